This design comes from an exercise in tuning for small area and a short achievable clock period on the open sky130 flow, not from production work.
Only simulation tests tie the RTL to the original design; equivalence was not proved.
The runs stand in the order in which they began. Some may have run side by side, so a run need not build on the results above it, and the first need not be the original design.
Not every run is shown, and edits may drop behaviour that the tests do not exercise.
Power and IR drop assume default switching activity.

$ cat flow/run.sh
#!/bin/bash
# synth_recipe.tcl (not shown) runs the flow's synth.tcl, then flattens the netlist and writes it again
# the make line also repeats each setting of config.mk as NAME=value (left out here)
make -C /OpenROAD-flow-scripts/flow DESIGN_CONFIG=/design/flow/config.mk WORK_HOME=/design/flow/orfs CLKGATE_MAP_FILE= SYNTH_SCRIPT=/design/flow/synth_recipe.tcl finish
$ cat flow/config.mk
export PLATFORM = sky130hd
export DESIGN_NAME = decode_issue
export DESIGN_NICKNAME = decode_issue
export VERILOG_FILES = /design/flow/design.v
export SDC_FILE = /design/flow/constraint.sdc
export NUM_CORES = 4
export LEC_CHECK = 0
export CAP_MARGIN = 20
export CORE_MARGIN = 2
export CORE_UTILIZATION = 35
export SLEW_MARGIN = 20
$ cat flow/constraint.sdc
create_clock -name core_clock -period 5.0 [get_ports {clk_i}]
set_input_delay 1.0000 -clock core_clock [delete_from_list [all_inputs] [get_ports {clk_i}]]
set_output_delay 1.0000 -clock core_clock [all_outputs]
set_load 0.01 [all_outputs]
$ cat flow/design.v
package decode_issue_pkg;
    localparam logic [6:0] OPC_OP     = 7'b0110011;
    localparam logic [6:0] OPC_OP_IMM = 7'b0010011;
    localparam logic [6:0] OPC_LUI    = 7'b0110111;
    localparam logic [6:0] OPC_AUIPC  = 7'b0010111;
    localparam logic [2:0] F3_ADD  = 3'b000;
    localparam logic [2:0] F3_SLL  = 3'b001;
    localparam logic [2:0] F3_SLT  = 3'b010;
    localparam logic [2:0] F3_SLTU = 3'b011;
    localparam logic [2:0] F3_XOR  = 3'b100;
    localparam logic [2:0] F3_SR   = 3'b101;
    localparam logic [2:0] F3_OR   = 3'b110;
    localparam logic [2:0] F3_AND  = 3'b111;
    typedef enum logic [1:0] {
        IMM_NONE  = 2'd0,
        IMM_I     = 2'd1,
        IMM_SHAMT = 2'd2,
        IMM_U     = 2'd3
    } imm_fmt_e;
    typedef struct packed {
        logic [31:0] a;
        logic [31:0] b;
        logic [2:0]  funct3;
        logic        funct7;
        logic        pc_add;
        logic [4:0]  rd;
    } ex_op_t;
    function automatic logic is_shift(input logic [2:0] funct3);
        is_shift = (funct3 == decode_issue_pkg::F3_SLL) || (funct3 == decode_issue_pkg::F3_SR);
    endfunction
    function automatic logic [31:0] gen_imm(input imm_fmt_e fmt, input logic [31:0] instr);
        logic [31:0] imm;
        case (fmt)
            decode_issue_pkg::IMM_I:     imm = {{20{instr[31]}}, instr[31:20]};
            decode_issue_pkg::IMM_SHAMT: imm = {27'd0, instr[24:20]};
            decode_issue_pkg::IMM_U:     imm = {instr[31:12], 12'd0};
            default:   imm = 32'd0;
        endcase
        gen_imm = imm;
    endfunction
endpackage
module regfile (
    input  logic        clk_i,
    input  logic        rst_ni,
    input  logic [4:0]  ra1_i,
    output logic [31:0] rd1_o,
    input  logic [4:0]  ra2_i,
    output logic [31:0] rd2_o,
    input  logic        we_i,
    input  logic [4:0]  wa_i,
    input  logic [31:0] wd_i
);
    logic [31:0] regs_q [0:31];
    assign rd1_o = (ra1_i == 5'd0) ? 32'd0 : regs_q[ra1_i];
    assign rd2_o = (ra2_i == 5'd0) ? 32'd0 : regs_q[ra2_i];
    always_ff @(posedge clk_i or negedge rst_ni) begin
        if (!rst_ni) begin
            for (int i = 0; i < 32; i++) begin
                regs_q[i] <= 32'd0;
            end
        end else if (we_i && (wa_i != 5'd0)) begin
            regs_q[wa_i] <= wd_i;
        end else begin
            regs_q[0] <= 32'd0;
        end
    end
endmodule
module decode_issue #(
    parameter bit FWD_EN = 1'b1
) (
    input  logic        clk_i,
    input  logic        rst_ni,
    input  logic        instr_valid_i,
    output logic        instr_ready_o,
    input  logic [31:0] instr_i,
    input  logic [31:0] pc_i,
    output logic        ex_valid_o,
    input  logic        ex_ready_i,
    output logic [31:0] a_o,
    output logic [31:0] b_o,
    output logic [2:0]  funct3_o,
    output logic        funct7_o,
    output logic        pc_add_o,
    output logic [4:0]  rd_o,
    input  logic        wb_valid_i,
    input  logic [4:0]  wb_rd_i,
    input  logic [31:0] wb_data_i,
    output logic        illegal_o
);
    logic [6:0]  opcode_s;
    logic [4:0]  rd_s;
    logic [4:0]  rs1_s;
    logic [4:0]  rs2_s;
    logic [2:0]  funct3_s;
    logic [31:0] rf_rd1_s;
    logic [31:0] rf_rd2_s;
    logic [31:0] rs1_val_s;
    logic [31:0] rs2_val_s;
    logic        fwd1_s;
    logic        fwd2_s;
    logic        use_rs1_s;
    logic        use_rs2_s;
    logic        legal_s;
    logic        hazard_s;
    logic        accept_s;
    decode_issue_pkg::imm_fmt_e    imm_fmt_s;
    decode_issue_pkg::ex_op_t      op_s;
    decode_issue_pkg::ex_op_t      op_d, op_q;
    logic        ex_valid_d, ex_valid_q;
    logic        illegal_d, illegal_q;
    logic [31:0] pend_d, pend_q;
    assign opcode_s = instr_i[6:0];
    assign rd_s     = instr_i[11:7];
    assign funct3_s = instr_i[14:12];
    assign rs1_s    = instr_i[19:15];
    assign rs2_s    = instr_i[24:20];
    regfile u_regfile (
        .clk_i (clk_i),
        .rst_ni(rst_ni),
        .ra1_i (rs1_s),
        .rd1_o (rf_rd1_s),
        .ra2_i (rs2_s),
        .rd2_o (rf_rd2_s),
        .we_i  (wb_valid_i),
        .wa_i  (wb_rd_i),
        .wd_i  (wb_data_i)
    );
    always_comb begin
        legal_s   = 1'b0;
        use_rs1_s = 1'b1;
        use_rs2_s = 1'b0;
        imm_fmt_s = decode_issue_pkg::IMM_NONE;
        case (opcode_s)
            decode_issue_pkg::OPC_OP: begin
                legal_s   = 1'b1;
                use_rs2_s = 1'b1;
            end
            decode_issue_pkg::OPC_OP_IMM: begin
                legal_s   = 1'b1;
                imm_fmt_s = decode_issue_pkg::is_shift(funct3_s) ? decode_issue_pkg::IMM_SHAMT : decode_issue_pkg::IMM_I;
            end
            decode_issue_pkg::OPC_LUI, decode_issue_pkg::OPC_AUIPC: begin
                legal_s   = 1'b1;
                use_rs1_s = 1'b0;
                imm_fmt_s = decode_issue_pkg::IMM_U;
            end
            default: begin
                legal_s = 1'b0;
            end
        endcase
    end
    assign fwd1_s = FWD_EN && wb_valid_i && (wb_rd_i == rs1_s) && (rs1_s != 5'd0);
    assign fwd2_s = FWD_EN && wb_valid_i && (wb_rd_i == rs2_s) && (rs2_s != 5'd0);
    assign rs1_val_s = fwd1_s ? wb_data_i : rf_rd1_s;
    assign rs2_val_s = fwd2_s ? wb_data_i : rf_rd2_s;
    assign hazard_s = (use_rs1_s && pend_q[rs1_s] && !fwd1_s) ||
                      (use_rs2_s && pend_q[rs2_s] && !fwd2_s);
    assign instr_ready_o = (!ex_valid_q || ex_ready_i) && !hazard_s;
    assign accept_s      = instr_valid_i && instr_ready_o;
    always_comb begin
        op_s.a      = rs1_val_s;
        op_s.b      = decode_issue_pkg::gen_imm(imm_fmt_s, instr_i);
        op_s.funct3 = funct3_s;
        op_s.funct7 = 1'b1;
        op_s.pc_add = 1'b0;
        op_s.rd     = rd_s;
        case (opcode_s)
            decode_issue_pkg::OPC_OP: begin
                op_s.b      = decode_issue_pkg::is_shift(funct3_s) ? {27'd0, rs2_val_s[4:0]} : rs2_val_s;
                op_s.funct7 = ~instr_i[30];
            end
            decode_issue_pkg::OPC_OP_IMM: begin
                if (decode_issue_pkg::is_shift(funct3_s)) begin
                    op_s.funct7 = ~instr_i[30];
                end else begin
                    op_s.funct7 = 1'b1;
                end
            end
            decode_issue_pkg::OPC_LUI: begin
                op_s.a      = 32'd0;
                op_s.funct3 = decode_issue_pkg::F3_ADD;
            end
            decode_issue_pkg::OPC_AUIPC: begin
                op_s.a      = pc_i;
                op_s.funct3 = decode_issue_pkg::F3_ADD;
                op_s.pc_add = 1'b1;
            end
            default: begin
                op_s.pc_add = 1'b0;
            end
        endcase
    end
    always_comb begin
        op_d       = op_q;
        ex_valid_d = ex_valid_q;
        illegal_d  = 1'b0;
        pend_d     = pend_q;
        if (wb_valid_i) begin
            pend_d[wb_rd_i] = 1'b0;
        end else begin
            pend_d = pend_q;
        end
        if (accept_s) begin
            if (legal_s) begin
                op_d         = op_s;
                ex_valid_d   = 1'b1;
                pend_d[rd_s] = 1'b1;
            end else begin
                ex_valid_d = 1'b0;
                illegal_d  = 1'b1;
            end
        end else if (ex_ready_i) begin
            ex_valid_d = 1'b0;
        end else begin
            ex_valid_d = ex_valid_q;
        end
        pend_d[0] = 1'b0;
    end
    always_ff @(posedge clk_i or negedge rst_ni) begin
        if (!rst_ni) begin
            op_q       <= '0;
            ex_valid_q <= 1'b0;
            illegal_q  <= 1'b0;
            pend_q     <= 32'd0;
        end else begin
            op_q       <= op_d;
            ex_valid_q <= ex_valid_d;
            illegal_q  <= illegal_d;
            pend_q     <= pend_d;
        end
    end
    assign ex_valid_o = ex_valid_q;
    assign illegal_o  = illegal_q;
    assign a_o        = op_q.a;
    assign b_o        = op_q.b;
    assign funct3_o   = op_q.funct3;
    assign funct7_o   = op_q.funct7;
    assign pc_add_o   = op_q.pc_add;
    assign rd_o       = op_q.rd;
endmodule
==> key figures, run 1 <==
Run status
  • Status: complete, no violations

Placed design
  • Dpl hpwl: about 190,000 um
  • Input/output buffers: 182
  • Final Wtd Congestion: between 0.9 and 1
  • Placed cell areas: 62,300 um^2

Worst setup path
  • CP Buf/Inv Count: 2
  • Worst Setup End Kind: output port
  • Top cell by count, worst path: clkdlybuf4s50_1
  • Cell family with most CP delay: buffers and inverters
  • Slowest cell delay on critical path: between 700 and 800 ps
  • Critical path type: in2out
  • CP cell instances: clkdlybuf4s50_1, mux2_2, a221o_1, a221oi_1, a2111oi_2, nor2_1, clkdlybuf4s50_1
  • Crit-path max FO: 7
  • CP max-delay cell: clkdlybuf4s50_1
  • CP startpoint kind: input port
  • Crit path arrival time: 3830 ps
  • Req. time, crit path: roughly 4000 ps

Clock tree
  • Max Buffers Root-to-Sink: 3
  • Post-CTS sizing: 0
  • Sink Count: 1,099
  • H-Tree Level Count: 3
  • Skew-Pair Late Insertion Delay: approximately 800 ps
  • CTS tree: done
  • Setup bufs post-CTS: 0
  • TritonCTS Buffers: 120
  • Post-CTS Hold Buffers: 0
  • Clock-pin slew on the worst setup and hold paths: 60 ps
  • Clock root buffer master: clkbuf_16

Logic synthesis
  • Post-synth EDFFs: 0
  • Async S/R FF share, synth: 100%
  • Top_reg_cell synth: dfrtp_1
  • Compound-gate portion of the synthesized area: 15.6%
  • Area share of fa/ha/maj cells after synthesis: less than 1%
  • Largest family of logic cells by synthesized area: multiplexers
  • Xor/xnor share of the synthesized area: less than 1%
  • Syn Inst Count: around 4,800
  • Cell area after synthesis: roughly 56,000 um^2
  • Yosys reg bits: about 1,100
  • Mux cell area share after synthesis: about a fifth
  • Sequential area share after synthesis: 49.5%
  • Post-synthesis simple-gate area fraction: 9.30%
  • Syn Area/Cell: between 10 and 15 um^2
  • Net Count, Synth: 4,867
  • Synth warn: 3
  • Count of cell types in the netlist: about 70

Pwr
  • Peak supply drop: about 320 uV
  • Leakage power: 29.1 nW
  • Pwr Density: between 300 and 400 nW/um^2
  • Final Power: 25.7 mW

STA
  • Period Utilization, post-route: between 90% and 100%
  • Clock period minus worst slack: 4830 ps
  • Setup Viol. Count Final: 0
  • Worst-margin pin slew: 1290 ps
  • Final Hold Fails: 0
  • Slew Limit Fails: 0
  • RSZ-0062 raised after global routing: no
  • Rel. slew slack: between 10 and 15%
  • Fmax achieved: ~210 MHz
  • Setup Skew: 40.4 ps
  • WHS: between 300 and 400 ps

Drt
  • Final Routed Wirelength: approximately 300,000 um
  • Routed length per instance: roughly 42 um
  • Routed Antenna Nets: 0
  • Vias: slightly above 50,000
  • Vias per cell: 7.22
  • Drt first pass iters: 11
  • Initial DRC count: just under 10,000
  • Remaining DRCs: 0

Floorplan
  • Die area: between 150,000 and 200,000 um^2
  • Die X: ~400 um
  • Floorplan row count: about 150
  • Die H: a little over 400 um
  • Starting Density: 35.1%
  • Core Box Area: approximately 160,000 um^2
  • Ports: between 150 and 200

Job
  • Max_cap viols: 0

Final layout
  • Final net count: around 5,000
  • Area grow syn2layout: 19.7%
  • Area of the multi-input gates: about 26,000 um^2
  • Reg area: about 28,000 um^2
  • Share of layout cells above drive strength 1: a little over a third
  • Design Area, Final: between 60,000 and 70,000 um^2
  • Fill count: roughly 15,000
  • Finished Core Util: ~42%

Global routing
  • Initial antenna violation count: 43
  • Via count of the first global-routing pass: approximately 50,000
  • First-pass GRT wire length: about 400,000 um
  • Largest net degree at the start of global routing: about 140
  • Gr usage total: about 36%
  • Remaining global-route overflow: 0

Hold path
  • Worst min path class: in2async
==> area by class of cell <==
cell class | count | share of cell area [%]
Sequential cell | 1099 | 41.4
Tap cell | 2072 | 3.90
Inverter | 13 | 0.0734
Antenna cell | 27 | 0.102
Timing Repair Buffer | 591 | 9.06
Clock buffer | 163 | 5.08
Clock inverter | 62 | 1.17
Multi-Input combinational cell | 3133 | 39.3
==> kinds of logic (layout without fill, tap and decap cells) <==
group,count (synthesis),in the layout
other,0,27
AND/OR/NAND/NOR,906,906
adder cells (fa/ha/maj),9,9
buffers and inverters,520,829
XOR/XNOR,17,17
AO/OA/AOI/OAI,1179,1179
flip-flops,1099,1099
multiplexers,1022,1022
==> metal layers <==
layer	up-vias	part of all wire, %	global-route usage [%]
met5	-	0.13	0.595
met4	31	7.9	21.8
met3	1578	16	17.1
met2	5208	39	48.8
met1	26068	37	46.7
li1	18793	-	-
==> cell usage after synthesis (49+ instances only) <==
master	instances	area share, %
dfrtp_1	1099	50
a21oi_1	73	0.66
clkbuf_1	336	2.3
a22oi_1	738	10
buf_2	73	0.66
o21a_1	49	0.66
and3_1	237	2.7
and2_1	55	0.62
nand3_1	138	1.2
nand4_1	145	1.6
a2111oi_0	78	1.2
mux2_2	1007	20
buf_1	64	0.43
nand2_1	80	0.54
nor2_1	89	0.60
o21ai_0	95	0.86
nor4_1	56	0.63
==> power breakdown <==
part	total (mW)	internal, mW	switching (mW)
sequential	12.3	10.6	1.71
clock	9.57	5.51	4.06
combinational	3.81	1.97	1.84
total	25.7	18.1	7.61
==> cell usage in the layout (no fill, tap or decap), drive strengths merged, types with 57 or more instances in the layout <==
master and count:
mux2 1007, nor2 89, nand2 80, a21oi 73, nand4 145, and2 64
o21ai 100, buf 413, nand3 138, and3 238, a2111oi 79, clkdlybuf4s50 178
dfrtp 1099, nor4 57, clkbuf 163, a22oi 738
==> state kept, by name, indices dropped and copies added, names as in the netlist <==
register / cells
ex_valid_q: 1
pend_q: 31
op_q: 74
u_regfile.regs_q: 992
illegal_q: 1
==> metrics by stage <==
| step | std cells | setup TNS, ps | setup WS [ps] |
|---|---|---|---|
| floorplan | 4752 | 0 | 1210 |
| global route | 7135 | 0 | 93.1 |
| CTS | 7131 | 0 | 64.1 |
| global placement | 6906 | -260 | -108 |
| detailed placement | 6906 | -174 | -124 |
| finish | 7160 | 0 | 172 |
==> worst register-to-register path: cells and delay by family (launching register included) <==
kind	cells	cell delay, ps
mux	2	750
compound gates	4	1180
buf+inv	2	550
flops	1	420
simple gates	1	330
==> final timing paths <==
path | slack, ps | endpoint | cells past startpoint | start
worst max register to register | 1630 | op_q[25] | 9 | pend_q[7]
worst max-delay path | 170 | instr_ready_o | 7 | instr_i[16]
max in group asynchronous | 3260 | u_regfile.regs_q[10][16] | 2 | rst_ni
worst min register to register | 490 | op_q[49] | 1 | op_q[49]
min in group core_clock | 490 | op_q[49] | 1 | op_q[49]
worst min-delay path | 300 | pend_q[25] | 1 | rst_ni
==> inputs of run 2 (changes only) <==
==> flow/design.v (replaced) <==
package decode_issue_pkg;
    localparam logic [6:0] OPC_OP     = 7'b0110011;
    localparam logic [6:0] OPC_OP_IMM = 7'b0010011;
    localparam logic [6:0] OPC_LUI    = 7'b0110111;
    localparam logic [6:0] OPC_AUIPC  = 7'b0010111;
endpackage
module regfile (
    input  logic          clk_i,
    input  logic          rst_ni,
    input  logic          we_i,
    input  logic [4:0]    wa_i,
    input  logic [31:0]   wd_i,
    output logic [1023:0] regs_o,
    output logic [31:0]   vld_o
);
    logic [31:0] regs_q [1:31];
    logic [31:1] vld_q;
    logic [31:1] wen_s;
    for (genvar i = 1; i < 32; i++) begin : g_row
        assign wen_s[i] = we_i && (wa_i == i);
        always_ff @(posedge clk_i) begin
            if (wen_s[i]) regs_q[i] <= wd_i;
        end
        always_ff @(posedge clk_i or negedge rst_ni) begin
            if (!rst_ni)       vld_q[i] <= 1'b0;
            else if (wen_s[i]) vld_q[i] <= 1'b1;
        end
        assign regs_o[32*i +: 32] = regs_q[i];
    end
    assign regs_o[31:0] = 32'd0;
    assign vld_o        = {vld_q, 1'b0};
endmodule
module decode_issue (
    input  logic        clk_i,
    input  logic        rst_ni,
    input  logic        instr_valid_i,
    output logic        instr_ready_o,
    input  logic [31:0] instr_i,
    input  logic [31:0] pc_i,
    output logic        ex_valid_o,
    input  logic        ex_ready_i,
    output logic [31:0] a_o,
    output logic [31:0] b_o,
    output logic [2:0]  funct3_o,
    output logic        funct7_o,
    output logic        pc_add_o,
    output logic [4:0]  rd_o,
    input  logic        wb_valid_i,
    input  logic [4:0]  wb_rd_i,
    input  logic [31:0] wb_data_i,
    output logic        illegal_o
);
    logic [6:0]  opcode_s;
    logic [4:0]  rd_s, rs1_s, rs2_s;
    logic [2:0]  funct3_s;
    logic        is_op, is_imm, is_lui, is_auipc, legal_s, shift_s;
    logic        use_rs1_s, use_rs2_s;
    logic        fwd1_s, fwd2_s;
    logic        hazard_s, ex_free_s, accept_s;
    logic [1023:0] regs_s;
    logic [31:0] vld_s;
    logic [31:0] dec1_s, dec2_s, sel1_s, sel2_s;
    logic [31:0] rf1_s, rf2_s;
    logic [31:0] a_d, b_d, imm_s;
    logic [31:0] a_q, b_q;
    logic [2:0]  funct3_q;
    logic        funct7_q, pc_add_q;
    logic [4:0]  rd_q;
    logic        ex_valid_q, illegal_q;
    logic [31:1] pend_q;
    logic [31:0] pend_s;
    assign opcode_s = instr_i[6:0];
    assign rd_s     = instr_i[11:7];
    assign funct3_s = instr_i[14:12];
    assign rs1_s    = instr_i[19:15];
    assign rs2_s    = instr_i[24:20];
    regfile u_regfile (
        .clk_i (clk_i),
        .rst_ni(rst_ni),
        .we_i  (wb_valid_i),
        .wa_i  (wb_rd_i),
        .wd_i  (wb_data_i),
        .regs_o(regs_s),
        .vld_o (vld_s)
    );
    assign is_op     = (opcode_s == decode_issue_pkg::OPC_OP);
    assign is_imm    = (opcode_s == decode_issue_pkg::OPC_OP_IMM);
    assign is_lui    = (opcode_s == decode_issue_pkg::OPC_LUI);
    assign is_auipc  = (opcode_s == decode_issue_pkg::OPC_AUIPC);
    assign legal_s   = is_op || is_imm || is_lui || is_auipc;
    assign shift_s   = (funct3_s[1:0] == 2'b01);
    assign use_rs1_s = !(is_lui || is_auipc);
    assign use_rs2_s = is_op;
    assign fwd1_s = wb_valid_i && (wb_rd_i == rs1_s) && (rs1_s != 5'd0);
    assign fwd2_s = wb_valid_i && (wb_rd_i == rs2_s) && (rs2_s != 5'd0);
    for (genvar i = 0; i < 32; i++) begin : g_dec
        assign dec1_s[i] = (rs1_s == i);
        assign dec2_s[i] = (rs2_s == i);
    end
    assign sel1_s = dec1_s & vld_s & {32{!fwd1_s}};
    assign sel2_s = dec2_s & vld_s & {32{!fwd2_s}};
    always_comb begin
        rf1_s = 32'd0;
        rf2_s = 32'd0;
        for (int i = 1; i < 32; i++) begin
            rf1_s = rf1_s | (regs_s[32*i +: 32] & {32{sel1_s[i]}});
            rf2_s = rf2_s | (regs_s[32*i +: 32] & {32{sel2_s[i]}});
        end
    end
    assign pend_s   = {pend_q, 1'b0};
    assign hazard_s = (use_rs1_s && pend_s[rs1_s] && !fwd1_s) ||
                      (use_rs2_s && pend_s[rs2_s] && !fwd2_s);
    assign ex_free_s     = !ex_valid_q || ex_ready_i;
    assign instr_ready_o = ex_free_s && !hazard_s;
    assign accept_s      = instr_valid_i && instr_ready_o;
    assign a_d = ({32{use_rs1_s}} & (rf1_s | ({32{fwd1_s}} & wb_data_i))) |
                 ({32{is_auipc}} & pc_i);
    always_comb begin
        if (is_op) begin
            b_d = rf2_s | ({32{fwd2_s}} & wb_data_i);
            if (shift_s) b_d[31:5] = 27'd0;
        end else if (is_lui || is_auipc) begin
            b_d = {instr_i[31:12], 12'd0};
        end else if (shift_s) begin
            b_d = {27'd0, instr_i[24:20]};
        end else begin
            b_d = {{20{instr_i[31]}}, instr_i[31:20]};
        end
    end
    always_ff @(posedge clk_i) begin
        if (ex_free_s) begin
            a_q      <= a_d;
            b_q      <= b_d;
            funct3_q <= (is_lui || is_auipc) ? 3'b000 : funct3_s;
            funct7_q <= ((is_op || is_imm) && shift_s) || is_op ? ~instr_i[30] : 1'b1;
            pc_add_q <= is_auipc;
            rd_q     <= rd_s;
        end
    end
    always_ff @(posedge clk_i or negedge rst_ni) begin
        if (!rst_ni) begin
            ex_valid_q <= 1'b0;
            illegal_q  <= 1'b0;
        end else begin
            ex_valid_q <= !ex_free_s || (accept_s && legal_s);
            illegal_q  <= accept_s && !legal_s;
        end
    end
    for (genvar i = 1; i < 32; i++) begin : g_pend
        always_ff @(posedge clk_i or negedge rst_ni) begin
            if (!rst_ni) begin
                pend_q[i] <= 1'b0;
            end else if (accept_s && legal_s && (rd_s == i)) begin
                pend_q[i] <= 1'b1;
            end else if (wb_valid_i && (wb_rd_i == i)) begin
                pend_q[i] <= 1'b0;
            end
        end
    end
    assign ex_valid_o = ex_valid_q;
    assign illegal_o  = illegal_q;
    assign a_o        = a_q;
    assign b_o        = b_q;
    assign funct3_o   = funct3_q;
    assign funct7_o   = funct7_q;
    assign pc_add_o   = pc_add_q;
    assign rd_o       = rd_q;
endmodule
==> key figures, run 2 <==
Run status
  • Status: complete, no violations

Hold path
  • Worst min path class: in2async

Clock tree
  • Clock-pin slew on the worst setup and hold paths: approximately 60 ps
  • Max Buffers Root-to-Sink: 3
  • Sink Count: between 1,000 and 1,500
  • H-Tree Level Count: 4
  • Setup bufs post-CTS: 0
  • CTS tree: done
  • Clock root buffer master: clkbuf_16
  • Skew-Pair Late Insertion Delay: 820 ps
  • TritonCTS Buffers: 130

Floorplan
  • Ports: between 150 and 200
  • Core Box Area: around 140,000 um^2
  • Die X: 383 um
  • Floorplan row count: roughly 140
  • Starting Density: a little over a third
  • Die area: around 150,000 um^2
  • Die H: ~380 um

Worst setup path
  • CP Launch Point: instr_i[17]
  • Crit path to: instr_ready_o
  • R2r endpoint: b_q[22]
  • Crit-path max FO: 12
  • Top cell by count, worst path: clkdlybuf4s50_1
  • Critical path type: in2out
  • Req. time, crit path: ~4000 ps
  • CP startpoint kind: input port
  • Reg-to-reg startpoint: u_regfile.vld_q[22]
  • FF-to-FF setup slack: 910 ps
  • CP cell instances: clkdlybuf4s50_1, nor2_1, a22oi_1, nand3_1, o2111ai_1, a41oi_2, and2_1, clkdlybuf4s50_1
  • Worst Setup End Kind: output port
  • CP max-delay cell: clkdlybuf4s50_1
  • Cells on worst reg2reg path: 9
  • Slowest cell delay on critical path: between 700 and 800 ps
  • Crit path arrival time: between 3000 and 4000 ps

Global routing
  • Remaining global-route overflow: 0
  • GRT met3 Usage: 21.4%
  • Initial antenna violation count: between 50 and 60
  • First-pass GRT wire length: between 400,000 and 500,000 um
  • Largest net degree at the start of global routing: between 60 and 70
  • GRT Max-Usage Layer: met2
  • Met2 Usage GRT: between 60% and 70%
  • Via count of the first global-routing pass: between 40,000 and 50,000
  • M1 GR Usage: 58.4%
  • Gr usage total: between 40% and 50%

STA
  • RSZ-0062 raised after global routing: no
  • Fmax achieved: just over 200 MHz
  • Slew Limit Fails: 0
  • Rel. slew slack: 8.50%
  • Period Utilization, post-route: between 90% and 100%
  • Worst-margin pin slew: 1370 ps
  • Setup Viol. Count Final: 0
  • Setup Skew: 36.8 ps
  • Final Hold Fails: 0
  • Setup TNS: 0 ps
  • Final WS setup: 90.1 ps
  • Clock period minus worst slack: 4910 ps

Drt
  • Vias: approximately 48,000
  • Final Routed Wirelength: ~350,000 um
  • Routed Antenna Nets: 0
  • Drt first pass iters: 13
  • Routed length per instance: 56.4 um
  • Remaining DRCs: 0
  • Vias per cell: approximately 7.7
  • Initial DRC count: ~12,000

Logic synthesis
  • Top cells by area, synth: edfxtp_1, a22oi_1, dfrtp_1, a22o_1, a221oi_1
  • Area share of fa/ha/maj cells after synthesis: 0%
  • Top_reg_cell synth: edfxtp_1
  • Count of cell types in the netlist: 86
  • Largest family of logic cells by synthesized area: compound AO/OA/AOI/OAI gates
  • Count leader, synth: edfxtp_1
  • Syn Area/Cell: ~14 um^2
  • Area leader, netlist: edfxtp_1
  • Async S/R FF share, synth: 5.66%
  • Yosys reg bits: roughly 1,100
  • Mux cell area share after synthesis: less than 1%
  • Compound-gate portion of the synthesized area: between 20 and 25%
  • Post-synth EDFFs: between 1,000 and 1,500
  • Synth warn: 3
  • Sequential area share after synthesis: between 60% and 70%
  • Post-synthesis simple-gate area fraction: 7.94%
  • Top cell type's share of synthesized area: 63.6%
  • Top cells by count, synth: edfxtp_1, a22oi_1, clkbuf_1
  • Xor/xnor share of the synthesized area: less than 1%
  • Cell area after synthesis: a little over 50,000 um^2
  • Syn Inst Count: roughly 3,700
  • Net Count, Synth: between 3,000 and 4,000

Final layout
  • Largest registers: u_regfile.regs_q x992, a_q x32, b_q x32
  • Area grow syn2layout: 25.5%
  • Most frequent cells in the layout: edfxtp_1, a22oi_1, buf_4, nand2_1, clkdlybuf4s50_1
  • Share of layout cells above drive strength 1: 20.0%
  • Final cell count without fillers: between 6,000 and 7,000
  • Commonest non-fill, non-tap cell in the layout: edfxtp_1
  • Largest register FFs: ~990
  • Biggest register: u_regfile.regs_q
  • Final net count: ~4,300

Pwr
  • Final Power: roughly 23 mW
  • Pwr Density: 367 nW/um^2
  • Leakage power: 20.8 nW
  • Peak supply drop: 267 uV

Placed design
  • Dpl hpwl: 242,000 um
  • Input/output buffers: 182
  • Pre-CTS WS: -379 ps
  • Placed insts: between 5,000 and 6,000
  • Final Wtd Congestion: between 1 and 1.5

Job
  • Max_cap viols: 0
-- run 2: cell count changes after synthesis, sizes merged, moves of 54 or more --
| cell | change |
|---|---|
| edfxtp | +1066 |
| dfrtp | -1035 |
| mux2 | -1002 |
| a22oi | -249 |
| and3 | -147 |
| clkbuf | -146 |
| nand2 | +122 |
| a22o | +106 |
| nand4 | -85 |
| a221oi | +84 |
| a31oi | +74 |
| a21oi | +72 |
| a2111oi | -54 |
-- run 2: critical path: cells and delay by family --
family                 cells  cell delay, ps
AND/OR/NAND/NOR            3             930
AO/OA/AOI/OAI              3             670
buffers and inverters      2            1290
-- run 2: power breakdown --
group / switching [mW] / internal (mW) / total (mW)
combinational: 1.74 / 0.800 / 2.54
sequential: 0.325 / 10.6 / 10.9
clock: 4.19 / 5.49 / 9.68
total: 6.25 / 16.9 / 23.2
-- run 2: cells by family (layout without fill, tap and decap cells) --
group / Yosys count / count (layout)
AOI/OAI and AO/OA: 1443 / 1443
muxes: 22 / 22
xor gates and xnor gates: 8 / 8
other: 0 / 34
buffers and inverters: 330 / 969
DFF: 1130 / 1130
and+or+nand+nor: 742 / 742
-- run 2: layer usage --
metal,share of wire [%],up-vias
met5,0.11,-
met4,9.3,28
met3,16,1484
met2,39,5819
met1,35,24239
li1,-,16631
-- run 2: final cells by class --
cell class	count	area [um^2]
antenna	34	85.1
clock buffer	167	3570
clock inverter	68	638
fill	12921	80000
inverter	21	92.6
multi-input combinational	2215	15800
sequential	1130	33600
tap	1903	2380
timing repair buffer	713	6920
-- run 2: stage by stage --
step	cell area (um^2)	hold WS (ps)	utilization [%]
6_report	63100	361	44.1
5_1_grt	63000	413	44.0
4_1_cts	63000	385	44.0
3_5_place_dp	58800	509	41.1
3_3_place_gp	58800	484	41.1
2_1_floorplan	50300	439	-
-- run 2: worst min-delay path by stage --
stage                            start            endpoint  slack [ps]  cells past startpoint
floorplan           u_regfile.vld_q[2]  u_regfile.vld_q[2]         440                      1
global placement             pend_q[6]           pend_q[6]         480                      2
detailed placement           pend_q[5]           pend_q[5]         510                      2
CTS                             rst_ni           illegal_q         390                      1
global route                    rst_ni          pend_q[23]         410                      1
finish                          rst_ni          pend_q[23]         360                      1
-- run 2: repair_timing --
action | CTS | global route
endpoints found under the setup margin | 1 | 1
resized for setup | 1 | 1
hold buffers | 0 | 0
==> inputs of run 3 (changes only) <==
==> flow/flow/run.sh (new file) <==
#!/bin/bash
# Standard layout, with the port buffers made of buf_2 cells instead of the
# delay buffers buffer_ports picks on its own. The whole make output is kept
# in standard.log; each ORFS step keeps its own log under orfs/logs/.
set -uo pipefail
export BUFFER_PORTS_ARGS="-buffer_cell sky130_fd_sc_hd__buf_2"
bash standard.sh > standard.log 2>&1
==> flow/standard.sh (new file) <==
#!/bin/bash
# synth_recipe.tcl (not shown) runs the flow's synth.tcl, then flattens the netlist and writes it again
# the make line also repeats each setting of config.mk as NAME=value (left out here)
make -C /OpenROAD-flow-scripts/flow DESIGN_CONFIG=/design/flow/config.mk WORK_HOME=/design/flow/orfs CLKGATE_MAP_FILE= SYNTH_SCRIPT=/design/flow/synth_recipe.tcl "${@:-finish}"
--- a/flow/config.mk
+++ b/flow/config.mk
@@ -7,5 +7,6 @@
 export LEC_CHECK = 0
 export CAP_MARGIN = 20
 export CORE_MARGIN = 2
-export CORE_UTILIZATION = 35
+export CORE_UTILIZATION = 45
+export SETUP_SLACK_MARGIN = 1.5
 export SLEW_MARGIN = 20
removed: flow/run.sh
==> key figures, run 3 <==
Run status
  • Status: complete, no violations

STA
  • Final WS setup: 1020 ps
  • Period Utilization, post-route: roughly four fifths
  • RSZ-0062 raised after global routing: yes
  • Setup Viol. Count Final: 0
  • Worst-margin pin slew: about 1300 ps
  • Setup Skew: 62.1 ps
  • Setup TNS: 0 ps
  • Slew Limit Fails: 0
  • Final Hold Fails: 0
  • Fmax achieved: 251 MHz
  • Clock period minus worst slack: a little under 4000 ps
  • Rel. slew slack: between 10% and 20%

Logic synthesis
  • Net Count, Synth: 3,781
  • Top cells by area, synth: edfxtp_1, a22oi_1, dfrtp_1, a22o_1, a221oi_1
  • Syn Area/Cell: 13.7 um^2
  • Count of cell types in the netlist: 86
  • Cell area after synthesis: around 50,000 um^2
  • Sequential area share after synthesis: between 60% and 70%
  • Async S/R FF share, synth: 5.66%
  • Top cell type's share of synthesized area: a little under two thirds
  • Yosys reg bits: roughly 1,100
  • Area leader, netlist: edfxtp_1
  • Count leader, synth: edfxtp_1
  • Post-synth EDFFs: 1,066
  • Synth warn: 3
  • Top_reg_cell synth: edfxtp_1
  • Syn Inst Count: 3,675
  • Top cells by count, synth: edfxtp_1, a22oi_1, clkbuf_1

Clock tree
  • Sink Count: between 1,000 and 1,500
  • Max Buffers Root-to-Sink: 3
  • Clock root buffer master: clkbuf_16
  • CTS tree: done
  • Clock-pin slew on the worst setup and hold paths: ~60 ps
  • H-Tree Level Count: 3
  • TritonCTS Buffers: 120
  • Skew-Pair Late Insertion Delay: 800 ps

Pwr
  • Sw frac: between 20% and 30%
  • Power share of the sequential group: roughly 47%
  • Switch Pwr: between 6 and 7 mW
  • Pwr Density: 381 nW/um^2
  • Leakage power: 20.3 nW
  • Internal power: roughly 17 mW
  • Peak supply drop: 363 uV
  • Combinational share of power: 10.4%
  • Clock power frac: 42.6%

Final layout
  • Share of layout cells above drive strength 1: between 20% and 30%
  • Area grow syn2layout: 21.2%
  • Largest registers: u_regfile.regs_q x992, a_q x32, b_q x32
  • Biggest register: u_regfile.regs_q
  • Largest register FFs: around 990
  • Final net count: 4,204
  • Fill count: 9,242
  • Most frequent cells in the layout: edfxtp_1, a22oi_1, buf_4, nand2_1, buf_2
  • Commonest non-fill, non-tap cell in the layout: edfxtp_1

Global routing
  • Initial antenna violation count: 57
  • Gr usage total: 58.5%
  • First-pass GRT wire length: ~440,000 um
  • Via count of the first global-routing pass: between 40,000 and 50,000
  • Remaining global-route overflow: 0
  • Largest net degree at the start of global routing: 65

Worst setup path
  • Worst Setup End Kind: output port
  • Req. time, crit path: 4000 ps
  • CP startpoint kind: input port
  • Critical path type: in2out
  • Crit path arrival time: between 2000 and 3000 ps
  • Crit-path max FO: 17

Drt
  • Drt first pass iters: 10
  • Final Routed Wirelength: about 340,000 um
  • Vias: around 50,000
  • Vias per cell: 8.50
  • Routed length per instance: 59.7 um
  • Initial DRC count: between 10,000 and 15,000
  • Remaining DRCs: 0
  • Routed Antenna Nets: 0

Floorplan
  • Floorplan row count: ~120
  • Die area: about 110,000 um^2
  • Core Box Area: 111,000 um^2
  • Die H: between 300 and 400 um
  • Starting Density: a little under half
  • Die X: 338 um
  • Ports: about 180

Placed design
  • Final Wtd Congestion: approximately 1.1
  • Dpl hpwl: ~230,000 um
  • Pre-CTS WS: ~300 ps
  • Input/output buffers: between 150 and 200

Job
  • Max_cap viols: 0

Hold path
  • Worst min path class: in2async
## run 3: timing repair
action,4_1_cts,5_1_grt
setup buffers,21,6
pin swaps,5,2
endpoints found under the setup margin,40,28
gates cloned,1,0
hold buffers,0,0
resized for setup,38,35
## run 3: layout make-up
cell class,count,area (um^2),area share (%)
repair buffers,610,4860,7.96
multi-input cells,2215,16000,26.3
diodes,78,195,0.320
well taps,1488,1860,3.05
flip-flops and latches,1130,33600,55.1
inverters,21,97.6,0.160
clock buffers,144,3260,5.35
clock inverters,83,1060,1.74
## run 3: final timing paths
kind / slack [ps] / from / endpoint / cells past startpoint
worst max-delay path: 1020 / instr_i[20] / instr_ready_o / 8
worst min-delay path: 360 / rst_ni / pend_q[18] / 1
worst max register to register: 1610 / u_regfile.vld_q[18] / a_q[18] / 8
worst min register to register: 520 / pend_q[5] / pend_q[5] / 2
max in group asynchronous: 3960 / rst_ni / u_regfile.vld_q[21] / 1
min in group core_clock: 520 / pend_q[5] / pend_q[5] / 2
## run 3: logic make-up after synthesis
| family | synth area share (%) |
|---|---|
| mux | 0.774 |
| buf+inv | 2.72 |
| compound gates | 21.6 |
| simple gates | 7.94 |
| flops | 66.8 |
| xor+xnor | 0.139 |
## run 3: metrics by stage
step / util (%) / power, mW / std cells / area, um^2 / hold slack (ps)
CTS: 54.7 / 22.8 / 5685 / 60600 / 405
detailed placement: 50.4 / 13.2 / 5436 / 55900 / 507
global placement: 50.4 / 13.2 / 5436 / 55900 / 505
global route: 54.9 / 23.4 / 5712 / 60800 / 431
finish: 55.0 / 23.2 / 5769 / 61000 / 364
floorplan: - / 11.7 / 3675 / 50300 / 439
## run 3: per-layer routing
layer	vias to the layer above	share of wire [%]	global-route usage (%)
met5	-	0.23	4.88
met4	30	11	50.5
met3	1863	19	34.5
met2	6516	37	73.9
met1	24143	32	69.2
li1	16459	-	-
## run 3: worst max-delay path, stage by stage
cell,delay [ps]
buf_6,240
mux4_2,550
o21bai_1,170
a2bb2oi_1,340
a2111oi_4,130
a41oi_4,250
and2_4,190
buf_6,90
## run 3: power by group through the flow
stage / Combinational (mW) / Sequential, mW / Clock (mW)
final: 2.42 / 10.9 / 9.89
after global routing: 2.34 / 10.9 / 10.1
after CTS: 2.19 / 10.9 / 9.77
after detailed placement: 2.16 / 11.1 / 0
after global placement: 2.15 / 11.1 / 0
after floorplan: 0.765 / 10.9 / 0
==> inputs of run 4 (changes only) <==
--- a/flow/design.v
+++ b/flow/design.v
@@ -59,8 +59,11 @@
     logic        hazard_s, ex_free_s, accept_s;
     logic [1023:0] regs_s;
     logic [31:0] vld_s;
-    logic [31:0] dec1_s, dec2_s, sel1_s, sel2_s;
-    logic [31:0] rf1_s, rf2_s;
+    logic [31:0] dec1_s, dec2_s, sel1_s, sel2lo_s, sel2hi_s;
+    logic [31:0] wbdec_s, rowok_s, pclr_s;
+    logic [31:0] rf1_s;
+    logic [4:0]  rf2lo_s;
+    logic [26:0] rf2hi_s;
     logic [31:0] a_d, b_d, imm_s;
     logic [31:0] a_q, b_q;
     logic [2:0]  funct3_q;
@@ -93,40 +96,46 @@
     assign use_rs2_s = is_op;
     assign fwd1_s = wb_valid_i && (wb_rd_i == rs1_s) && (rs1_s != 5'd0);
     assign fwd2_s = wb_valid_i && (wb_rd_i == rs2_s) && (rs2_s != 5'd0);
-    for (genvar i = 0; i < 32; i++) begin : g_dec
-        assign dec1_s[i] = (rs1_s == i);
-        assign dec2_s[i] = (rs2_s == i);
+    for (genvar i = 0; i < 32; i++) begin : g_row
+        assign wbdec_s[i]  = wb_valid_i && (wb_rd_i == i);
+        assign rowok_s[i]  = vld_s[i] && !wbdec_s[i];
+        assign pclr_s[i]   = pend_s[i] && !wbdec_s[i];
+        assign dec1_s[i]   = (rs1_s == i);
+        assign dec2_s[i]   = (rs2_s == i);
     end
-    assign sel1_s = dec1_s & vld_s & {32{!fwd1_s}};
-    assign sel2_s = dec2_s & vld_s & {32{!fwd2_s}};
+    assign sel1_s   = dec1_s & rowok_s & {32{use_rs1_s}};
+    assign sel2lo_s = dec2_s & rowok_s & {32{is_op}};
+    assign sel2hi_s = dec2_s & rowok_s & {32{is_op && !shift_s}};
     always_comb begin
-        rf1_s = 32'd0;
-        rf2_s = 32'd0;
+        rf1_s   = 32'd0;
+        rf2lo_s = 5'd0;
+        rf2hi_s = 27'd0;
         for (int i = 1; i < 32; i++) begin
-            rf1_s = rf1_s | (regs_s[32*i +: 32] & {32{sel1_s[i]}});
-            rf2_s = rf2_s | (regs_s[32*i +: 32] & {32{sel2_s[i]}});
+            rf1_s   = rf1_s   | (regs_s[32*i +: 32]   & {32{sel1_s[i]}});
+            rf2lo_s = rf2lo_s | (regs_s[32*i +: 5]    & {5{sel2lo_s[i]}});
+            rf2hi_s = rf2hi_s | (regs_s[32*i+5 +: 27] & {27{sel2hi_s[i]}});
         end
     end
-    assign pend_s   = {pend_q, 1'b0};
-    assign hazard_s = (use_rs1_s && pend_s[rs1_s] && !fwd1_s) ||
-                      (use_rs2_s && pend_s[rs2_s] && !fwd2_s);
+    assign pend_s = {pend_q, 1'b0};
+    assign hazard_s = (use_rs1_s && |(dec1_s & pclr_s)) ||
+                      (use_rs2_s && |(dec2_s & pclr_s));
     assign ex_free_s     = !ex_valid_q || ex_ready_i;
     assign instr_ready_o = ex_free_s && !hazard_s;
     assign accept_s      = instr_valid_i && instr_ready_o;
-    assign a_d = ({32{use_rs1_s}} & (rf1_s | ({32{fwd1_s}} & wb_data_i))) |
-                 ({32{is_auipc}} & pc_i);
     always_comb begin
         if (is_op) begin
-            b_d = rf2_s | ({32{fwd2_s}} & wb_data_i);
-            if (shift_s) b_d[31:5] = 27'd0;
+            imm_s = 32'd0;
         end else if (is_lui || is_auipc) begin
-            b_d = {instr_i[31:12], 12'd0};
+            imm_s = {instr_i[31:12], 12'd0};
         end else if (shift_s) begin
-            b_d = {27'd0, instr_i[24:20]};
+            imm_s = {27'd0, instr_i[24:20]};
         end else begin
-            b_d = {{20{instr_i[31]}}, instr_i[31:20]};
+            imm_s = {{20{instr_i[31]}}, instr_i[31:20]};
         end
     end
+    assign a_d = rf1_s | ({32{use_rs1_s && fwd1_s}} & wb_data_i) | ({32{is_auipc}} & pc_i);
+    assign b_d[4:0]  = rf2lo_s | ({5{is_op && fwd2_s}} & wb_data_i[4:0]) | imm_s[4:0];
+    assign b_d[31:5] = rf2hi_s | ({27{is_op && !shift_s && fwd2_s}} & wb_data_i[31:5]) | imm_s[31:5];
     always_ff @(posedge clk_i) begin
         if (ex_free_s) begin
             a_q      <= a_d;
@@ -152,7 +161,7 @@
                 pend_q[i] <= 1'b0;
             end else if (accept_s && legal_s && (rd_s == i)) begin
                 pend_q[i] <= 1'b1;
-            end else if (wb_valid_i && (wb_rd_i == i)) begin
+            end else if (wbdec_s[i]) begin
                 pend_q[i] <= 1'b0;
             end
         end
==> key figures, run 4 <==
Global routing
  • GRT Max-Usage Layer: met2
  • Met2 Usage GRT: 58.8%
  • Initial antenna violation count: 13
  • Gr usage total: between 40% and 50%
  • GRT met3 Usage: around a fifth
  • Via count of the first global-routing pass: around 40,000
  • Largest net degree at the start of global routing: between 40 and 50
  • Remaining global-route overflow: 0
  • M1 GR Usage: ~56%
  • First-pass GRT wire length: 329,000 um

Logic synthesis
  • Syn Area/Cell: around 15 um^2
  • Net Count, Synth: 3,457
  • Top cell type's share of synthesized area: between 60% and 70%
  • Area leader, netlist: edfxtp_1
  • Sequential area share after synthesis: about two thirds
  • Top_reg_cell synth: edfxtp_1
  • Xor/xnor share of the synthesized area: less than 1%
  • Post-synth EDFFs: 1,066
  • Async S/R FF share, synth: 5.66%
  • Syn Inst Count: about 3,400
  • Top cells by count, synth: edfxtp_1, a22oi_1, a22o_1
  • Synth warn: 3
  • Post-synthesis simple-gate area fraction: approximately 9.3%
  • Mux cell area share after synthesis: 0%
  • Count of cell types in the netlist: between 70 and 80
  • Yosys reg bits: around 1,100
  • Area share of fa/ha/maj cells after synthesis: 0%
  • Cell area after synthesis: slightly below 50,000 um^2
  • Top cells by area, synth: edfxtp_1, a22oi_1, a22o_1, a221oi_1, dfrtp_1
  • Count leader, synth: edfxtp_1
  • Compound-gate portion of the synthesized area: 19.8%
  • Largest family of logic cells by synthesized area: compound AO/OA/AOI/OAI gates

Worst setup path
  • Slowest cell delay on critical path: between 500 and 600 ps
  • Req. time, crit path: roughly 4000 ps
  • Critical path type: in2out
  • Crit-path max FO: 5
  • CP Buf/Inv Count: 3
  • Cell family with most CP delay: simple AND/OR/NAND/NOR gates
  • Crit path arrival time: between 3000 and 4000 ps
  • CP startpoint kind: input port
  • CP cell instances: buf_12, buf_4, or4b_4, o2111ai_2, nand4_1, or4_4, o21ai_2, and3_4, buf_6
  • Worst Setup End Kind: output port
  • CP max-delay cell: or4b_4

Clock tree
  • H-Tree Level Count: 3
  • Sink Count: 1,130
  • Clock root buffer master: clkbuf_16
  • Clock-pin slew on the worst setup and hold paths: ~60 ps
  • Max Buffers Root-to-Sink: 3
  • Skew-Pair Late Insertion Delay: ~760 ps
  • CTS tree: done
  • TritonCTS Buffers: ~110
  • Post-CTS Hold Buffers: 0

Drt
  • Final Routed Wirelength: about 250,000 um
  • Remaining DRCs: 0
  • Drt first pass iters: 9
  • Vias per cell: 8.26
  • Vias: about 43,000
  • Routed length per instance: a little under 50 um
  • Initial DRC count: 11,423
  • Routed Antenna Nets: 0

Pwr
  • Leakage power: around 19 nW
  • Pwr Density: 365 nW/um^2
  • Sw frac: between 20% and 30%
  • Switch Pwr: roughly 5.0 mW
  • Power share of the sequential group: between 50% and 60%
  • Clock power frac: between 40 and 50%
  • Internal power: around 16 mW
  • Final Power: 21.3 mW
  • Combinational share of power: 6.4%
  • Peak supply drop: around 330 uV

Job
  • Max_cap viols: 0

Floorplan
  • Ports: 183
  • Die H: roughly 330 um
  • Floorplan row count: 121
  • Core Box Area: 109,000 um^2
  • Die area: 112,000 um^2
  • Die X: between 300 and 400 um
  • Starting Density: 45.3%

STA
  • WHS: around 360 ps
  • Setup Skew: slightly above 50 ps
  • Worst-margin pin slew: between 1000 and 1500 ps
  • Clock period minus worst slack: around 4100 ps
  • Setup Viol. Count Final: 0
  • Rel. slew slack: 14.1%
  • Slew Limit Fails: 0
  • Fmax achieved: roughly 240 MHz
  • Final WS setup: ~870 ps
  • Final Hold Fails: 0
  • Period Utilization, post-route: 82.6%
  • Setup TNS: 0 ps
  • RSZ-0062 raised after global routing: yes

Final layout
  • Final cell count without fillers: between 5,000 and 6,000
  • Area grow syn2layout: 18.6%
  • Largest registers: u_regfile.regs_q x992, a_q x32, b_q x32
  • Largest register FFs: 992
  • Final net count: about 3,800
  • Biggest register: u_regfile.regs_q
  • Fill count: ~8,900
  • Commonest non-fill, non-tap cell in the layout: edfxtp_1
  • Most frequent cells in the layout: edfxtp_1, a22oi_1, a22o_1, a221oi_1, buf_4
  • Share of layout cells above drive strength 1: a little over a fifth

Placed design
  • Pre-CTS WS: roughly 450 ps
  • Placed insts: 4,925
  • Input/output buffers: around 180
  • Dpl hpwl: roughly 140,000 um
  • Final Wtd Congestion: between 1 and 1.5

Run status
  • Status: complete, no violations

Hold path
  • Worst min path class: in2async
-- run 4: changes by cell type after synthesis, sizes merged, moves of 70 or more --
| cell | previous run | this run |
|---|---|---|
| a31oi | 76 | 2 |
| a221oi | 109 | 228 |
| nand2 | 202 | 65 |
| a21oi | 145 | 5 |
| a22o | 111 | 230 |
| and3 | 91 | 21 |
| nand4 | 60 | 156 |
-- run 4: through the flow --
step	area (um^2)	util, %
floorplan	49400	-
global placement	54000	49.6
detailed placement	54000	49.6
CTS	58100	53.5
global route	58400	53.7
finish	58400	53.7
-- run 4: layout make-up --
type / instances / area [um^2] / area share, %
flip-flops and latches: 1130 / 33600 / 57.6
multi-input cells: 1936 / 15100 / 26.0
repair buffers: 449 / 3770 / 6.46
clock buffers: 126 / 2920 / 5.00
well taps: 1414 / 1770 / 3.03
clock inverters: 82 / 1060 / 1.82
inverters: 18 / 67.6 / 0.116
diodes: 9 / 22.5 / 0.0386
-- run 4: logic make-up (layout without fill, tap and decap cells) --
| family | after synthesis | after routing |
|---|---|---|
| DFF | 1130 | 1130 |
| other | 0 | 9 |
| AOI/OAI and AO/OA | 1201 | 1201 |
| and+or+nand+nor | 724 | 727 |
| xor gates and xnor gates | 8 | 8 |
| buffers and inverters | 288 | 675 |
-- run 4: path summary, 6_finish.rpt --
| path | start | to | slack (ps) | depth (start not counted) |
|---|---|---|---|---|
| setup / recovery | wb_rd_i[2] | instr_ready_o | 870 | 9 |
| hold / removal | rst_ni | pend_q[19] | 360 | 1 |
| setup reg to reg | u_regfile.vld_q[4] | a_q[25] | 2110 | 7 |
| hold reg to reg | u_regfile.vld_q[19] | u_regfile.vld_q[19] | 470 | 1 |
| max in group asynchronous | rst_ni | u_regfile.vld_q[24] | 3590 | 2 |
| min in group core_clock | u_regfile.vld_q[19] | u_regfile.vld_q[19] | 470 | 1 |
-- run 4: layer usage --
layer | vias up | wire, um
li1 | 15224 | -
met1 | 20775 | 83500
met2 | 5272 | 98100
met3 | 1364 | 46300
met4 | 22 | 19900
met5 | - | 310
-- run 4: power groups by stage --
stage               combinational (mW)  clock (mW)  sequential [mW]
floorplan                        0.487           0             10.9
global placement                  1.24           0             10.9
detailed placement                1.24           0             10.9
CTS                               1.26        9.18             10.7
global route                      1.37        9.56             10.7
finish                            1.36        9.22             10.7
-- run 4: what timing repair did --
action	in CTS	in global routing
pin swaps	6	10
resized for setup	21	33
endpoints found under the setup margin	30	36
cloned	1	3
setup buffers	11	7
==> inputs of run 5 (changes only) <==
--- a/flow/config.mk
+++ b/flow/config.mk
@@ -8,5 +8,7 @@
 export CAP_MARGIN = 20
 export CORE_MARGIN = 2
 export CORE_UTILIZATION = 45
+export CTS_BUF_LIST = sky130_fd_sc_hd__clkbuf_8
+export CTS_CLUSTER_SIZE = 24
 export SETUP_SLACK_MARGIN = 1.5
 export SLEW_MARGIN = 20
==> key figures, run 5 <==
Run status
  • Status: complete, no violations

Pwr
  • Pwr Density: 344 nW/um^2
  • Leakage power: between 15 and 20 nW
  • Peak supply drop: 253 uV

Final layout
  • Biggest register: u_regfile.regs_q
  • Most frequent cells in the layout: edfxtp_1, a22oi_1, a22o_1, a221oi_1, buf_4
  • Largest registers: u_regfile.regs_q x992, a_q x32, b_q x32
  • Largest register FFs: slightly below 1,000
  • Area grow syn2layout: 17.1%
  • Share of layout cells above drive strength 1: 21.9%
  • Commonest non-fill, non-tap cell in the layout: edfxtp_1
  • Final net count: 3,818
  • Finished Core Util: roughly 53%

Global routing
  • Initial antenna violation count: 14
  • First-pass GRT wire length: 331,000 um
  • Largest net degree at the start of global routing: 46
  • Remaining global-route overflow: 0
  • Gr usage total: between 40% and 50%
  • Via count of the first global-routing pass: around 40,000

STA
  • Final Hold Fails: 0
  • Setup Viol. Count Final: 0
  • Final WS setup: around 840 ps
  • Fmax achieved: between 200 and 250 MHz
  • RSZ-0062 raised after global routing: yes
  • Rel. slew slack: 14.1%
  • Setup TNS: 0 ps
  • Setup Skew: between 60 and 70 ps
  • Clock period minus worst slack: around 4200 ps
  • Worst-margin pin slew: between 1000 and 1500 ps
  • Slew Limit Fails: 0
  • Period Utilization, post-route: between 80 and 90%

Clock tree
  • H-Tree Level Count: 4
  • Clock-pin slew on the worst setup and hold paths: about 60 ps
  • Clock root buffer master: clkbuf_8
  • CTS tree: done
  • Max Buffers Root-to-Sink: 3
  • Sink Count: 1,130
  • TritonCTS Buffers: between 150 and 200
  • Post-CTS Hold Buffers: 0
  • Skew-Pair Late Insertion Delay: slightly above 900 ps

Worst setup path
  • FF-to-FF setup slack: 2010 ps
  • Crit-path max FO: 5
  • Req. time, crit path: roughly 4000 ps
  • R2r endpoint: a_q[25]
  • Reg-to-reg startpoint: u_regfile.vld_q[4]
  • Critical path type: in2out
  • Crit path arrival time: 3160 ps
  • CP startpoint kind: input port
  • Worst Setup End Kind: output port
  • Cells on worst reg2reg path: 7

Logic synthesis
  • Sequential area share after synthesis: 68.3%
  • Yosys reg bits: about 1,100
  • Top cell type's share of synthesized area: approximately 65%
  • Area leader, netlist: edfxtp_1
  • Cell area after synthesis: just under 50,000 um^2
  • Net Count, Synth: roughly 3,500
  • Top cells by count, synth: edfxtp_1, a22oi_1, a22o_1
  • Post-synth EDFFs: approximately 1,100
  • Count of cell types in the netlist: 74
  • Top cells by area, synth: edfxtp_1, a22oi_1, a22o_1, a221oi_1, dfrtp_1
  • Syn Inst Count: roughly 3,400
  • Top_reg_cell synth: edfxtp_1
  • Async S/R FF share, synth: about 5.7%
  • Count leader, synth: edfxtp_1
  • Syn Area/Cell: 14.7 um^2
  • Synth warn: 3

Floorplan
  • Floorplan row count: 121
  • Die X: approximately 330 um
  • Die H: between 300 and 400 um
  • Ports: approximately 180
  • Core Box Area: approximately 110,000 um^2
  • Starting Density: a little under half
  • Die area: roughly 110,000 um^2

Placed design
  • Final Wtd Congestion: approximately 1.0
  • Dpl hpwl: between 100,000 and 150,000 um
  • Pre-CTS WS: between 400 and 500 ps
  • Input/output buffers: between 150 and 200

Drt
  • Remaining DRCs: 0
  • Initial DRC count: 11,319
  • Routed Antenna Nets: 0
  • Final Routed Wirelength: about 250,000 um
  • Vias per cell: 8.19
  • Routed length per instance: about 47 um
  • Vias: 43,230
  • Drt first pass iters: 12

Hold path
  • Worst min path class: in2async

Job
  • Max_cap viols: 0
==> run 5: logic make-up (layout without fill, tap and decap cells) <==
logic type	after synthesis	count (layout)	synth area share [%]
DFF	1130	1130	68.3
buffers and inverters	288	787	2.49
and+or+nand+nor	724	727	9.29
AOI/OAI and AO/OA	1201	1201	19.8
xor gates and xnor gates	8	8	0.142
other	0	12	0
==> run 5: repair_timing <==
action                     in CTS  in global routing
setup buffers                  14                  0
pin swaps                       7                  2
setup endpoints to repair       2                 11
cloned                          3                  0
resized for setup              22                  6
==> run 5: per-layer routing <==
| metal | share of wire (%) | GRT usage (%) | wire (um) | vias up |
|---|---|---|---|---|
| li1 | - | - | - | 15394 |
| met1 | 33 | 55.6 | 83300 | 21030 |
| met2 | 40 | 59.1 | 98500 | 5383 |
| met3 | 19 | 20.1 | 46800 | 1407 |
| met4 | 8.1 | 26.7 | 20300 | 16 |
| met5 | 0.13 | 1.78 | 330 | - |
==> run 5: stage by stage <==
| stage | instance area (um^2) | cells | hold slack [ps] | total power, mW |
|---|---|---|---|---|
| after global routing | 57600 | 5270 | 250 | 20.2 |
| after global placement | 54000 | 4925 | 446 | 12.2 |
| after detailed placement | 54000 | 4925 | 448 | 12.2 |
| final | 57600 | 5279 | 190 | 19.8 |
| after CTS | 57600 | 5267 | 174 | 19.7 |
| after floorplan | 49400 | 3351 | 431 | 11.4 |
==> run 5: worst max-delay path by stage <==
stage,from,end,cells after the start
2_1_floorplan,wb_rd_i[0],instr_ready_o,10
3_3_place_gp,wb_rd_i[3],a_q[28],8
3_5_place_dp,wb_rd_i[3],a_q[28],8
4_1_cts,wb_rd_i[4],instr_ready_o,8
5_1_grt,wb_rd_i[4],instr_ready_o,8
6_report,wb_rd_i[4],instr_ready_o,8
==> run 5: layout make-up <==
| type | count | area (um^2) |
|---|---|---|
| diodes | 12 | 30.0 |
| clock inverters | 139 | 843 |
| well taps | 1414 | 1770 |
| fillers | 9101 | 51100 |
| multi-input cells | 1936 | 15100 |
| clock buffers | 186 | 2560 |
| inverters | 18 | 67.6 |
| repair buffers | 444 | 3680 |
| flip-flops and latches | 1130 | 33600 |
==> run 5: power by group <==
| part | total (mW) | switching [mW] | internal, mW | leakage, nW |
|---|---|---|---|---|
| registers | 10.7 | 0.139 | 10.6 | 10.6 |
| logic | 1.34 | 0.956 | 0.381 | 6.49 |
| clock network | 7.75 | 3.90 | 3.84 | 1.94 |
| total | 19.8 | 5.00 | 14.8 | 19.0 |
==> run 5: critical path, stage by stage <==
cell and delay, ps:
buf_12 110, or4b_4 580, o2111a_1 290, nor4bb_2 310, o2111ai_2 220, o31ai_4 300
and3_4 240, buf_6 100
==> inputs of run 6 (changes only) <==
--- a/flow/design.v
+++ b/flow/design.v
@@ -60,7 +60,7 @@
     logic [1023:0] regs_s;
     logic [31:0] vld_s;
     logic [31:0] dec1_s, dec2_s, sel1_s, sel2lo_s, sel2hi_s;
-    logic [31:0] wbdec_s, rowok_s, pclr_s;
+    logic [31:0] wbdec_s, rowok_s;
     logic [31:0] rf1_s;
     logic [4:0]  rf2lo_s;
     logic [26:0] rf2hi_s;
@@ -99,7 +99,6 @@
     for (genvar i = 0; i < 32; i++) begin : g_row
         assign wbdec_s[i]  = wb_valid_i && (wb_rd_i == i);
         assign rowok_s[i]  = vld_s[i] && !wbdec_s[i];
-        assign pclr_s[i]   = pend_s[i] && !wbdec_s[i];
         assign dec1_s[i]   = (rs1_s == i);
         assign dec2_s[i]   = (rs2_s == i);
     end
@@ -117,8 +116,8 @@
         end
     end
     assign pend_s = {pend_q, 1'b0};
-    assign hazard_s = (use_rs1_s && |(dec1_s & pclr_s)) ||
-                      (use_rs2_s && |(dec2_s & pclr_s));
+    assign hazard_s = (use_rs1_s && |(dec1_s & pend_s) && !fwd1_s) ||
+                      (use_rs2_s && |(dec2_s & pend_s) && !fwd2_s);
     assign ex_free_s     = !ex_valid_q || ex_ready_i;
     assign instr_ready_o = ex_free_s && !hazard_s;
     assign accept_s      = instr_valid_i && instr_ready_o;
--- a/flow/config.mk
+++ b/flow/config.mk
@@ -8,7 +8,5 @@
 export CAP_MARGIN = 20
 export CORE_MARGIN = 2
 export CORE_UTILIZATION = 45
-export CTS_BUF_LIST = sky130_fd_sc_hd__clkbuf_8
-export CTS_CLUSTER_SIZE = 24
 export SETUP_SLACK_MARGIN = 1.5
 export SLEW_MARGIN = 20
==> key figures, run 6 <==
Logic synthesis
  • Area leader, netlist: edfxtp_1
  • Syn Inst Count: around 3,300
  • Synth warn: 3
  • Post-synth EDFFs: 1,066
  • Async S/R FF share, synth: 5.66%
  • Yosys reg bits: approximately 1,100
  • Post-synthesis simple-gate area fraction: about 8.6%
  • Count leader, synth: edfxtp_1
  • Largest family of logic cells by synthesized area: compound AO/OA/AOI/OAI gates
  • Net Count, Synth: approximately 3,400
  • Top cell type's share of synthesized area: roughly 66%
  • Top cells by area, synth: edfxtp_1, a22oi_1, dfrtp_1, a22o_1, nand4_1
  • Mux cell area share after synthesis: less than 1%
  • Xor/xnor share of the synthesized area: less than 1%
  • Compound-gate portion of the synthesized area: between 10% and 20%
  • Syn Area/Cell: 14.8 um^2
  • Area share of fa/ha/maj cells after synthesis: 0%
  • Sequential area share after synthesis: a little over two thirds
  • Top_reg_cell synth: edfxtp_1
  • Top cells by count, synth: edfxtp_1, a22oi_1, nand4_1
  • Cell area after synthesis: roughly 48,000 um^2
  • Count of cell types in the netlist: 78

STA
  • RSZ-0062 raised after global routing: yes
  • Rel. slew slack: approximately 17%
  • Final WS setup: between 1000 and 1500 ps
  • Worst-margin pin slew: between 1000 and 1500 ps
  • Setup TNS: 0 ps
  • Slew Limit Fails: 0
  • Final Hold Fails: 0
  • Fmax achieved: between 200 and 300 MHz
  • Setup Viol. Count Final: 0
  • Clock period minus worst slack: 3690 ps
  • Setup Skew: slightly below 60 ps
  • Period Utilization, post-route: 73.9%

Worst setup path
  • Crit-path max FO: 2
  • Req. time, crit path: approximately 4000 ps
  • Worst Setup End Kind: output port
  • CP max-delay cell: dfrtp_1
  • Reg-to-reg startpoint: u_regfile.vld_q[19]
  • CP startpoint kind: register
  • Critical path type: reg2out
  • Slowest cell delay on critical path: 420 ps
  • Crit path arrival time: between 2000 and 3000 ps
  • Cells on worst reg2reg path: 7
  • CP cell instances: mux2i_4, nor3_1, nor4bb_2, o2111ai_2, o311ai_2, nand2_2, inv_2, buf_6
  • FF-to-FF setup slack: 2140 ps
  • R2r endpoint: b_q[22]

Placed design
  • Input/output buffers: approximately 180
  • Final Wtd Congestion: about 1.0
  • Placed insts: 4,865
  • Pre-CTS WS: roughly 270 ps
  • Dpl hpwl: ~140,000 um

Floorplan
  • Ports: 183
  • Floorplan row count: 120
  • Starting Density: between 40% and 50%
  • Die X: 332 um
  • Die area: 110,000 um^2
  • Core Box Area: between 100,000 and 150,000 um^2
  • Die H: 332 um

Clock tree
  • CTS tree: done
  • Sink Count: ~1,100
  • Clock root buffer master: clkbuf_16
  • TritonCTS Buffers: between 100 and 150
  • Clock-pin slew on the worst setup and hold paths: ~70 ps
  • Post-CTS Hold Buffers: 0
  • Skew-Pair Late Insertion Delay: roughly 780 ps
  • Max Buffers Root-to-Sink: 3
  • H-Tree Level Count: 3

Drt
  • Vias per cell: between 8 and 9
  • Routed length per instance: between 40 and 50 um
  • Initial DRC count: around 12,000
  • Remaining DRCs: 0
  • Vias: between 40,000 and 50,000
  • Final Routed Wirelength: 254,000 um
  • Routed Antenna Nets: 0
  • Drt first pass iters: 13

Global routing
  • Remaining global-route overflow: 0
  • Gr usage total: 44.7%
  • Via count of the first global-routing pass: between 30,000 and 40,000
  • Largest net degree at the start of global routing: 46
  • First-pass GRT wire length: between 300,000 and 400,000 um
  • Initial antenna violation count: 14

Pwr
  • Final Power: approximately 21 mW
  • Leakage power: between 15 and 20 nW
  • Peak supply drop: ~280 uV
  • Pwr Density: roughly 370 nW/um^2

Final layout
  • Finished Core Util: a little over half
  • Area of the multi-input gates: 14,400 um^2
  • Biggest register: u_regfile.regs_q
  • Share of layout cells above drive strength 1: 22.2%
  • Reg area: approximately 34,000 um^2
  • Most frequent cells in the layout: edfxtp_1, a22oi_1, buf_4, buf_2, nand4_1
  • Final cell count without fillers: 5,108
  • Fill count: roughly 8,600
  • Commonest non-fill, non-tap cell in the layout: edfxtp_1
  • Largest registers: u_regfile.regs_q x992, a_q x32, b_q x32
  • Final net count: roughly 3,700
  • Area grow syn2layout: 19.3%
  • Largest register FFs: approximately 990

Hold path
  • Worst min path class: in2async

Run status
  • Status: complete, no violations

Job
  • Max_cap viols: 0
[run 6: per-stage QoR]
| stage | area [um^2] | hold WS [ps] |
|---|---|---|
| after detailed placement | 53100 | 448 |
| final | 57600 | 285 |
| after global routing | 57600 | 334 |
| after global placement | 53100 | 445 |
| after CTS | 57500 | 299 |
| after floorplan | 48400 | 427 |
[run 6: repair_timing]
item,4_1_cts,5_1_grt
resized for setup,89,10
endpoints found under the setup margin,64,26
setup buffers,11,3
gates cloned,2,0
pin swaps,16,6
[run 6: worst max-delay path by stage]
stage	from	endpoint	slack (ps)	cells past startpoint
floorplan	instr_i[23]	instr_ready_o	1380	10
global placement	instr_i[15]	instr_ready_o	150	9
detailed placement	instr_i[16]	instr_ready_o	270	9
CTS	pend_q[5]	instr_ready_o	1360	8
global route	pend_q[25]	instr_ready_o	1270	8
finish	pend_q[9]	instr_ready_o	1310	8
[run 6: layout make-up]
| class | count | share of cell area, % |
|---|---|---|
| Clock inverter | 83 | 1.66 |
| Tap cell | 1403 | 3.05 |
| Clock buffer | 133 | 5.11 |
| Multi-Input combinational cell | 1890 | 25.1 |
| Timing Repair Buffer | 446 | 6.62 |
| Sequential cell | 1130 | 58.4 |
| Inverter | 12 | 0.0825 |
| Antenna cell | 11 | 0.0478 |
[run 6: cell families (layout without fill, tap and decap cells)]
family                 Yosys count  count (layout)
buffers and inverters          252             674
AO/OA/AOI/OAI                 1177            1177
AND/OR/NAND/NOR                693             693
multiplexers                    12              12
flip-flops                    1130            1130
XOR/XNOR                         8               8
other                            0              11
[run 6: metal layers]
layer / part of all wire (%) / routed length [um] / vias to the layer above / GRT usage, %
met2: 39 / 99800 / 5445 / 60.9
met5: 0.12 / 300 / - / 1.56
met1: 33 / 83200 / 20364 / 56.6
met3: 19 / 48400 / 1428 / 20.9
met4: 8.6 / 21800 / 16 / 29.0
li1: - / - / 14805 / -
[run 6: power by group]
group          total (mW)  switching [mW]  internal, mW
registers            10.8           0.168          10.6
logic                1.29           0.910         0.382
clock network        9.11            3.90          5.21
total                21.2            4.98          16.2
[run 6: worst max-delay path: cells and delay by family (launching register included)]
| family | cells | cell delay [ps] |
|---|---|---|
| compound gates | 2 | 540 |
| flops | 1 | 420 |
| buf+inv | 2 | 180 |
| mux | 1 | 190 |
| simple gates | 3 | 590 |
==> inputs of run 7 (changes only) <==
--- a/flow/config.mk
+++ b/flow/config.mk
@@ -7,6 +7,8 @@
 export LEC_CHECK = 0
 export CAP_MARGIN = 20
 export CORE_MARGIN = 2
-export CORE_UTILIZATION = 45
+export CORE_UTILIZATION = 60
+export CTS_CLUSTER_DIAMETER = 60
+export CTS_CLUSTER_SIZE = 20
 export SETUP_SLACK_MARGIN = 1.5
 export SLEW_MARGIN = 20
==> key figures, run 7 <==
Logic synthesis
  • Syn Inst Count: 3,272
  • Yosys reg bits: ~1,100
  • Compound-gate portion of the synthesized area: about a fifth
  • Post-synth EDFFs: between 1,000 and 1,500
  • Top cells by area, synth: edfxtp_1, a22oi_1, dfrtp_1, a22o_1, nand4_1
  • Top cells by count, synth: edfxtp_1, a22oi_1, nand4_1
  • Sequential area share after synthesis: between 60% and 70%
  • Cell area after synthesis: 48,300 um^2
  • Post-synthesis simple-gate area fraction: between 8 and 9%
  • Syn Area/Cell: between 10 and 15 um^2
  • Mux cell area share after synthesis: less than 1%
  • Count of cell types in the netlist: 78
  • Async S/R FF share, synth: about 5.7%
  • Area leader, netlist: edfxtp_1
  • Count leader, synth: edfxtp_1
  • Largest family of logic cells by synthesized area: compound AO/OA/AOI/OAI gates
  • Synth warn: 3
  • Area share of fa/ha/maj cells after synthesis: 0%
  • Top cell type's share of synthesized area: between 60% and 70%
  • Net Count, Synth: 3,378
  • Xor/xnor share of the synthesized area: less than 1%
  • Top_reg_cell synth: edfxtp_1

Worst setup path
  • Top cell by count, worst path: buf_8
  • Crit-path max FO: 10
  • Crit path arrival time: approximately 2700 ps
  • Slowest cell delay on critical path: between 300 and 400 ps
  • Critical path type: in2out
  • CP cell instances: buf_8, buf_8, buf_4, nand4_1, nor4bb_1, o2111ai_2, o311ai_4, nand2_2, inv_2, buf_6
  • FF-to-FF setup slack: 2230 ps
  • Req. time, crit path: 4000 ps
  • CP max-delay cell: nor4bb_1
  • Cell family with most CP delay: buffers and inverters
  • Worst Setup End Kind: output port
  • CP Buf/Inv Count: 5
  • CP startpoint kind: input port

Drt
  • Vias per cell: just over 9
  • Vias: roughly 43,000
  • Routed Antenna Nets: 0
  • Remaining DRCs: 0
  • Final Routed Wirelength: approximately 240,000 um
  • Routed length per instance: between 50 and 60 um
  • Drt first pass iters: 17
  • Initial DRC count: approximately 12,000

Clock tree
  • Skew-Pair Late Insertion Delay: approximately 690 ps
  • Clock-pin slew on the worst setup and hold paths: approximately 80 ps
  • Sink Count: approximately 1,100
  • CTS tree: done
  • Post-CTS Hold Buffers: 0
  • Max Buffers Root-to-Sink: 3
  • TritonCTS Buffers: 85
  • Clock root buffer master: clkbuf_16
  • H-Tree Level Count: 3

STA
  • Clock period minus worst slack: between 3000 and 4000 ps
  • Setup Viol. Count Final: 0
  • Period Utilization, post-route: around 73%
  • Rel. slew slack: 8.20%
  • Setup Skew: approximately 30 ps
  • Worst-margin pin slew: roughly 1400 ps
  • RSZ-0062 raised after global routing: yes
  • Fmax achieved: 273 MHz
  • Final Hold Fails: 0
  • Slew Limit Fails: 0
  • Setup TNS: 0 ps

Pwr
  • Power share of the sequential group: a little under three fifths
  • Clock power frac: between 30% and 40%
  • Leakage power: approximately 18 nW
  • Pwr Density: 343 nW/um^2
  • Internal power: around 15 mW
  • Switch Pwr: approximately 4.7 mW
  • Peak supply drop: ~440 uV
  • Combinational share of power: approximately 6.7%
  • Sw frac: about a quarter

Final layout
  • Finished Core Util: a little over two thirds
  • Area grow syn2layout: 16.5%
  • Commonest non-fill, non-tap cell in the layout: edfxtp_1
  • Design Area, Final: around 56,000 um^2
  • Fill count: 5,296
  • Area of the multi-input gates: between 10,000 and 15,000 um^2
  • Most frequent cells in the layout: edfxtp_1, a22oi_1, buf_4, buf_2, nand4_1
  • Reg area: approximately 34,000 um^2
  • Final net count: about 3,700
  • Share of layout cells above drive strength 1: a little over a fifth
  • Largest register FFs: approximately 990
  • Largest registers: u_regfile.regs_q x992, a_q x32, b_q x32
  • Biggest register: u_regfile.regs_q
  • Final cell count without fillers: 4,716

Floorplan
  • Ports: between 150 and 200
  • Die H: between 200 and 300 um
  • Core Box Area: 80,000 um^2
  • Floorplan row count: ~100
  • Die area: between 80,000 and 90,000 um^2
  • Starting Density: 60.3%
  • Die X: between 200 and 300 um

Job
  • Max_cap viols: 0

Global routing
  • Gr usage total: 56.9%
  • Remaining global-route overflow: 0
  • Via count of the first global-routing pass: slightly below 40,000
  • Largest net degree at the start of global routing: 42
  • First-pass GRT wire length: approximately 320,000 um
  • Initial antenna violation count: 10

Placed design
  • Final Wtd Congestion: slightly above 1
  • Placed insts: 4,514
  • Dpl hpwl: 133,000 um
  • Input/output buffers: ~180
  • Placed cell areas: 52,500 um^2

Hold path
  • Worst min path class: in2async

Run status
  • Status: complete, no violations
## run 7: kinds of logic after synthesis
group	count (synthesis)
DFF	1130
xor gates and xnor gates	8
and+or+nand+nor	693
buffers and inverters	252
muxes	12
AOI/OAI and AO/OA	1177
## run 7: routing by layer
metal	share of wire, %	track usage (%)	vias up	routed length [um]
met5	0.11	1.05	-	256
met4	11	39.8	18	25400
met3	21	31.5	1998	49600
met2	38	75.6	6104	91800
li1	-	-	14753	-
met1	30	70.0	20097	71900
## run 7: path summary, 6_finish.rpt
check | start | to | cells after the start
max in group asynchronous | rst_ni | u_regfile.vld_q[1] | 2
min in group core_clock | u_regfile.vld_q[5] | u_regfile.vld_q[5] | 1
worst min-delay path | rst_ni | pend_q[21] | 1
worst min register to register | u_regfile.vld_q[5] | u_regfile.vld_q[5] | 1
worst max-delay path | instr_i[24] | instr_ready_o | 10
worst max register to register | pend_q[21] | pend_q[28] | 9
## run 7: cell type report
type / count / share of cell area (%)
inverter: 12 / 0.0801
clock inverter: 51 / 1.05
tap: 1060 / 2.36
multi-input combinational: 1891 / 25.7
antenna: 20 / 0.0890
timing repair buffer: 460 / 7.00
clock buffer: 92 / 3.94
sequential: 1130 / 59.8
## run 7: through the flow
step                hold WS [ps]  worst slack (ps)  power, mW
global placement             448               418       12.1
global route                 404              1300       19.6
CTS                          368              1410       19.1
detailed placement           450               406       12.1
finish                       364              1330       19.3
floorplan                    427              1380       11.4
## run 7: power by group through the flow
stage / combinational [mW] / clock (mW) / sequential [mW]
floorplan: 0.452 / 0 / 10.9
global placement: 1.13 / 0 / 11.0
detailed placement: 1.15 / 0 / 11.0
CTS: 1.19 / 7.16 / 10.7
global route: 1.29 / 7.51 / 10.8
finish: 1.28 / 7.24 / 10.8
## run 7: what timing repair did
action,CTS,global route
pin swaps,14,13
setup buffers,11,24
cloned,3,1
setup endpoints to repair,55,42
resized for setup,81,16
## run 7: worst reg2reg max path, cell delays in order (launching register included)
cell and delay, ps:
dfrtp_1 480, mux2i_1 170, nor4b_1 70, nor4bb_1 410
o2111ai_2 220, o311ai_4 340, nand2_2 120, buf_4 140
buf_4 230, o41ai_1 470
==> inputs of run 8 (changes only) <==
--- a/flow/config.mk
+++ b/flow/config.mk
@@ -7,7 +7,7 @@
 export LEC_CHECK = 0
 export CAP_MARGIN = 20
 export CORE_MARGIN = 2
-export CORE_UTILIZATION = 60
+export CORE_UTILIZATION = 50
 export CTS_CLUSTER_DIAMETER = 60
 export CTS_CLUSTER_SIZE = 20
 export SETUP_SLACK_MARGIN = 1.5
==> key figures, run 8 <==
Logic synthesis
  • Mux cell area share after synthesis: less than 1%
  • Xor/xnor share of the synthesized area: 0.145%
  • Largest family of logic cells by synthesized area: compound AO/OA/AOI/OAI gates
  • Top cells by count, synth: edfxtp_1, a22oi_1, nand4_1
  • Top cells by area, synth: edfxtp_1, a22oi_1, dfrtp_1, a22o_1, nand4_1
  • Count leader, synth: edfxtp_1
  • Sequential area share after synthesis: 69.6%
  • Compound-gate portion of the synthesized area: about a fifth
  • Async S/R FF share, synth: 5.66%
  • Syn Inst Count: 3,272
  • Net Count, Synth: ~3,400
  • Top_reg_cell synth: edfxtp_1
  • Count of cell types in the netlist: 78
  • Area leader, netlist: edfxtp_1
  • Post-synth EDFFs: 1,066
  • Synth warn: 3
  • Post-synthesis simple-gate area fraction: around 8.6%
  • Cell area after synthesis: around 48,000 um^2
  • Top cell type's share of synthesized area: roughly two thirds
  • Yosys reg bits: 1,130
  • Area share of fa/ha/maj cells after synthesis: 0%
  • Syn Area/Cell: approximately 15 um^2

Pwr
  • Pwr Density: around 350 nW/um^2
  • Peak supply drop: roughly 260 uV
  • Leakage power: between 15 and 20 nW
  • Final Power: approximately 20 mW

Global routing
  • Initial antenna violation count: 14
  • Via count of the first global-routing pass: 39,255
  • Gr usage total: 50.9%
  • First-pass GRT wire length: ~340,000 um
  • Remaining global-route overflow: 0
  • Largest net degree at the start of global routing: 48

Floorplan
  • Starting Density: 50.6%
  • Die X: 315 um
  • Floorplan row count: between 100 and 150
  • Die H: 315 um
  • Ports: around 180
  • Die area: 99,000 um^2
  • Core Box Area: 95,300 um^2

Drt
  • Routed length per instance: 51.9 um
  • Routed Antenna Nets: 0
  • Final Routed Wirelength: 257,000 um
  • Vias: 42,661
  • Vias per cell: about 8.6
  • Initial DRC count: 11,350
  • Drt first pass iters: 11
  • Remaining DRCs: 0

Worst setup path
  • CP cell instances: buf_2, nand2b_1, buf_4, nand2_1, nor3_4, buf_4, a22oi_1, nand3_1, a221oi_1, nand4_1
  • Cells on worst reg2reg path: 7
  • CP max-delay cell: nor3_4
  • CP Depth: 10
  • Crit-path max FO: 12
  • Top cell by count, worst path: buf_4
  • Cell family with most CP delay: simple AND/OR/NAND/NOR gates
  • CP startpoint kind: input port
  • Slowest cell delay on critical path: 1020 ps
  • CP Buf/Inv Count: 3
  • Crit path arrival time: about 4300 ps
  • Req. time, crit path: 5580 ps
  • Worst Setup End Kind: register
  • Critical path type: in2reg

Job
  • Max_cap viols: 0

STA
  • Clock period minus worst slack: 3690 ps
  • Setup TNS: 0 ps
  • Fmax achieved: roughly 270 MHz
  • Period Utilization, post-route: about three quarters
  • Setup Viol. Count Final: 0
  • Final Hold Fails: 0
  • Setup Skew: a little over 50 ps
  • RSZ-0062 raised after global routing: yes
  • Rel. slew slack: about 16%
  • Worst-margin pin slew: ~1300 ps
  • Slew Limit Fails: 0

Clock tree
  • H-Tree Level Count: 3
  • Clock-pin slew on the worst setup and hold paths: 80 ps
  • CTS tree: done
  • TritonCTS Buffers: 95
  • Max Buffers Root-to-Sink: 3
  • Post-CTS Hold Buffers: 0
  • Sink Count: approximately 1,100
  • Clock root buffer master: clkbuf_16
  • Skew-Pair Late Insertion Delay: between 700 and 800 ps

Hold path
  • Worst min path class: in2async

Final layout
  • Fill count: between 7,000 and 8,000
  • Largest register FFs: about 990
  • Share of layout cells above drive strength 1: 22.6%
  • Largest registers: u_regfile.regs_q x992, a_q x32, b_q x32
  • Most frequent cells in the layout: edfxtp_1, a22oi_1, buf_4, buf_2, nand4_1
  • Commonest non-fill, non-tap cell in the layout: edfxtp_1
  • Final net count: roughly 3,700
  • Area grow syn2layout: 18.1%
  • Biggest register: u_regfile.regs_q

Placed design
  • Dpl hpwl: 145,000 um
  • Input/output buffers: 182
  • Final Wtd Congestion: 1.05

Run status
  • Status: complete, no violations
## run 8: cell counts after synthesis
Identical to the previous run, type by type.
## run 8: what timing repair did
item / CTS / global route
pin swaps: 1 / 12
setup buffers: 2 / 17
cloned: 0 / 3
resized for setup: 29 / 72
setup endpoints to repair: 47 / 35
## run 8: layout make-up
| cell class | instances | area [um^2] | share of cell area, % |
|---|---|---|---|
| antenna | 17 | 42.5 | 0.0746 |
| inverter | 12 | 48.8 | 0.0856 |
| timing repair buffer | 463 | 3900 | 6.85 |
| sequential | 1130 | 33600 | 59.0 |
| multi-input combinational | 1891 | 14500 | 25.4 |
| clock inverter | 77 | 938 | 1.65 |
| tap | 1265 | 1580 | 2.78 |
| clock buffer | 100 | 2420 | 4.24 |
## run 8: worst reg2reg max path: stages, from the launching register on
cell       delay, ps
dfrtp_1          390
o2111ai_1        200
nor3_4          1010
buf_4            570
a22oi_1          130
nand3_1          140
a221oi_1          80
nand4_1          230
## run 8: where the power goes
| part | internal (mW) | total (mW) | switching [mW] |
|---|---|---|---|
| combinational | 0.394 | 1.30 | 0.907 |
| sequential | 10.6 | 10.8 | 0.164 |
| clock | 3.97 | 8.06 | 4.08 |
| total | 15.0 | 20.1 | 5.16 |
## run 8: logic make-up (layout without fill, tap and decap cells)
logic type,after synthesis,in the layout
AOI/OAI and AO/OA,1177,1177
DFF,1130,1130
and+or+nand+nor,693,694
buffers and inverters,252,652
muxes,12,12
xor gates and xnor gates,8,8
other,0,17
## run 8: through the flow
stage	worst slack, ps	area (um^2)	utilization (%)	hold slack, ps	std cells
4_1_cts	1220	56500	59.3	375	4918
5_1_grt	1290	57000	59.8	409	4938
6_report	1310	57000	59.8	386	4955
3_5_place_dp	441	53000	55.6	447	4739
2_1_floorplan	1380	48400	-	427	3272
3_3_place_gp	263	53000	55.6	446	4738
## run 8: worst paths after layout
| path | startpoint | to | slack (ps) |
|---|---|---|---|
| worst max register to register | u_regfile.vld_q[17] | b_q[7] | 2120 |
| min in group core_clock | u_regfile.vld_q[7] | u_regfile.vld_q[7] | 470 |
| worst max-delay path | instr_i[13] | b_q[7] | 1310 |
| worst min register to register | u_regfile.vld_q[7] | u_regfile.vld_q[7] | 470 |
| max in group asynchronous | rst_ni | u_regfile.vld_q[10] | 3530 |
| worst min-delay path | rst_ni | u_regfile.vld_q[7] | 390 |
## run 8: layer usage
metal | vias to the layer above | wire (um) | track usage (%)
li1 | 14810 | - | -
met1 | 20617 | 83600 | 65.8
met2 | 5667 | 99600 | 68.2
met3 | 1546 | 50500 | 23.7
met4 | 21 | 23400 | 33.5
met5 | - | 208 | 0.290

re-timing with driven ports:
In the flow no input, the clock included, has a driving cell. The finished layouts below were timed again as built, in two steps.
Step 1, drivers: a clkbuf_16 drives clk_i and a buf_2 each remaining input, both assumed.
Step 2 moves the port delays by t, midway between the first and last clock arrival at a register: inputs arrive t later, outputs are due t later. That takes back most of the time a late clock gives input paths.
Three values: ideal ports, drivers, drivers and shift; two values: the first two.
run | t (ns) | slack for setup (ns) | worst slew at a driven data input, ns
run 1 | 0.863 | 0.172 / 0.147 / -0.263 | 0.12
run 2 | 0.891 | 0.090 / 0.064 / -0.689 | 0.14
run 3 | 0.853 | 1.020 / 0.976 / 0.528 | 0.24
run 4 | 0.799 | 0.869 / 0.788 / 0.641 | 0.15
run 5 | 0.950 | 0.842 / 0.791 / 0.504 | 0.15
run 6 | 0.823 | 1.306 / 1.230 / 0.624 | 0.18
run 7 | 0.748 | 1.333 / 1.206 / 0.637 | 0.17
run 8 | 0.798 | 1.311 / 1.252 / 0.565 | 0.18
With both steps, setup timing fails in run 1 and run 2, where it was met with ideal ports. For run 2, which loses most, drivers alone change the setup slack by -0.026 ns; drivers and shift together by -0.779 ns.
